Context: an optimization exercise on an open-source flow, tuned for small area, a short achievable clock period and few clock cycles per item. The choices shown serve that exercise and are no tape-out recipe. RTL that was checked went through simulation tests only; none was proved equivalent to the original. The runs stand in the order in which they began. Some may have run side by side, so a run need not build on the results above it, and the first need not be the original design. Not every run is shown, and edits may drop behaviour that the tests do not exercise. For run 2, only the layout was checked, not whether the RTL still works.

===== design/flow/run.sh =====
#!/bin/bash
# synth_recipe.tcl (not shown) runs the flow's synth.tcl, then flattens the netlist and writes it again
# the make line also repeats each setting of config.mk as NAME=value (left out here)
make -C /OpenROAD-flow-scripts/flow DESIGN_CONFIG=/design/flow/config.mk WORK_HOME=/design/flow/orfs CLKGATE_MAP_FILE= SYNTH_SCRIPT=/design/flow/synth_recipe.tcl finish

===== design/flow/config.mk =====
export PLATFORM = sky130hd
export DESIGN_NAME = hsv_to_rgb_dim_curve_unit
export DESIGN_NICKNAME = hsv_to_rgb_dim_curve_unit
export VERILOG_FILES = /design/flow/design.v
export SDC_FILE = /design/flow/constraint.sdc
export NUM_CORES = 4
export LEC_CHECK = 0
export CAP_MARGIN = 20
export CORE_MARGIN = 2
export CORE_UTILIZATION = 40
export SETUP_SLACK_MARGIN = 0.3
export SLEW_MARGIN = 20

===== design/flow/constraint.sdc =====
create_clock -name core_clock -period 10.0 [get_ports {clk}]
set_input_delay 2.0000 -clock core_clock [delete_from_list [all_inputs] [get_ports {clk}]]
set_output_delay 2.0000 -clock core_clock [all_outputs]
set_load 0.01 [all_outputs]

===== design/flow/design.v =====
`default_nettype none
package hrdc_pkg;
    localparam logic OpConvert = 1'b0;
    localparam logic OpLoad    = 1'b1;
    localparam int unsigned SectorDegInt = 60;
    localparam int unsigned CurveDepth   = 256;
    localparam logic [7:0]  FullLevel   = 8'd255;
    localparam logic [8:0]  HueScale    = 9'd359;
    localparam logic [6:0]  SectorDeg   = 7'(SectorDegInt);
    localparam logic [10:0] RecipSector = 11'd1092;
    typedef logic [7:0]  level_t;
    typedef logic [8:0]  deg_t;
    typedef logic [2:0]  sector_t;
    typedef logic [5:0]  pos_t;
    typedef logic [6:0]  ramp_pos_t;
    typedef logic [13:0] prod_t;
    typedef struct packed {
        logic s1_free;
        logic s1_valid;
        logic s2_valid;
        logic s3_valid;
        logic s4_valid;
    } pipe_status_t;
    function automatic deg_t hue_to_deg(input level_t hue);
        logic [16:0] scaled;
        logic [24:0] approx;
        deg_t        quot;
        logic [16:0] rem;
        scaled = 17'(hue) * 17'(HueScale);
        approx = (25'(scaled) << 8) + 25'(scaled);
        quot   = approx[24:16];
        rem    = scaled - ((17'(quot) << 8) - 17'(quot));
        if (rem >= 17'(FullLevel))
        begin
            quot = quot + 9'd1;
        end
        hue_to_deg = quot;
    endfunction
endpackage
`default_nettype wire
`default_nettype none
module hrdc_curve_mem (
    input  wire logic            clk,
    input  wire logic            wr_en,
    input  wire hrdc_pkg::level_t wr_addr,
    input  wire hrdc_pkg::level_t wr_data,
    input  wire logic            rd_en,
    input  wire hrdc_pkg::level_t rd_addr_a,
    input  wire hrdc_pkg::level_t rd_addr_b,
    output hrdc_pkg::level_t     rd_data_a,
    output hrdc_pkg::level_t     rd_data_b
);
    hrdc_pkg::level_t curve_mem [hrdc_pkg::CurveDepth];
    hrdc_pkg::level_t rd_a_reg;
    hrdc_pkg::level_t rd_b_reg;
    always_ff @(posedge clk)
    begin
        if (wr_en)
        begin
            curve_mem[wr_addr] <= wr_data;
        end
    end
    always_ff @(posedge clk)
    begin
        if (rd_en)
        begin
            rd_a_reg <= curve_mem[rd_addr_a];
            rd_b_reg <= curve_mem[rd_addr_b];
        end
    end
    assign rd_data_a = rd_a_reg;
    assign rd_data_b = rd_b_reg;
endmodule
`default_nettype wire
`default_nettype none
module hrdc_color_pipe (
    input  wire logic                 clk,
    input  wire logic                 rst_n,
    input  wire logic                 conv_en,
    input  wire hrdc_pkg::deg_t       deg,
    input  wire hrdc_pkg::level_t     curve_v,
    input  wire hrdc_pkg::level_t     curve_cs,
    input  wire logic                 out_ready,
    output logic                      out_valid,
    output hrdc_pkg::level_t          red,
    output hrdc_pkg::level_t          green,
    output hrdc_pkg::level_t          blue,
    output hrdc_pkg::pipe_status_t    status
);
    localparam hrdc_pkg::deg_t Sec1Start = 9'(1 * hrdc_pkg::SectorDegInt);
    localparam hrdc_pkg::deg_t Sec2Start = 9'(2 * hrdc_pkg::SectorDegInt);
    localparam hrdc_pkg::deg_t Sec3Start = 9'(3 * hrdc_pkg::SectorDegInt);
    localparam hrdc_pkg::deg_t Sec4Start = 9'(4 * hrdc_pkg::SectorDegInt);
    localparam hrdc_pkg::deg_t Sec5Start = 9'(5 * hrdc_pkg::SectorDegInt);
    logic    s1_valid_reg;
    hrdc_pkg::deg_t    s1_deg_reg;
    logic    s2_valid_reg;
    hrdc_pkg::level_t  s2_v_reg;
    hrdc_pkg::level_t  s2_base_reg;
    hrdc_pkg::sector_t s2_sector_reg;
    hrdc_pkg::pos_t    s2_pos_reg;
    logic    s2_gray_reg;
    logic    s3_valid_reg;
    hrdc_pkg::level_t  s3_v_reg;
    hrdc_pkg::level_t  s3_base_reg;
    hrdc_pkg::sector_t s3_sector_reg;
    logic    s3_gray_reg;
    hrdc_pkg::prod_t   s3_prod_reg;
    logic    s4_valid_reg;
    hrdc_pkg::level_t  s4_v_reg;
    hrdc_pkg::level_t  s4_base_reg;
    hrdc_pkg::sector_t s4_sector_reg;
    logic    s4_gray_reg;
    hrdc_pkg::prod_t   s4_prod_reg;
    hrdc_pkg::level_t  s4_quot_reg;
    logic    out_valid_reg;
    hrdc_pkg::level_t  red_reg;
    hrdc_pkg::level_t  green_reg;
    hrdc_pkg::level_t  blue_reg;
    logic out_en;
    logic s4_en;
    logic s3_en;
    logic s2_en;
    logic s1_en;
    assign out_en = !out_valid_reg || out_ready;
    assign s4_en  = !s4_valid_reg || out_en;
    assign s3_en  = !s3_valid_reg || s4_en;
    assign s2_en  = !s2_valid_reg || s3_en;
    assign s1_en  = !s1_valid_reg || s2_en;
    logic [15:0] base_prod;
    hrdc_pkg::level_t      s2_base_next;
    logic        s2_gray_next;
    hrdc_pkg::sector_t     s2_sector_next;
    hrdc_pkg::deg_t        sector_start;
    hrdc_pkg::pos_t        s2_pos_next;
    always_comb
    begin
        base_prod    = 16'(curve_cs) * 16'(curve_v);
        s2_base_next = base_prod[15:8];
        s2_gray_next = (curve_cs == hrdc_pkg::FullLevel);
        if (s1_deg_reg >= Sec5Start)
        begin
            s2_sector_next = 3'd5;
            sector_start   = Sec5Start;
        end
        else if (s1_deg_reg >= Sec4Start)
        begin
            s2_sector_next = 3'd4;
            sector_start   = Sec4Start;
        end
        else if (s1_deg_reg >= Sec3Start)
        begin
            s2_sector_next = 3'd3;
            sector_start   = Sec3Start;
        end
        else if (s1_deg_reg >= Sec2Start)
        begin
            s2_sector_next = 3'd2;
            sector_start   = Sec2Start;
        end
        else if (s1_deg_reg >= Sec1Start)
        begin
            s2_sector_next = 3'd1;
            sector_start   = Sec1Start;
        end
        else
        begin
            s2_sector_next = 3'd0;
            sector_start   = 9'd0;
        end
        s2_pos_next = 6'(s1_deg_reg - sector_start);
    end
    hrdc_pkg::ramp_pos_t   ramp_x;
    hrdc_pkg::level_t      diff;
    logic [14:0] ramp_prod;
    hrdc_pkg::prod_t       s3_prod_next;
    always_comb
    begin
        ramp_x       = s2_sector_reg[0] ? (hrdc_pkg::SectorDeg - 7'(s2_pos_reg)) : 7'(s2_pos_reg);
        diff         = s2_v_reg - s2_base_reg;
        ramp_prod    = 15'(diff) * 15'(ramp_x);
        s3_prod_next = ramp_prod[13:0];
    end
    logic [23:0] recip_prod;
    hrdc_pkg::level_t      s4_quot_next;
    always_comb
    begin
        recip_prod   = 24'(s3_prod_reg) * 24'(hrdc_pkg::RecipSector);
        s4_quot_next = recip_prod[23:16];
    end
    hrdc_pkg::prod_t  rem;
    hrdc_pkg::level_t quot;
    hrdc_pkg::level_t ramp;
    hrdc_pkg::level_t red_next;
    hrdc_pkg::level_t green_next;
    hrdc_pkg::level_t blue_next;
    always_comb
    begin
        rem  = s4_prod_reg - ((14'(s4_quot_reg) << 6) - (14'(s4_quot_reg) << 2));
        quot = s4_quot_reg + ((rem >= 14'(hrdc_pkg::SectorDeg)) ? 8'd1 : 8'd0);
        ramp = quot + s4_base_reg;
        case (s4_sector_reg)
            3'd0:
            begin
                red_next   = s4_v_reg;
                green_next = ramp;
                blue_next  = s4_base_reg;
            end
            3'd1:
            begin
                red_next   = ramp;
                green_next = s4_v_reg;
                blue_next  = s4_base_reg;
            end
            3'd2:
            begin
                red_next   = s4_base_reg;
                green_next = s4_v_reg;
                blue_next  = ramp;
            end
            3'd3:
            begin
                red_next   = s4_base_reg;
                green_next = ramp;
                blue_next  = s4_v_reg;
            end
            3'd4:
            begin
                red_next   = ramp;
                green_next = s4_base_reg;
                blue_next  = s4_v_reg;
            end
            default:
            begin
                red_next   = s4_v_reg;
                green_next = s4_base_reg;
                blue_next  = ramp;
            end
        endcase
        if (s4_gray_reg)
        begin
            red_next   = s4_v_reg;
            green_next = s4_v_reg;
            blue_next  = s4_v_reg;
        end
    end
    always_ff @(posedge clk or negedge rst_n)
    begin
        if (!rst_n)
        begin
            s1_valid_reg  <= 1'b0;
            s2_valid_reg  <= 1'b0;
            s3_valid_reg  <= 1'b0;
            s4_valid_reg  <= 1'b0;
            out_valid_reg <= 1'b0;
        end
        else
        begin
            if (s1_en)
            begin
                s1_valid_reg <= conv_en;
            end
            if (s2_en)
            begin
                s2_valid_reg <= s1_valid_reg;
            end
            if (s3_en)
            begin
                s3_valid_reg <= s2_valid_reg;
            end
            if (s4_en)
            begin
                s4_valid_reg <= s3_valid_reg;
            end
            if (out_en)
            begin
                out_valid_reg <= s4_valid_reg;
            end
        end
    end
    always_ff @(posedge clk)
    begin
        if (conv_en)
        begin
            s1_deg_reg <= deg;
        end
        if (s2_en && s1_valid_reg)
        begin
            s2_v_reg      <= curve_v;
            s2_base_reg   <= s2_base_next;
            s2_sector_reg <= s2_sector_next;
            s2_pos_reg    <= s2_pos_next;
            s2_gray_reg   <= s2_gray_next;
        end
        if (s3_en && s2_valid_reg)
        begin
            s3_v_reg      <= s2_v_reg;
            s3_base_reg   <= s2_base_reg;
            s3_sector_reg <= s2_sector_reg;
            s3_gray_reg   <= s2_gray_reg;
            s3_prod_reg   <= s3_prod_next;
        end
        if (s4_en && s3_valid_reg)
        begin
            s4_v_reg      <= s3_v_reg;
            s4_base_reg   <= s3_base_reg;
            s4_sector_reg <= s3_sector_reg;
            s4_gray_reg   <= s3_gray_reg;
            s4_prod_reg   <= s3_prod_reg;
            s4_quot_reg   <= s4_quot_next;
        end
        if (out_en && s4_valid_reg)
        begin
            red_reg   <= red_next;
            green_reg <= green_next;
            blue_reg  <= blue_next;
        end
    end
    assign out_valid = out_valid_reg;
    assign red       = red_reg;
    assign green     = green_reg;
    assign blue      = blue_reg;
    assign status.s1_free  = s1_en;
    assign status.s1_valid = s1_valid_reg;
    assign status.s2_valid = s2_valid_reg;
    assign status.s3_valid = s3_valid_reg;
    assign status.s4_valid = s4_valid_reg;
endmodule
`default_nettype wire
`default_nettype none
module hsv_to_rgb_dim_curve_unit (
    input  wire logic             clk,
    input  wire logic             rst_n,
    input  wire logic             in_valid,
    output logic                  in_ready,
    input  wire logic             operation,
    input  wire hrdc_pkg::level_t hue,
    input  wire hrdc_pkg::level_t saturation,
    input  wire hrdc_pkg::level_t brightness,
    input  wire hrdc_pkg::level_t curve_index,
    input  wire hrdc_pkg::level_t curve_value,
    output logic                  out_valid,
    input  wire logic             out_ready,
    output hrdc_pkg::level_t      red,
    output hrdc_pkg::level_t      green,
    output hrdc_pkg::level_t      blue
);
    logic         accept;
    logic         load_en;
    logic         conv_en;
    hrdc_pkg::deg_t         deg;
    hrdc_pkg::level_t       curve_v;
    hrdc_pkg::level_t       curve_cs;
    hrdc_pkg::pipe_status_t status;
    assign accept  = in_valid && in_ready;
    assign load_en = accept && (operation == hrdc_pkg::OpLoad);
    assign conv_en = accept && (operation == hrdc_pkg::OpConvert);
    assign deg     = hrdc_pkg::hue_to_deg(hue);
    assign in_ready = status.s1_free;
    hrdc_curve_mem u_curve_mem (
        .clk       (clk),
        .wr_en     (load_en),
        .wr_addr   (curve_index),
        .wr_data   (curve_value),
        .rd_en     (conv_en),
        .rd_addr_a (brightness),
        .rd_addr_b (hrdc_pkg::FullLevel - saturation),
        .rd_data_a (curve_v),
        .rd_data_b (curve_cs)
    );
    hrdc_color_pipe u_color_pipe (
        .clk       (clk),
        .rst_n     (rst_n),
        .conv_en   (conv_en),
        .deg       (deg),
        .curve_v   (curve_v),
        .curve_cs  (curve_cs),
        .out_ready (out_ready),
        .out_valid (out_valid),
        .red       (red),
        .green     (green),
        .blue      (blue),
        .status    (status)
    );
endmodule
`default_nettype wire

==> reports/results.md, run 1 <==
| Result | Reported |
|---|---|
| Largest net degree at the start of global routing | 146 |
| Post-placement worst setup slack | -0.661 ns |
| Synth top area share | 0.603 |
| Mapped cell area | 109000 sq um |
| Synth async-reset ratio | 0.00227 |
| Number of clock sinks | 2203 |
| Total Negative Setup Slacks | 0 ns |
| Min setup slack post-route | 0.711 ns |
| Highest fanout seen on the critical path | 6 |
| Most Frequent Cell on Critical Path | sky130_fd_sc_hd__inv_1 |
| Final design utilization | 0.451 |
| Area growth syn-to-layout | 12.5% |
| Distinct cell type count after synthesis | 81 |
| Critical path's top delay family | adder cells |
| Data arrival time of the critical path | 9.83 ns |
| Wire length reported by the detailed router | 301000 um |
| Cell types with the largest area share after synthesis | sky130_fd_sc_hd__edfxtp_1, sky130_fd_sc_hd__mux4_2, sky130_fd_sc_hd__ha_1 |
| FF+latch count, synth | 2203 |
| Clk slew on worst S/H paths | 0.06 ns |
| Setup repair after global routing missed its margin | false |
| Sort of element at the start of the critical path | input port |
| Vias in the first global route | 60481 |
| Last weighted congestion value of the routability-driven placer | 0.824 |
| Floorplan core area | 273000 sq um |
| Cell accounting for the most synthesized area | sky130_fd_sc_hd__edfxtp_1 |
| Data required time at the worst endpoint | 10.54 ns |
| Run status | complete, no violations |
| CP max-delay cell | sky130_fd_sc_hd__fa_1 |
| Cell at the root of the clock tree | sky130_fd_sc_hd__clkbuf_16 |
| Via-per-instance ratio | 6.27 |
| Gate Count Post-Synth | 5492 |
| Setup slack of the worst register-to-register path | 4.07 ns |
| Leading cell types in the layout, fill and taps excluded | sky130_fd_sc_hd__edfxtp_1, sky130_fd_sc_hd__mux4_2, sky130_fd_sc_hd__nor2_1 |
| Initial antenna violation count | 25 |
| Gr usage total | 0.216 |
| Relative slew slack | 0.208 |
| Number of nets produced by synthesis | 5856 |
| Height of the chip | 527 um |
| Number of pins with negative max-slew slack in the final report | 0 |
| Most used flip-flop cell after synthesis | sky130_fd_sc_hd__edfxtp_1 |
| Number of remaining DRC errors | 0 |
| Sequential fraction of the synthesis area | 0.604 |
| Remaining global-route overflow | 0 |
| Buffers from clock root to sink, at most | 4 |
| Number of enable flip-flop cells after synthesis | 2198 |
| Horizontal die dimension | 527 um |
| Most common cell after layout, fill and taps aside | sky130_fd_sc_hd__edfxtp_1 |
| Worst reg2reg startpoint | u_color_pipe.s2_v_reg[1]$_DFFE_PP_ |
| Antenna viol nets, final | 0 |
| Filler instances | 22889 |
| Final hold violations | 0 |
| Placement Rows | 192 |
| Setup crit start | hue[3] |
| Worst r2r dst | u_color_pipe.s3_prod_reg[13]$_DFFE_PP_ |
| Share of cells above drive strength 1 | 0.345 |
| Category of the critical setup timing path | input port to flip-flop |
| Vias | 59374 |
| Die outline area | 278000 sq um |
| Number of buffers added on ports | 70 |
| Starting utilization of the core area | 0.401 |
| Count of synthesis-stage warnings from yosys | 3 |
| Top-level port count | 71 |
| First-pass detailed-route iteration total | 6 |
| TritonCTS clock tree | done |
| Worst Tran Pin Value | 1.18 ns |
| Depth of the most critical reg-to-reg path | 22 |
| Endpoint class of the critical path | flip-flop |
| NumNets Final | 6037 |
| Min-Delay Endpoint | u_color_pipe.s4_base_reg[3]$_DFFE_PP_ |
| Initial DRC count | 7135 |
| Clock skew | 0.168 ns |
| H-tree Lvls | 4 |
| Number of instances on the worst hold path | 0 |
| Min-Delay Startpoint | u_color_pipe.s3_base_reg[3]$_DFFE_PP_ |
| Min Tclk post-route | 9.29 ns |
| Final setup fails | 0 |
| Number of buffers inserted during clock tree synthesis | 240 |
| Clock latency on the worst-skew pair | 0.96 ns |
| Peak Freq | 108 MHz |
| Buffer and inverter count on the worst path | 7 |
| Period utilization | 0.929 |
| Hold crit path type | flip-flop to flip-flop |
| WL/cell | 31.9 um |
| Flip-flop count of the largest register, all copies and words added | 2048 |
| Biggest cell delay along the critical path | 0.54 ns |
| Global-route wire length before repair | 437000 um |
| Maximum capacitance violations | 0 |
| Hpwl dp | 192000 um |
| Per-instance average area after synthesis | 19.9 sq um |
## worst max-delay path by stage
stage / to / slack [ns] / cells after the start
2_1_floorplan: u_color_pipe.s1_deg_reg[1]$_DFFE_PP_ / 0.35 / 31
3_3_place_gp: u_color_pipe.s1_deg_reg[5]$_DFFE_PP_ / -0.47 / 37
3_5_place_dp: u_color_pipe.s1_deg_reg[5]$_DFFE_PP_ / -0.66 / 37
4_1_cts: u_color_pipe.s1_deg_reg[5]$_DFFE_PP_ / 0.31 / 37
5_1_grt: u_color_pipe.s1_deg_reg[7]$_DFFE_PP_ / 0.29 / 35
6_report: u_color_pipe.s1_deg_reg[7]$_DFFE_PP_ / 0.71 / 36
## repair_timing
action	in CTS	in global routing
gates cloned	0	0
resized for setup	2	31
hold buffers	0	0
pin swaps	2	19
setup buffers	0	3
setup endpoints to repair	2	9
## synthesized netlist by cell type (19+ instances only)
cell type and number:
sky130_fd_sc_hd__nand2_1 140, sky130_fd_sc_hd__buf_2 106, sky130_fd_sc_hd__ha_1 225, sky130_fd_sc_hd__nor2b_1 20
sky130_fd_sc_hd__and2_1 49, sky130_fd_sc_hd__inv_1 246, sky130_fd_sc_hd__a22oi_1 19, sky130_fd_sc_hd__nor2_1 337
sky130_fd_sc_hd__o21ai_0 55, sky130_fd_sc_hd__buf_1 50, sky130_fd_sc_hd__edfxtp_1 2198, sky130_fd_sc_hd__xnor2_1 66
sky130_fd_sc_hd__clkbuf_1 191, sky130_fd_sc_hd__mux4_2 1360, sky130_fd_sc_hd__a21oi_1 60, sky130_fd_sc_hd__fa_1 94
sky130_fd_sc_hd__nor3_1 20, sky130_fd_sc_hd__nand3_1 29, sky130_fd_sc_hd__xor2_1 19
## layer usage
metal,GRT usage,vias to the layer above,wire [um]
met4,0.0658,18,10200
met3,0.0480,514,26900
met2,0.345,3178,145000
met5,0,-,118
li1,-,23613,-
met1,0.296,32051,119000
## kinds of logic (layout without fill, tap and decap cells)
family | after synthesis | after routing | synth area share
other | 0 | 13 | 0
AND/OR/NAND/NOR | 651 | 651 | 0.0261
adder cells (fa/ha/maj) | 319 | 319 | 0.0429
flip-flops | 2203 | 2203 | 0.604
XOR/XNOR | 88 | 88 | 0.00735
buffers and inverters | 595 | 963 | 0.0218
AO/OA/AOI/OAI | 269 | 269 | 0.0170
multiplexers | 1367 | 1367 | 0.281
## through the flow
stage / instance area [sq um] / hold WS (ns) / cells
2_1_floorplan: 110000 / 0.400 / 5492
3_3_place_gp: 115000 / 0.400 / 9010
5_1_grt: 123000 / 0.430 / 9457
4_1_cts: 123000 / 0.420 / 9444
6_report: 123000 / 0.418 / 9462
3_5_place_dp: 115000 / 0.405 / 9015
## worst register-to-register path, delay by kind of cell (launching register included)
family	cells	cell delay, ns
buffers and inverters	2	0.14
adders and majority gates	6	2.36
xor gates and xnor gates	1	0.14
AOI/OAI and AO/OA	10	1.72
and+or+nand+nor	3	0.86
DFF	1	0.45
## area by class of cell
cell class / instances / area [sq um] / area share
clock inverter: 141 / 1370 / 0.0111
inverter: 246 / 923 / 0.00750
sequential: 2203 / 66100 / 0.537
timing repair buffer: 288 / 2690 / 0.0218
clock buffer: 288 / 6250 / 0.0508
multi-input combinational: 2694 / 41200 / 0.335
antenna: 13 / 32.5 / 0.000264
tap: 3589 / 4490 / 0.0365
Testbench counts, summed over its fixed seeds: cycles 24,037, items 20,961.
Power of run 1 is not shown: the default activity estimate is doubtful for this run.
==> run 2: changes to the inputs <==
==> design/flow/design.v (replaced) <==
`default_nettype none
package hrdc_pkg;
    localparam logic OpConvert = 1'b0;
    localparam logic OpLoad    = 1'b1;
    localparam int unsigned CurveDepth = 256;
    typedef logic [7:0]  level_t;
    typedef logic [2:0]  sector_t;
    typedef logic [5:0]  ramp_pos_t;
    typedef logic [13:0] prod_t;
endpackage
`default_nettype wire
`default_nettype none
module hrdc_curve_rd (
    input  wire logic [2047:0]    mem,
    input  wire hrdc_pkg::level_t addr,
    output hrdc_pkg::level_t      data
);
    assign data = mem[{addr, 3'b000} +: 8];
endmodule
`default_nettype wire
`default_nettype none
module hrdc_hue_lut (
    input  wire hrdc_pkg::level_t   hue,
    output hrdc_pkg::sector_t       sector,
    output hrdc_pkg::ramp_pos_t     x
);
    always_comb
    begin
        case (hue)
            8'd0: begin sector = 3'd0; x = 6'd0; end
            8'd1: begin sector = 3'd0; x = 6'd1; end
            8'd2: begin sector = 3'd0; x = 6'd2; end
            8'd3: begin sector = 3'd0; x = 6'd4; end
            8'd4: begin sector = 3'd0; x = 6'd5; end
            8'd5: begin sector = 3'd0; x = 6'd7; end
            8'd6: begin sector = 3'd0; x = 6'd8; end
            8'd7: begin sector = 3'd0; x = 6'd9; end
            8'd8: begin sector = 3'd0; x = 6'd11; end
            8'd9: begin sector = 3'd0; x = 6'd12; end
            8'd10: begin sector = 3'd0; x = 6'd14; end
            8'd11: begin sector = 3'd0; x = 6'd15; end
            8'd12: begin sector = 3'd0; x = 6'd16; end
            8'd13: begin sector = 3'd0; x = 6'd18; end
            8'd14: begin sector = 3'd0; x = 6'd19; end
            8'd15: begin sector = 3'd0; x = 6'd21; end
            8'd16: begin sector = 3'd0; x = 6'd22; end
            8'd17: begin sector = 3'd0; x = 6'd23; end
            8'd18: begin sector = 3'd0; x = 6'd25; end
            8'd19: begin sector = 3'd0; x = 6'd26; end
            8'd20: begin sector = 3'd0; x = 6'd28; end
            8'd21: begin sector = 3'd0; x = 6'd29; end
            8'd22: begin sector = 3'd0; x = 6'd30; end
            8'd23: begin sector = 3'd0; x = 6'd32; end
            8'd24: begin sector = 3'd0; x = 6'd33; end
            8'd25: begin sector = 3'd0; x = 6'd35; end
            8'd26: begin sector = 3'd0; x = 6'd36; end
            8'd27: begin sector = 3'd0; x = 6'd38; end
            8'd28: begin sector = 3'd0; x = 6'd39; end
            8'd29: begin sector = 3'd0; x = 6'd40; end
            8'd30: begin sector = 3'd0; x = 6'd42; end
            8'd31: begin sector = 3'd0; x = 6'd43; end
            8'd32: begin sector = 3'd0; x = 6'd45; end
            8'd33: begin sector = 3'd0; x = 6'd46; end
            8'd34: begin sector = 3'd0; x = 6'd47; end
            8'd35: begin sector = 3'd0; x = 6'd49; end
            8'd36: begin sector = 3'd0; x = 6'd50; end
            8'd37: begin sector = 3'd0; x = 6'd52; end
            8'd38: begin sector = 3'd0; x = 6'd53; end
            8'd39: begin sector = 3'd0; x = 6'd54; end
            8'd40: begin sector = 3'd0; x = 6'd56; end
            8'd41: begin sector = 3'd0; x = 6'd57; end
            8'd42: begin sector = 3'd0; x = 6'd59; end
            8'd43: begin sector = 3'd1; x = 6'd60; end
            8'd44: begin sector = 3'd1; x = 6'd59; end
            8'd45: begin sector = 3'd1; x = 6'd57; end
            8'd46: begin sector = 3'd1; x = 6'd56; end
            8'd47: begin sector = 3'd1; x = 6'd54; end
            8'd48: begin sector = 3'd1; x = 6'd53; end
            8'd49: begin sector = 3'd1; x = 6'd52; end
            8'd50: begin sector = 3'd1; x = 6'd50; end
            8'd51: begin sector = 3'd1; x = 6'd49; end
            8'd52: begin sector = 3'd1; x = 6'd47; end
            8'd53: begin sector = 3'd1; x = 6'd46; end
            8'd54: begin sector = 3'd1; x = 6'd44; end
            8'd55: begin sector = 3'd1; x = 6'd43; end
            8'd56: begin sector = 3'd1; x = 6'd42; end
            8'd57: begin sector = 3'd1; x = 6'd40; end
            8'd58: begin sector = 3'd1; x = 6'd39; end
            8'd59: begin sector = 3'd1; x = 6'd37; end
            8'd60: begin sector = 3'd1; x = 6'd36; end
            8'd61: begin sector = 3'd1; x = 6'd35; end
            8'd62: begin sector = 3'd1; x = 6'd33; end
            8'd63: begin sector = 3'd1; x = 6'd32; end
            8'd64: begin sector = 3'd1; x = 6'd30; end
            8'd65: begin sector = 3'd1; x = 6'd29; end
            8'd66: begin sector = 3'd1; x = 6'd28; end
            8'd67: begin sector = 3'd1; x = 6'd26; end
            8'd68: begin sector = 3'd1; x = 6'd25; end
            8'd69: begin sector = 3'd1; x = 6'd23; end
            8'd70: begin sector = 3'd1; x = 6'd22; end
            8'd71: begin sector = 3'd1; x = 6'd21; end
            8'd72: begin sector = 3'd1; x = 6'd19; end
            8'd73: begin sector = 3'd1; x = 6'd18; end
            8'd74: begin sector = 3'd1; x = 6'd16; end
            8'd75: begin sector = 3'd1; x = 6'd15; end
            8'd76: begin sector = 3'd1; x = 6'd14; end
            8'd77: begin sector = 3'd1; x = 6'd12; end
            8'd78: begin sector = 3'd1; x = 6'd11; end
            8'd79: begin sector = 3'd1; x = 6'd9; end
            8'd80: begin sector = 3'd1; x = 6'd8; end
            8'd81: begin sector = 3'd1; x = 6'd6; end
            8'd82: begin sector = 3'd1; x = 6'd5; end
            8'd83: begin sector = 3'd1; x = 6'd4; end
            8'd84: begin sector = 3'd1; x = 6'd2; end
            8'd85: begin sector = 3'd1; x = 6'd1; end
            8'd86: begin sector = 3'd2; x = 6'd1; end
            8'd87: begin sector = 3'd2; x = 6'd2; end
            8'd88: begin sector = 3'd2; x = 6'd3; end
            8'd89: begin sector = 3'd2; x = 6'd5; end
            8'd90: begin sector = 3'd2; x = 6'd6; end
            8'd91: begin sector = 3'd2; x = 6'd8; end
            8'd92: begin sector = 3'd2; x = 6'd9; end
            8'd93: begin sector = 3'd2; x = 6'd10; end
            8'd94: begin sector = 3'd2; x = 6'd12; end
            8'd95: begin sector = 3'd2; x = 6'd13; end
            8'd96: begin sector = 3'd2; x = 6'd15; end
            8'd97: begin sector = 3'd2; x = 6'd16; end
            8'd98: begin sector = 3'd2; x = 6'd17; end
            8'd99: begin sector = 3'd2; x = 6'd19; end
            8'd100: begin sector = 3'd2; x = 6'd20; end
            8'd101: begin sector = 3'd2; x = 6'd22; end
            8'd102: begin sector = 3'd2; x = 6'd23; end
            8'd103: begin sector = 3'd2; x = 6'd25; end
            8'd104: begin sector = 3'd2; x = 6'd26; end
            8'd105: begin sector = 3'd2; x = 6'd27; end
            8'd106: begin sector = 3'd2; x = 6'd29; end
            8'd107: begin sector = 3'd2; x = 6'd30; end
            8'd108: begin sector = 3'd2; x = 6'd32; end
            8'd109: begin sector = 3'd2; x = 6'd33; end
            8'd110: begin sector = 3'd2; x = 6'd34; end
            8'd111: begin sector = 3'd2; x = 6'd36; end
            8'd112: begin sector = 3'd2; x = 6'd37; end
            8'd113: begin sector = 3'd2; x = 6'd39; end
            8'd114: begin sector = 3'd2; x = 6'd40; end
            8'd115: begin sector = 3'd2; x = 6'd41; end
            8'd116: begin sector = 3'd2; x = 6'd43; end
            8'd117: begin sector = 3'd2; x = 6'd44; end
            8'd118: begin sector = 3'd2; x = 6'd46; end
            8'd119: begin sector = 3'd2; x = 6'd47; end
            8'd120: begin sector = 3'd2; x = 6'd48; end
            8'd121: begin sector = 3'd2; x = 6'd50; end
            8'd122: begin sector = 3'd2; x = 6'd51; end
            8'd123: begin sector = 3'd2; x = 6'd53; end
            8'd124: begin sector = 3'd2; x = 6'd54; end
            8'd125: begin sector = 3'd2; x = 6'd55; end
            8'd126: begin sector = 3'd2; x = 6'd57; end
            8'd127: begin sector = 3'd2; x = 6'd58; end
            8'd128: begin sector = 3'd3; x = 6'd60; end
            8'd129: begin sector = 3'd3; x = 6'd59; end
            8'd130: begin sector = 3'd3; x = 6'd57; end
            8'd131: begin sector = 3'd3; x = 6'd56; end
            8'd132: begin sector = 3'd3; x = 6'd55; end
            8'd133: begin sector = 3'd3; x = 6'd53; end
            8'd134: begin sector = 3'd3; x = 6'd52; end
            8'd135: begin sector = 3'd3; x = 6'd50; end
            8'd136: begin sector = 3'd3; x = 6'd49; end
            8'd137: begin sector = 3'd3; x = 6'd48; end
            8'd138: begin sector = 3'd3; x = 6'd46; end
            8'd139: begin sector = 3'd3; x = 6'd45; end
            8'd140: begin sector = 3'd3; x = 6'd43; end
            8'd141: begin sector = 3'd3; x = 6'd42; end
            8'd142: begin sector = 3'd3; x = 6'd41; end
            8'd143: begin sector = 3'd3; x = 6'd39; end
            8'd144: begin sector = 3'd3; x = 6'd38; end
            8'd145: begin sector = 3'd3; x = 6'd36; end
            8'd146: begin sector = 3'd3; x = 6'd35; end
            8'd147: begin sector = 3'd3; x = 6'd34; end
            8'd148: begin sector = 3'd3; x = 6'd32; end
            8'd149: begin sector = 3'd3; x = 6'd31; end
            8'd150: begin sector = 3'd3; x = 6'd29; end
            8'd151: begin sector = 3'd3; x = 6'd28; end
            8'd152: begin sector = 3'd3; x = 6'd27; end
            8'd153: begin sector = 3'd3; x = 6'd25; end
            8'd154: begin sector = 3'd3; x = 6'd24; end
            8'd155: begin sector = 3'd3; x = 6'd22; end
            8'd156: begin sector = 3'd3; x = 6'd21; end
            8'd157: begin sector = 3'd3; x = 6'd19; end
            8'd158: begin sector = 3'd3; x = 6'd18; end
            8'd159: begin sector = 3'd3; x = 6'd17; end
            8'd160: begin sector = 3'd3; x = 6'd15; end
            8'd161: begin sector = 3'd3; x = 6'd14; end
            8'd162: begin sector = 3'd3; x = 6'd12; end
            8'd163: begin sector = 3'd3; x = 6'd11; end
            8'd164: begin sector = 3'd3; x = 6'd10; end
            8'd165: begin sector = 3'd3; x = 6'd8; end
            8'd166: begin sector = 3'd3; x = 6'd7; end
            8'd167: begin sector = 3'd3; x = 6'd5; end
            8'd168: begin sector = 3'd3; x = 6'd4; end
            8'd169: begin sector = 3'd3; x = 6'd3; end
            8'd170: begin sector = 3'd3; x = 6'd1; end
            8'd171: begin sector = 3'd4; x = 6'd0; end
            8'd172: begin sector = 3'd4; x = 6'd2; end
            8'd173: begin sector = 3'd4; x = 6'd3; end
            8'd174: begin sector = 3'd4; x = 6'd4; end
            8'd175: begin sector = 3'd4; x = 6'd6; end
            8'd176: begin sector = 3'd4; x = 6'd7; end
            8'd177: begin sector = 3'd4; x = 6'd9; end
            8'd178: begin sector = 3'd4; x = 6'd10; end
            8'd179: begin sector = 3'd4; x = 6'd12; end
            8'd180: begin sector = 3'd4; x = 6'd13; end
            8'd181: begin sector = 3'd4; x = 6'd14; end
            8'd182: begin sector = 3'd4; x = 6'd16; end
            8'd183: begin sector = 3'd4; x = 6'd17; end
            8'd184: begin sector = 3'd4; x = 6'd19; end
            8'd185: begin sector = 3'd4; x = 6'd20; end
            8'd186: begin sector = 3'd4; x = 6'd21; end
            8'd187: begin sector = 3'd4; x = 6'd23; end
            8'd188: begin sector = 3'd4; x = 6'd24; end
            8'd189: begin sector = 3'd4; x = 6'd26; end
            8'd190: begin sector = 3'd4; x = 6'd27; end
            8'd191: begin sector = 3'd4; x = 6'd28; end
            8'd192: begin sector = 3'd4; x = 6'd30; end
            8'd193: begin sector = 3'd4; x = 6'd31; end
            8'd194: begin sector = 3'd4; x = 6'd33; end
            8'd195: begin sector = 3'd4; x = 6'd34; end
            8'd196: begin sector = 3'd4; x = 6'd35; end
            8'd197: begin sector = 3'd4; x = 6'd37; end
            8'd198: begin sector = 3'd4; x = 6'd38; end
            8'd199: begin sector = 3'd4; x = 6'd40; end
            8'd200: begin sector = 3'd4; x = 6'd41; end
            8'd201: begin sector = 3'd4; x = 6'd42; end
            8'd202: begin sector = 3'd4; x = 6'd44; end
            8'd203: begin sector = 3'd4; x = 6'd45; end
            8'd204: begin sector = 3'd4; x = 6'd47; end
            8'd205: begin sector = 3'd4; x = 6'd48; end
            8'd206: begin sector = 3'd4; x = 6'd50; end
            8'd207: begin sector = 3'd4; x = 6'd51; end
            8'd208: begin sector = 3'd4; x = 6'd52; end
            8'd209: begin sector = 3'd4; x = 6'd54; end
            8'd210: begin sector = 3'd4; x = 6'd55; end
            8'd211: begin sector = 3'd4; x = 6'd57; end
            8'd212: begin sector = 3'd4; x = 6'd58; end
            8'd213: begin sector = 3'd4; x = 6'd59; end
            8'd214: begin sector = 3'd5; x = 6'd59; end
            8'd215: begin sector = 3'd5; x = 6'd58; end
            8'd216: begin sector = 3'd5; x = 6'd56; end
            8'd217: begin sector = 3'd5; x = 6'd55; end
            8'd218: begin sector = 3'd5; x = 6'd54; end
            8'd219: begin sector = 3'd5; x = 6'd52; end
            8'd220: begin sector = 3'd5; x = 6'd51; end
            8'd221: begin sector = 3'd5; x = 6'd49; end
            8'd222: begin sector = 3'd5; x = 6'd48; end
            8'd223: begin sector = 3'd5; x = 6'd47; end
            8'd224: begin sector = 3'd5; x = 6'd45; end
            8'd225: begin sector = 3'd5; x = 6'd44; end
            8'd226: begin sector = 3'd5; x = 6'd42; end
            8'd227: begin sector = 3'd5; x = 6'd41; end
            8'd228: begin sector = 3'd5; x = 6'd40; end
            8'd229: begin sector = 3'd5; x = 6'd38; end
            8'd230: begin sector = 3'd5; x = 6'd37; end
            8'd231: begin sector = 3'd5; x = 6'd35; end
            8'd232: begin sector = 3'd5; x = 6'd34; end
            8'd233: begin sector = 3'd5; x = 6'd32; end
            8'd234: begin sector = 3'd5; x = 6'd31; end
            8'd235: begin sector = 3'd5; x = 6'd30; end
            8'd236: begin sector = 3'd5; x = 6'd28; end
            8'd237: begin sector = 3'd5; x = 6'd27; end
            8'd238: begin sector = 3'd5; x = 6'd25; end
            8'd239: begin sector = 3'd5; x = 6'd24; end
            8'd240: begin sector = 3'd5; x = 6'd23; end
            8'd241: begin sector = 3'd5; x = 6'd21; end
            8'd242: begin sector = 3'd5; x = 6'd20; end
            8'd243: begin sector = 3'd5; x = 6'd18; end
            8'd244: begin sector = 3'd5; x = 6'd17; end
            8'd245: begin sector = 3'd5; x = 6'd16; end
            8'd246: begin sector = 3'd5; x = 6'd14; end
            8'd247: begin sector = 3'd5; x = 6'd13; end
            8'd248: begin sector = 3'd5; x = 6'd11; end
            8'd249: begin sector = 3'd5; x = 6'd10; end
            8'd250: begin sector = 3'd5; x = 6'd9; end
            8'd251: begin sector = 3'd5; x = 6'd7; end
            8'd252: begin sector = 3'd5; x = 6'd6; end
            8'd253: begin sector = 3'd5; x = 6'd4; end
            8'd254: begin sector = 3'd5; x = 6'd3; end
            8'd255: begin sector = 3'd5; x = 6'd1; end
            default: begin sector = 3'd0; x = 6'd0; end
        endcase
    end
endmodule
`default_nettype wire
`default_nettype none
module hsv_to_rgb_dim_curve_unit (
    input  wire logic             clk,
    input  wire logic             rst_n,
    input  wire logic             in_valid,
    output logic                  in_ready,
    input  wire logic             operation,
    input  wire hrdc_pkg::level_t hue,
    input  wire hrdc_pkg::level_t saturation,
    input  wire hrdc_pkg::level_t brightness,
    input  wire hrdc_pkg::level_t curve_index,
    input  wire hrdc_pkg::level_t curve_value,
    output logic                  out_valid,
    input  wire logic             out_ready,
    output hrdc_pkg::level_t      red,
    output hrdc_pkg::level_t      green,
    output hrdc_pkg::level_t      blue
);
    logic              in_op;
    hrdc_pkg::level_t  in_h;
    hrdc_pkg::level_t  in_a;
    hrdc_pkg::level_t  in_b;
    assign in_op = operation;
    assign in_h  = hue;
    assign in_a  = operation ? curve_index : ~saturation;
    assign in_b  = operation ? curve_value : brightness;
    logic              k_cv;
    logic              k_ld;
    hrdc_pkg::level_t  k_h;
    hrdc_pkg::level_t  k_a;
    hrdc_pkg::level_t  k_b;
    logic              s0_cv;
    logic              s0_ld;
    hrdc_pkg::level_t  s0_h;
    hrdc_pkg::level_t  s0_a;
    hrdc_pkg::level_t  s0_b;
    hrdc_pkg::level_t  curve [hrdc_pkg::CurveDepth];
    logic               s1_valid;
    hrdc_pkg::level_t   s1_v;
    hrdc_pkg::level_t   s1_cs;
    hrdc_pkg::sector_t  s1_sec;
    hrdc_pkg::ramp_pos_t s1_x;
    logic               s2_valid;
    hrdc_pkg::level_t   s2_v;
    hrdc_pkg::level_t   s2_base;
    hrdc_pkg::prod_t    s2_vx;
    hrdc_pkg::ramp_pos_t s2_y;
    hrdc_pkg::sector_t  s2_sec;
    logic               s2_gray;
    logic               s3_valid;
    hrdc_pkg::level_t   s3_v;
    hrdc_pkg::level_t   s3_base;
    hrdc_pkg::prod_t    s3_t;
    hrdc_pkg::sector_t  s3_sec;
    logic               s3_gray;
    logic               o_valid;
    hrdc_pkg::level_t   o_r;
    hrdc_pkg::level_t   o_g;
    hrdc_pkg::level_t   o_b;
    logic en_o;
    logic en3;
    logic en2;
    logic en1;
    logic en0;
    assign en_o = !o_valid || out_ready;
    assign en3  = !s3_valid || en_o;
    assign en2  = !s2_valid || en3;
    assign en1  = !s1_valid || en2;
    assign en0  = !s0_cv || en1;
    logic k_any;
    logic accept;
    logic new_cv;
    logic new_ld;
    assign k_any    = k_cv || k_ld;
    assign in_ready = !k_any;
    assign accept   = in_valid && !k_any;
    assign new_cv   = k_any ? k_cv : (accept && !in_op);
    assign new_ld   = k_any ? k_ld : (accept && in_op);
    always_ff @(posedge clk or negedge rst_n)
    begin
        if (!rst_n)
        begin
            k_cv     <= 1'b0;
            s0_cv    <= 1'b0;
            s1_valid <= 1'b0;
            s2_valid <= 1'b0;
            s3_valid <= 1'b0;
            o_valid  <= 1'b0;
        end
        else
        begin
            if (en0)
            begin
                k_cv  <= 1'b0;
                s0_cv <= new_cv;
            end
            else if (!k_any)
            begin
                k_cv <= accept && !in_op;
            end
            if (en1)
            begin
                s1_valid <= s0_cv;
            end
            if (en2)
            begin
                s2_valid <= s1_valid;
            end
            if (en3)
            begin
                s3_valid <= s2_valid;
            end
            if (en_o)
            begin
                o_valid <= s3_valid;
            end
        end
    end
    always_ff @(posedge clk)
    begin
        if (en0)
        begin
            k_ld  <= 1'b0;
            s0_ld <= new_ld;
        end
        else
        begin
            if (!k_any)
            begin
                k_ld <= accept && in_op;
            end
            s0_ld <= 1'b0;
        end
    end
    always_ff @(posedge clk)
    begin
        if (!k_any)
        begin
            k_h  <= in_h;
            k_a  <= in_a;
            k_b  <= in_b;
        end
        if (en0)
        begin
            s0_h  <= k_any ? k_h  : in_h;
            s0_a  <= k_any ? k_a  : in_a;
            s0_b  <= k_any ? k_b  : in_b;
        end
    end
    always_ff @(posedge clk)
    begin
        if (s0_ld)
        begin
            curve[s0_a] <= s0_b;
        end
    end
    logic [2047:0]       curve_flat;
    hrdc_pkg::level_t    rd_v;
    hrdc_pkg::level_t    rd_cs;
    hrdc_pkg::sector_t   hue_sec;
    hrdc_pkg::ramp_pos_t hue_x;
    always_comb
    begin
        for (int i = 0; i < hrdc_pkg::CurveDepth; i++)
        begin
            curve_flat[i * 8 +: 8] = curve[i];
        end
    end
    hrdc_curve_rd u_rd_v (
        .mem  (curve_flat),
        .addr (s0_b),
        .data (rd_v)
    );
    hrdc_curve_rd u_rd_cs (
        .mem  (curve_flat),
        .addr (s0_a),
        .data (rd_cs)
    );
    hrdc_hue_lut u_hue (
        .hue    (s0_h),
        .sector (hue_sec),
        .x      (hue_x)
    );
    logic [15:0] base_prod;
    assign base_prod = 16'(s1_cs) * 16'(s1_v);
    hrdc_pkg::prod_t t_next;
    assign t_next = 14'(s2_base) * 14'(s2_y) + s2_vx;
    logic [27:0]      ramp_prod;
    hrdc_pkg::level_t ramp;
    hrdc_pkg::level_t r_next;
    hrdc_pkg::level_t g_next;
    hrdc_pkg::level_t b_next;
    always_comb
    begin
        ramp_prod = 28'(s3_t[13:2]) * 28'd4370;
        ramp      = ramp_prod[23:16];
        case (s3_sec)
            3'd0:
            begin
                r_next = s3_v;
                g_next = ramp;
                b_next = s3_base;
            end
            3'd1:
            begin
                r_next = ramp;
                g_next = s3_v;
                b_next = s3_base;
            end
            3'd2:
            begin
                r_next = s3_base;
                g_next = s3_v;
                b_next = ramp;
            end
            3'd3:
            begin
                r_next = s3_base;
                g_next = ramp;
                b_next = s3_v;
            end
            3'd4:
            begin
                r_next = ramp;
                g_next = s3_base;
                b_next = s3_v;
            end
            default:
            begin
                r_next = s3_v;
                g_next = s3_base;
                b_next = ramp;
            end
        endcase
        if (s3_gray)
        begin
            r_next = s3_v;
            g_next = s3_v;
            b_next = s3_v;
        end
    end
    always_ff @(posedge clk)
    begin
        if (en1)
        begin
            s1_v   <= rd_v;
            s1_cs  <= rd_cs;
            s1_sec <= hue_sec;
            s1_x   <= hue_x;
        end
        if (en2)
        begin
            s2_v    <= s1_v;
            s2_base <= base_prod[15:8];
            s2_vx   <= 14'(s1_v) * 14'(s1_x);
            s2_y    <= 6'd60 - s1_x;
            s2_sec  <= s1_sec;
            s2_gray <= (s1_cs == 8'd255);
        end
        if (en3)
        begin
            s3_v    <= s2_v;
            s3_base <= s2_base;
            s3_t    <= t_next;
            s3_sec  <= s2_sec;
            s3_gray <= s2_gray;
        end
        if (en_o)
        begin
            o_r <= r_next;
            o_g <= g_next;
            o_b <= b_next;
        end
    end
    assign out_valid = o_valid;
    assign red       = o_r;
    assign green     = o_g;
    assign blue      = o_b;
endmodule
`default_nettype wire
--- a/design/flow/config.mk
+++ b/design/flow/config.mk
@@ -5,8 +5,9 @@
 export SDC_FILE = /design/flow/constraint.sdc
 export NUM_CORES = 4
 export LEC_CHECK = 0
+export ABC_CLOCK_PERIOD_IN_PS = 3000
 export CAP_MARGIN = 20
 export CORE_MARGIN = 2
-export CORE_UTILIZATION = 40
-export SETUP_SLACK_MARGIN = 0.3
+export CORE_UTILIZATION = 55
+export SETUP_SLACK_MARGIN = 5
 export SLEW_MARGIN = 20
==> reports/results.md, run 2 <==
| Result | Reported | Delta |
|---|---|---|
| Run status | complete, no violations |  |
| Vias in the first global route | 60534 | +0.088% |
| Endpoint class of the critical path | flip-flop |  |
| Vias | 60739 | +2.3% |
| Number of remaining DRC errors | 0 | unchanged |
| Wire length reported by the detailed router | 321000 um | +6.4% |
| CP max-delay cell | sky130_fd_sc_hd__buf_4 |  |
| Initial DRC count | 8072 | +13% |
| Data required time at the worst endpoint | 10.61 ns | +0.07 ns |
| Portion of netlist area occupied by mux cells | 0.268 | -0.0121 |
| NumNets Final | 6165 | +2.1% |
| Period utilization | 0.497 | -0.432 |
| Flip-flop count of the largest register, all copies and words added | 2048 | unchanged |
| WL/cell | 36.8 um | +16% |
| Synth top area share | 0.601 | -0.00211 |
| Largest net degree at the start of global routing | 160 | +9.6% |
| Placement Rows | 163 | -15% |
| Sequential standard cell area | 66500 sq um | +0.60% |
| Data arrival time of the critical path | 5.58 ns | -4.25 ns |
| Critical path's top delay family | buffers and inverters |  |
| Most common cell after layout, fill and taps aside | sky130_fd_sc_hd__edfxtp_1 |  |
| Clock skew | 0.0575 ns | -0.111 ns |
| Clk slew on worst S/H paths | 0.06 ns | about the same |
| Horizontal die dimension | 450 um | -15% |
| Leading cell types in the layout, fill and taps excluded | sky130_fd_sc_hd__edfxtp_1, sky130_fd_sc_hd__mux4_2, sky130_fd_sc_hd__nor2_1 |  |
| Sort of element at the start of the critical path | flip-flop |  |
| Area of the multi-input gates | 40600 sq um | -1.4% |
| Relative slew slack | 0.178 | -0.0296 |
| Buffers from clock root to sink, at most | 3 | -1 |
| Number of buffers inserted during clock tree synthesis | 230 | -4.2% |
| Distinct cell type count after synthesis | 70 | -14% |
| Worst Tran Pin Value | 1.23 ns | +0.0442 ns |
| Antenna viol nets, final | 0 | unchanged |
| Initial antenna violation count | 15 | -40% |
| Cell accounting for the most synthesized area | sky130_fd_sc_hd__edfxtp_1 |  |
| Maximum capacitance violations | 0 | unchanged |
| Gr usage total | 0.320 | +0.104 |
| Worst-path cell chain | buf_4 > buf_4 > mux4_2 > mux4_2 > a32oi_1 > o311ai_0 > or3_1 |  |
| Mapped cell area | 110000 sq um | +0.12% |
| Area share of fa/ha/maj cells after synthesis | 0.0357 | -0.00718 |
| Ranking of synthesized cells by instance count | sky130_fd_sc_hd__edfxtp_1, sky130_fd_sc_hd__mux4_2, sky130_fd_sc_hd__nor2_1 |  |
| Final Hold Slack | 0.423 ns | +0.00529 ns |
| Buffer and inverter count on the worst path | 2 | -5 |
| Synth async-reset ratio | 0.00270 | +0.000427 |
| Area fraction in compound gates after synthesis | 0.0265 | +0.00944 |
| Category of the critical setup timing path | flip-flop to flip-flop |  |
| Biggest cell delay along the critical path | 0.86 ns | +0.32 ns |
| Peak Freq | 201 MHz | +87% |
| Share of cells above drive strength 1 | 0.305 | -0.0400 |
| Per-instance average area after synthesis | 19.0 sq um | -4.8% |
| Starting utilization of the core area | 0.554 | +0.153 |
| Number of buffers added on ports | 70 | unchanged |
| Min-Delay Startpoint | s1_sec[2]$_SDFFCE_PN0P_ |  |
| Min Tclk post-route | 4.97 ns | -4.32 ns |
| Final setup fails | 0 | unchanged |
| Clock latency on the worst-skew pair | 0.90 ns | -0.06 ns |
| Setup crit start | s0_a[1]$_DFFE_PN_ |  |
| Worst reg2reg startpoint | s0_a[1]$_DFFE_PN_ |  |
| Hpwl dp | 207000 um | +8.1% |
| Highest fanout seen on the critical path | 60 | +54 |
| Final design utilization | 0.613 | +0.161 |
| Area growth syn-to-layout | 10.5% |  |
| Floorplan core area | 198000 sq um | -28% |
| Last weighted congestion value of the routability-driven placer | 0.900 | +9.2% |
| Final hold violations | 0 | unchanged |
| Sequential fraction of the synthesis area | 0.607 | +0.00286 |
| Remaining global-route overflow | 0 | unchanged |
| First-pass detailed-route iteration total | 8 | +2 |
| Height of the chip | 450 um | -15% |
| Via-per-instance ratio | 6.97 | +11% |
| Global-route wire length before repair | 457000 um | +4.7% |
| Number of clock sinks | 2225 | +1.0% |
| H-tree Lvls | 4 | unchanged |
| Synthesized-area fraction occupied by xor and xnor cells | 0.00352 | -0.00383 |
| FF+latch count, synth | 2225 | +1.0% |
| Setup repair after global routing missed its margin | false |  |
| TritonCTS clock tree | done |  |
| Register with the highest flop count | curve |  |
| Filler instances | 14014 | -39% |
| Gate Count Post-Synth | 5778 | +5.2% |
| Number of enable flip-flop cells after synthesis | 2193 | -0.23% |
| Simple-gate share of the synthesized area | 0.0352 | +0.00903 |
| Count of synthesis-stage warnings from yosys | 2 | -1 |
| Die outline area | 203000 sq um | -27% |
| Combinational family with the most area after synthesis | multiplexers |  |
| Total Negative Setup Slacks | 0 ns | unchanged |
| Dominant cell by count in the synthesized netlist | sky130_fd_sc_hd__edfxtp_1 |  |
| Cell at the root of the clock tree | sky130_fd_sc_hd__clkbuf_16 |  |
| Number of pins with negative max-slew slack in the final report | 0 | unchanged |
| Hold crit path type | flip-flop to flip-flop |  |
| Most used flip-flop cell after synthesis | sky130_fd_sc_hd__edfxtp_1 |  |
| Top-level port count | 71 | unchanged |
| Cell types with the largest area share after synthesis | sky130_fd_sc_hd__edfxtp_1, sky130_fd_sc_hd__mux4_2, sky130_fd_sc_hd__fa_1 |  |
| Number of nets produced by synthesis | 6074 | +3.7% |
## run 2: timing repair
| action | CTS | global route |
|---|---|---|
| hold buffers | 0 | 0 |
| setup buffers | 0 | 9 |
| resized for setup | 0 | 3 |
| endpoints found under the setup margin | 0 | 5 |
## run 2: path summary, 6_finish.rpt
check	slack, ns	depth (start not counted)	end
hold reg to reg	0.42	0	s2_sec[2]$_DFFE_PP_
setup reg to reg	5.03	7	s1_cs[1]$_DFFE_PP_
min in group asynchronous	1.37	1	s0_cv$_DFFE_PN0N_
max in group asynchronous	8.40	1	s2_valid$_DFFE_PN0P_
setup / recovery	5.03	7	s1_cs[1]$_DFFE_PP_
hold / removal	0.42	0	s2_sec[2]$_DFFE_PP_
## run 2: cell type report
type                    count  area share
inverters                 166     0.00517
repair buffers            280      0.0216
multi-input cells        2966       0.336
diodes                     11    0.000227
flip-flops and latches   2225       0.550
clock buffers             275      0.0495
clock inverters           153      0.0110
well taps                2640      0.0273
## run 2: per-stage QoR
step                area (sq um)  setup slack, ns  cells
global placement          113000             5.09   8258
global route              121000             5.01   8707
floorplan                 110000             4.08   5778
detailed placement        114000             5.05   8264
finish                    121000             5.03   8716
CTS                       121000             5.06   8692
## run 2: logic make-up after synthesis
kind of cell / count (synthesis)
buf+inv: 587
flops: 2225
fa+ha+maj: 252
simple gates: 842
xor+xnor: 44
compound gates: 449
mux: 1379
## run 2: routing by layer
metal	wire length (um)	part of all wire	global-route usage	up-vias
met5	145	0.00045	0	-
met4	13800	0.043	0.124	6
met3	30100	0.094	0.0684	581
met2	150000	0.47	0.485	3046
met1	127000	0.40	0.461	32657
li1	-	-	-	24449
Power of run 2 is not shown: the default activity estimate is doubtful for this run.
==> run 3: changes to the inputs <==
--- a/design/flow/design.v
+++ b/design/flow/design.v
@@ -10,15 +10,221 @@
 endpackage
 `default_nettype wire
 `default_nettype none
+module hrdc_aoi222 (
+    input  wire logic a0, input wire logic s0,
+    input  wire logic a1, input wire logic s1,
+    input  wire logic a2, input wire logic s2,
+    output logic      y
+);
+    assign y = !((a0 && s0) || (a1 && s1) || (a2 && s2));
+endmodule
+module hrdc_nand2 (input wire logic a, input wire logic b, output logic y);
+    assign y = !(a && b);
+endmodule
+module hrdc_nand4 (input wire logic a, input wire logic b, input wire logic c, input wire logic d, output logic y);
+    assign y = !(a && b && c && d);
+endmodule
+module hrdc_nand3 (input wire logic a, input wire logic b, input wire logic c, output logic y);
+    assign y = !(a && b && c);
+endmodule
+module hrdc_rd_out (input wire logic [2:0] p, input wire logic hit, input wire logic f, output logic y);
+    logic x;
+    hrdc_a31oi u_a (.a(p[0]), .b(p[1]), .c(p[2]), .d(hit), .y(x));
+    hrdc_nor2 u_n (.a(x), .b(f), .y(y));
+endmodule
+module hrdc_a31oi (input wire logic a, input wire logic b, input wire logic c, input wire logic d, output logic y);
+    assign y = !((a && b && c) || d);
+endmodule
+module hrdc_and4 (input wire logic a, input wire logic b, input wire logic c, input wire logic d, output logic y);
+    assign y = a && b && c && d;
+endmodule
+module hrdc_and3 (input wire logic a, input wire logic b, input wire logic c, output logic y);
+    assign y = a && b && c;
+endmodule
+module hrdc_nor2 (input wire logic a, input wire logic b, output logic y);
+    assign y = !(a || b);
+endmodule
+module hrdc_curve_dec (
+    input  wire hrdc_pkg::level_t addr,
+    output logic [255:0]          sel
+);
+    logic [15:0] lo_n;
+    logic [15:0] hi_n;
+    always_comb
+    begin
+        for (int i = 0; i < 16; i++)
+        begin
+            lo_n[i] = (addr[3:0] != 4'(i));
+            hi_n[i] = (addr[7:4] != 4'(i));
+        end
+    end
+    for (genvar i = 0; i < 256; i++)
+    begin : g_sel
+        hrdc_nor2 u_sel (.a(lo_n[i % 16]), .b(hi_n[i / 16]), .y(sel[i]));
+    end
+endmodule
+module hrdc_curve_bit (
+    input  wire logic [255:0] d,
+    input  wire logic [255:0] sel,
+    output logic [2:0]        p
+);
+    logic [85:0] n1;
+    hrdc_aoi222 u_l1_0 (.a0(d[0]), .s0(sel[0]), .a1(d[1]), .s1(sel[1]), .a2(d[2]), .s2(sel[2]), .y(n1[0]));
+    hrdc_aoi222 u_l1_1 (.a0(d[3]), .s0(sel[3]), .a1(d[4]), .s1(sel[4]), .a2(d[5]), .s2(sel[5]), .y(n1[1]));
+    hrdc_aoi222 u_l1_2 (.a0(d[6]), .s0(sel[6]), .a1(d[7]), .s1(sel[7]), .a2(d[8]), .s2(sel[8]), .y(n1[2]));
+    hrdc_aoi222 u_l1_3 (.a0(d[9]), .s0(sel[9]), .a1(d[10]), .s1(sel[10]), .a2(d[11]), .s2(sel[11]), .y(n1[3]));
+    hrdc_aoi222 u_l1_4 (.a0(d[12]), .s0(sel[12]), .a1(d[13]), .s1(sel[13]), .a2(d[14]), .s2(sel[14]), .y(n1[4]));
+    hrdc_aoi222 u_l1_5 (.a0(d[15]), .s0(sel[15]), .a1(d[16]), .s1(sel[16]), .a2(d[17]), .s2(sel[17]), .y(n1[5]));
+    hrdc_aoi222 u_l1_6 (.a0(d[18]), .s0(sel[18]), .a1(d[19]), .s1(sel[19]), .a2(d[20]), .s2(sel[20]), .y(n1[6]));
+    hrdc_aoi222 u_l1_7 (.a0(d[21]), .s0(sel[21]), .a1(d[22]), .s1(sel[22]), .a2(d[23]), .s2(sel[23]), .y(n1[7]));
+    hrdc_aoi222 u_l1_8 (.a0(d[24]), .s0(sel[24]), .a1(d[25]), .s1(sel[25]), .a2(d[26]), .s2(sel[26]), .y(n1[8]));
+    hrdc_aoi222 u_l1_9 (.a0(d[27]), .s0(sel[27]), .a1(d[28]), .s1(sel[28]), .a2(d[29]), .s2(sel[29]), .y(n1[9]));
+    hrdc_aoi222 u_l1_10 (.a0(d[30]), .s0(sel[30]), .a1(d[31]), .s1(sel[31]), .a2(d[32]), .s2(sel[32]), .y(n1[10]));
+    hrdc_aoi222 u_l1_11 (.a0(d[33]), .s0(sel[33]), .a1(d[34]), .s1(sel[34]), .a2(d[35]), .s2(sel[35]), .y(n1[11]));
+    hrdc_aoi222 u_l1_12 (.a0(d[36]), .s0(sel[36]), .a1(d[37]), .s1(sel[37]), .a2(d[38]), .s2(sel[38]), .y(n1[12]));
+    hrdc_aoi222 u_l1_13 (.a0(d[39]), .s0(sel[39]), .a1(d[40]), .s1(sel[40]), .a2(d[41]), .s2(sel[41]), .y(n1[13]));
+    hrdc_aoi222 u_l1_14 (.a0(d[42]), .s0(sel[42]), .a1(d[43]), .s1(sel[43]), .a2(d[44]), .s2(sel[44]), .y(n1[14]));
+    hrdc_aoi222 u_l1_15 (.a0(d[45]), .s0(sel[45]), .a1(d[46]), .s1(sel[46]), .a2(d[47]), .s2(sel[47]), .y(n1[15]));
+    hrdc_aoi222 u_l1_16 (.a0(d[48]), .s0(sel[48]), .a1(d[49]), .s1(sel[49]), .a2(d[50]), .s2(sel[50]), .y(n1[16]));
+    hrdc_aoi222 u_l1_17 (.a0(d[51]), .s0(sel[51]), .a1(d[52]), .s1(sel[52]), .a2(d[53]), .s2(sel[53]), .y(n1[17]));
+    hrdc_aoi222 u_l1_18 (.a0(d[54]), .s0(sel[54]), .a1(d[55]), .s1(sel[55]), .a2(d[56]), .s2(sel[56]), .y(n1[18]));
+    hrdc_aoi222 u_l1_19 (.a0(d[57]), .s0(sel[57]), .a1(d[58]), .s1(sel[58]), .a2(d[59]), .s2(sel[59]), .y(n1[19]));
+    hrdc_aoi222 u_l1_20 (.a0(d[60]), .s0(sel[60]), .a1(d[61]), .s1(sel[61]), .a2(d[62]), .s2(sel[62]), .y(n1[20]));
+    hrdc_aoi222 u_l1_21 (.a0(d[63]), .s0(sel[63]), .a1(d[64]), .s1(sel[64]), .a2(d[65]), .s2(sel[65]), .y(n1[21]));
+    hrdc_aoi222 u_l1_22 (.a0(d[66]), .s0(sel[66]), .a1(d[67]), .s1(sel[67]), .a2(d[68]), .s2(sel[68]), .y(n1[22]));
+    hrdc_aoi222 u_l1_23 (.a0(d[69]), .s0(sel[69]), .a1(d[70]), .s1(sel[70]), .a2(d[71]), .s2(sel[71]), .y(n1[23]));
+    hrdc_aoi222 u_l1_24 (.a0(d[72]), .s0(sel[72]), .a1(d[73]), .s1(sel[73]), .a2(d[74]), .s2(sel[74]), .y(n1[24]));
+    hrdc_aoi222 u_l1_25 (.a0(d[75]), .s0(sel[75]), .a1(d[76]), .s1(sel[76]), .a2(d[77]), .s2(sel[77]), .y(n1[25]));
+    hrdc_aoi222 u_l1_26 (.a0(d[78]), .s0(sel[78]), .a1(d[79]), .s1(sel[79]), .a2(d[80]), .s2(sel[80]), .y(n1[26]));
+    hrdc_aoi222 u_l1_27 (.a0(d[81]), .s0(sel[81]), .a1(d[82]), .s1(sel[82]), .a2(d[83]), .s2(sel[83]), .y(n1[27]));
+    hrdc_aoi222 u_l1_28 (.a0(d[84]), .s0(sel[84]), .a1(d[85]), .s1(sel[85]), .a2(d[86]), .s2(sel[86]), .y(n1[28]));
+    hrdc_aoi222 u_l1_29 (.a0(d[87]), .s0(sel[87]), .a1(d[88]), .s1(sel[88]), .a2(d[89]), .s2(sel[89]), .y(n1[29]));
+    hrdc_aoi222 u_l1_30 (.a0(d[90]), .s0(sel[90]), .a1(d[91]), .s1(sel[91]), .a2(d[92]), .s2(sel[92]), .y(n1[30]));
+    hrdc_aoi222 u_l1_31 (.a0(d[93]), .s0(sel[93]), .a1(d[94]), .s1(sel[94]), .a2(d[95]), .s2(sel[95]), .y(n1[31]));
+    hrdc_aoi222 u_l1_32 (.a0(d[96]), .s0(sel[96]), .a1(d[97]), .s1(sel[97]), .a2(d[98]), .s2(sel[98]), .y(n1[32]));
+    hrdc_aoi222 u_l1_33 (.a0(d[99]), .s0(sel[99]), .a1(d[100]), .s1(sel[100]), .a2(d[101]), .s2(sel[101]), .y(n1[33]));
+    hrdc_aoi222 u_l1_34 (.a0(d[102]), .s0(sel[102]), .a1(d[103]), .s1(sel[103]), .a2(d[104]), .s2(sel[104]), .y(n1[34]));
+    hrdc_aoi222 u_l1_35 (.a0(d[105]), .s0(sel[105]), .a1(d[106]), .s1(sel[106]), .a2(d[107]), .s2(sel[107]), .y(n1[35]));
+    hrdc_aoi222 u_l1_36 (.a0(d[108]), .s0(sel[108]), .a1(d[109]), .s1(sel[109]), .a2(d[110]), .s2(sel[110]), .y(n1[36]));
+    hrdc_aoi222 u_l1_37 (.a0(d[111]), .s0(sel[111]), .a1(d[112]), .s1(sel[112]), .a2(d[113]), .s2(sel[113]), .y(n1[37]));
+    hrdc_aoi222 u_l1_38 (.a0(d[114]), .s0(sel[114]), .a1(d[115]), .s1(sel[115]), .a2(d[116]), .s2(sel[116]), .y(n1[38]));
+    hrdc_aoi222 u_l1_39 (.a0(d[117]), .s0(sel[117]), .a1(d[118]), .s1(sel[118]), .a2(d[119]), .s2(sel[119]), .y(n1[39]));
+    hrdc_aoi222 u_l1_40 (.a0(d[120]), .s0(sel[120]), .a1(d[121]), .s1(sel[121]), .a2(d[122]), .s2(sel[122]), .y(n1[40]));
+    hrdc_aoi222 u_l1_41 (.a0(d[123]), .s0(sel[123]), .a1(d[124]), .s1(sel[124]), .a2(d[125]), .s2(sel[125]), .y(n1[41]));
+    hrdc_aoi222 u_l1_42 (.a0(d[126]), .s0(sel[126]), .a1(d[127]), .s1(sel[127]), .a2(d[128]), .s2(sel[128]), .y(n1[42]));
+    hrdc_aoi222 u_l1_43 (.a0(d[129]), .s0(sel[129]), .a1(d[130]), .s1(sel[130]), .a2(d[131]), .s2(sel[131]), .y(n1[43]));
+    hrdc_aoi222 u_l1_44 (.a0(d[132]), .s0(sel[132]), .a1(d[133]), .s1(sel[133]), .a2(d[134]), .s2(sel[134]), .y(n1[44]));
+    hrdc_aoi222 u_l1_45 (.a0(d[135]), .s0(sel[135]), .a1(d[136]), .s1(sel[136]), .a2(d[137]), .s2(sel[137]), .y(n1[45]));
+    hrdc_aoi222 u_l1_46 (.a0(d[138]), .s0(sel[138]), .a1(d[139]), .s1(sel[139]), .a2(d[140]), .s2(sel[140]), .y(n1[46]));
+    hrdc_aoi222 u_l1_47 (.a0(d[141]), .s0(sel[141]), .a1(d[142]), .s1(sel[142]), .a2(d[143]), .s2(sel[143]), .y(n1[47]));
+    hrdc_aoi222 u_l1_48 (.a0(d[144]), .s0(sel[144]), .a1(d[145]), .s1(sel[145]), .a2(d[146]), .s2(sel[146]), .y(n1[48]));
+    hrdc_aoi222 u_l1_49 (.a0(d[147]), .s0(sel[147]), .a1(d[148]), .s1(sel[148]), .a2(d[149]), .s2(sel[149]), .y(n1[49]));
+    hrdc_aoi222 u_l1_50 (.a0(d[150]), .s0(sel[150]), .a1(d[151]), .s1(sel[151]), .a2(d[152]), .s2(sel[152]), .y(n1[50]));
+    hrdc_aoi222 u_l1_51 (.a0(d[153]), .s0(sel[153]), .a1(d[154]), .s1(sel[154]), .a2(d[155]), .s2(sel[155]), .y(n1[51]));
+    hrdc_aoi222 u_l1_52 (.a0(d[156]), .s0(sel[156]), .a1(d[157]), .s1(sel[157]), .a2(d[158]), .s2(sel[158]), .y(n1[52]));
+    hrdc_aoi222 u_l1_53 (.a0(d[159]), .s0(sel[159]), .a1(d[160]), .s1(sel[160]), .a2(d[161]), .s2(sel[161]), .y(n1[53]));
+    hrdc_aoi222 u_l1_54 (.a0(d[162]), .s0(sel[162]), .a1(d[163]), .s1(sel[163]), .a2(d[164]), .s2(sel[164]), .y(n1[54]));
+    hrdc_aoi222 u_l1_55 (.a0(d[165]), .s0(sel[165]), .a1(d[166]), .s1(sel[166]), .a2(d[167]), .s2(sel[167]), .y(n1[55]));
+    hrdc_aoi222 u_l1_56 (.a0(d[168]), .s0(sel[168]), .a1(d[169]), .s1(sel[169]), .a2(d[170]), .s2(sel[170]), .y(n1[56]));
+    hrdc_aoi222 u_l1_57 (.a0(d[171]), .s0(sel[171]), .a1(d[172]), .s1(sel[172]), .a2(d[173]), .s2(sel[173]), .y(n1[57]));
+    hrdc_aoi222 u_l1_58 (.a0(d[174]), .s0(sel[174]), .a1(d[175]), .s1(sel[175]), .a2(d[176]), .s2(sel[176]), .y(n1[58]));
+    hrdc_aoi222 u_l1_59 (.a0(d[177]), .s0(sel[177]), .a1(d[178]), .s1(sel[178]), .a2(d[179]), .s2(sel[179]), .y(n1[59]));
+    hrdc_aoi222 u_l1_60 (.a0(d[180]), .s0(sel[180]), .a1(d[181]), .s1(sel[181]), .a2(d[182]), .s2(sel[182]), .y(n1[60]));
+    hrdc_aoi222 u_l1_61 (.a0(d[183]), .s0(sel[183]), .a1(d[184]), .s1(sel[184]), .a2(d[185]), .s2(sel[185]), .y(n1[61]));
+    hrdc_aoi222 u_l1_62 (.a0(d[186]), .s0(sel[186]), .a1(d[187]), .s1(sel[187]), .a2(d[188]), .s2(sel[188]), .y(n1[62]));
+    hrdc_aoi222 u_l1_63 (.a0(d[189]), .s0(sel[189]), .a1(d[190]), .s1(sel[190]), .a2(d[191]), .s2(sel[191]), .y(n1[63]));
+    hrdc_aoi222 u_l1_64 (.a0(d[192]), .s0(sel[192]), .a1(d[193]), .s1(sel[193]), .a2(d[194]), .s2(sel[194]), .y(n1[64]));
+    hrdc_aoi222 u_l1_65 (.a0(d[195]), .s0(sel[195]), .a1(d[196]), .s1(sel[196]), .a2(d[197]), .s2(sel[197]), .y(n1[65]));
+    hrdc_aoi222 u_l1_66 (.a0(d[198]), .s0(sel[198]), .a1(d[199]), .s1(sel[199]), .a2(d[200]), .s2(sel[200]), .y(n1[66]));
+    hrdc_aoi222 u_l1_67 (.a0(d[201]), .s0(sel[201]), .a1(d[202]), .s1(sel[202]), .a2(d[203]), .s2(sel[203]), .y(n1[67]));
+    hrdc_aoi222 u_l1_68 (.a0(d[204]), .s0(sel[204]), .a1(d[205]), .s1(sel[205]), .a2(d[206]), .s2(sel[206]), .y(n1[68]));
+    hrdc_aoi222 u_l1_69 (.a0(d[207]), .s0(sel[207]), .a1(d[208]), .s1(sel[208]), .a2(d[209]), .s2(sel[209]), .y(n1[69]));
+    hrdc_aoi222 u_l1_70 (.a0(d[210]), .s0(sel[210]), .a1(d[211]), .s1(sel[211]), .a2(d[212]), .s2(sel[212]), .y(n1[70]));
+    hrdc_aoi222 u_l1_71 (.a0(d[213]), .s0(sel[213]), .a1(d[214]), .s1(sel[214]), .a2(d[215]), .s2(sel[215]), .y(n1[71]));
+    hrdc_aoi222 u_l1_72 (.a0(d[216]), .s0(sel[216]), .a1(d[217]), .s1(sel[217]), .a2(d[218]), .s2(sel[218]), .y(n1[72]));
+    hrdc_aoi222 u_l1_73 (.a0(d[219]), .s0(sel[219]), .a1(d[220]), .s1(sel[220]), .a2(d[221]), .s2(sel[221]), .y(n1[73]));
+    hrdc_aoi222 u_l1_74 (.a0(d[222]), .s0(sel[222]), .a1(d[223]), .s1(sel[223]), .a2(d[224]), .s2(sel[224]), .y(n1[74]));
+    hrdc_aoi222 u_l1_75 (.a0(d[225]), .s0(sel[225]), .a1(d[226]), .s1(sel[226]), .a2(d[227]), .s2(sel[227]), .y(n1[75]));
+    hrdc_aoi222 u_l1_76 (.a0(d[228]), .s0(sel[228]), .a1(d[229]), .s1(sel[229]), .a2(d[230]), .s2(sel[230]), .y(n1[76]));
+    hrdc_aoi222 u_l1_77 (.a0(d[231]), .s0(sel[231]), .a1(d[232]), .s1(sel[232]), .a2(d[233]), .s2(sel[233]), .y(n1[77]));
+    hrdc_aoi222 u_l1_78 (.a0(d[234]), .s0(sel[234]), .a1(d[235]), .s1(sel[235]), .a2(d[236]), .s2(sel[236]), .y(n1[78]));
+    hrdc_aoi222 u_l1_79 (.a0(d[237]), .s0(sel[237]), .a1(d[238]), .s1(sel[238]), .a2(d[239]), .s2(sel[239]), .y(n1[79]));
+    hrdc_aoi222 u_l1_80 (.a0(d[240]), .s0(sel[240]), .a1(d[241]), .s1(sel[241]), .a2(d[242]), .s2(sel[242]), .y(n1[80]));
+    hrdc_aoi222 u_l1_81 (.a0(d[243]), .s0(sel[243]), .a1(d[244]), .s1(sel[244]), .a2(d[245]), .s2(sel[245]), .y(n1[81]));
+    hrdc_aoi222 u_l1_82 (.a0(d[246]), .s0(sel[246]), .a1(d[247]), .s1(sel[247]), .a2(d[248]), .s2(sel[248]), .y(n1[82]));
+    hrdc_aoi222 u_l1_83 (.a0(d[249]), .s0(sel[249]), .a1(d[250]), .s1(sel[250]), .a2(d[251]), .s2(sel[251]), .y(n1[83]));
+    hrdc_aoi222 u_l1_84 (.a0(d[252]), .s0(sel[252]), .a1(d[253]), .s1(sel[253]), .a2(d[254]), .s2(sel[254]), .y(n1[84]));
+    hrdc_nand2 u_l1_85 (.a(d[255]), .b(sel[255]), .y(n1[85]));
+    logic [21:0] p2;
+    hrdc_nand4 u_l2_0 (.a(n1[0]), .b(n1[1]), .c(n1[2]), .d(n1[3]), .y(p2[0]));
+    hrdc_nand4 u_l2_1 (.a(n1[4]), .b(n1[5]), .c(n1[6]), .d(n1[7]), .y(p2[1]));
+    hrdc_nand4 u_l2_2 (.a(n1[8]), .b(n1[9]), .c(n1[10]), .d(n1[11]), .y(p2[2]));
+    hrdc_nand4 u_l2_3 (.a(n1[12]), .b(n1[13]), .c(n1[14]), .d(n1[15]), .y(p2[3]));
+    hrdc_nand4 u_l2_4 (.a(n1[16]), .b(n1[17]), .c(n1[18]), .d(n1[19]), .y(p2[4]));
+    hrdc_nand4 u_l2_5 (.a(n1[20]), .b(n1[21]), .c(n1[22]), .d(n1[23]), .y(p2[5]));
+    hrdc_nand4 u_l2_6 (.a(n1[24]), .b(n1[25]), .c(n1[26]), .d(n1[27]), .y(p2[6]));
+    hrdc_nand4 u_l2_7 (.a(n1[28]), .b(n1[29]), .c(n1[30]), .d(n1[31]), .y(p2[7]));
+    hrdc_nand4 u_l2_8 (.a(n1[32]), .b(n1[33]), .c(n1[34]), .d(n1[35]), .y(p2[8]));
+    hrdc_nand4 u_l2_9 (.a(n1[36]), .b(n1[37]), .c(n1[38]), .d(n1[39]), .y(p2[9]));
+    hrdc_nand4 u_l2_10 (.a(n1[40]), .b(n1[41]), .c(n1[42]), .d(n1[43]), .y(p2[10]));
+    hrdc_nand4 u_l2_11 (.a(n1[44]), .b(n1[45]), .c(n1[46]), .d(n1[47]), .y(p2[11]));
+    hrdc_nand4 u_l2_12 (.a(n1[48]), .b(n1[49]), .c(n1[50]), .d(n1[51]), .y(p2[12]));
+    hrdc_nand4 u_l2_13 (.a(n1[52]), .b(n1[53]), .c(n1[54]), .d(n1[55]), .y(p2[13]));
+    hrdc_nand4 u_l2_14 (.a(n1[56]), .b(n1[57]), .c(n1[58]), .d(n1[59]), .y(p2[14]));
+    hrdc_nand4 u_l2_15 (.a(n1[60]), .b(n1[61]), .c(n1[62]), .d(n1[63]), .y(p2[15]));
+    hrdc_nand4 u_l2_16 (.a(n1[64]), .b(n1[65]), .c(n1[66]), .d(n1[67]), .y(p2[16]));
+    hrdc_nand4 u_l2_17 (.a(n1[68]), .b(n1[69]), .c(n1[70]), .d(n1[71]), .y(p2[17]));
+    hrdc_nand4 u_l2_18 (.a(n1[72]), .b(n1[73]), .c(n1[74]), .d(n1[75]), .y(p2[18]));
+    hrdc_nand4 u_l2_19 (.a(n1[76]), .b(n1[77]), .c(n1[78]), .d(n1[79]), .y(p2[19]));
+    hrdc_nand4 u_l2_20 (.a(n1[80]), .b(n1[81]), .c(n1[82]), .d(n1[83]), .y(p2[20]));
+    hrdc_nand2 u_l2_21 (.a(n1[84]), .b(n1[85]), .y(p2[21]));
+    logic [10:0] n3;
+    hrdc_nor2 u_l3_0 (.a(p2[0]), .b(p2[1]), .y(n3[0]));
+    hrdc_nor2 u_l3_1 (.a(p2[2]), .b(p2[3]), .y(n3[1]));
+    hrdc_nor2 u_l3_2 (.a(p2[4]), .b(p2[5]), .y(n3[2]));
+    hrdc_nor2 u_l3_3 (.a(p2[6]), .b(p2[7]), .y(n3[3]));
+    hrdc_nor2 u_l3_4 (.a(p2[8]), .b(p2[9]), .y(n3[4]));
+    hrdc_nor2 u_l3_5 (.a(p2[10]), .b(p2[11]), .y(n3[5]));
+    hrdc_nor2 u_l3_6 (.a(p2[12]), .b(p2[13]), .y(n3[6]));
+    hrdc_nor2 u_l3_7 (.a(p2[14]), .b(p2[15]), .y(n3[7]));
+    hrdc_nor2 u_l3_8 (.a(p2[16]), .b(p2[17]), .y(n3[8]));
+    hrdc_nor2 u_l3_9 (.a(p2[18]), .b(p2[19]), .y(n3[9]));
+    hrdc_nor2 u_l3_10 (.a(p2[20]), .b(p2[21]), .y(n3[10]));
+    hrdc_and4 u_l4_0 (.a(n3[0]), .b(n3[1]), .c(n3[2]), .d(n3[3]), .y(p[0]));
+    hrdc_and4 u_l4_1 (.a(n3[4]), .b(n3[5]), .c(n3[6]), .d(n3[7]), .y(p[1]));
+    hrdc_and3 u_l4_2 (.a(n3[8]), .b(n3[9]), .c(n3[10]), .y(p[2]));
+endmodule
 module hrdc_curve_rd (
     input  wire logic [2047:0]    mem,
     input  wire hrdc_pkg::level_t addr,
-    output hrdc_pkg::level_t      data
+    input  wire logic             hit,
+    input  wire hrdc_pkg::level_t fwd,
+    output hrdc_pkg::level_t      data_n
 );
-    assign data = mem[{addr, 3'b000} +: 8];
+    logic [255:0] sel;
+    hrdc_curve_dec u_dec (.addr(addr), .sel(sel));
+    for (genvar b = 0; b < 8; b++)
+    begin : g_bit
+        logic [255:0] d;
+        for (genvar i = 0; i < 256; i++)
+        begin : g_d
+            assign d[i] = mem[i * 8 + b];
+        end
+        logic [2:0] p;
+        hrdc_curve_bit u_bit (.d(d), .sel(sel), .p(p));
+        hrdc_rd_out u_out (.p(p), .hit(hit), .f(fwd[b]), .y(data_n[b]));
+    end
 endmodule
 `default_nettype wire
 `default_nettype none
+module hrdc_hold8 (
+    input  wire logic             sel,
+    input  wire hrdc_pkg::level_t a,
+    input  wire hrdc_pkg::level_t b,
+    output hrdc_pkg::level_t      y
+);
+    assign y = sel ? a : b;
+endmodule
 module hrdc_hue_lut (
     input  wire hrdc_pkg::level_t   hue,
     output hrdc_pkg::sector_t       sector,
@@ -324,46 +530,87 @@
     hrdc_pkg::level_t  s0_h;
     hrdc_pkg::level_t  s0_a;
     hrdc_pkg::level_t  s0_b;
-    hrdc_pkg::level_t  curve [hrdc_pkg::CurveDepth];
+    logic [2047:0]     ring;
+    logic [2:0]        phase;
+    localparam int     NPend = 7;
+    logic [NPend-1:0]  pv;
+    hrdc_pkg::level_t  pa [NPend];
+    hrdc_pkg::level_t  pd [NPend];
+    logic [2:0]        s0_pla;
+    logic [2:0]        s0_plb;
     logic               s1_valid;
-    hrdc_pkg::level_t   s1_v;
-    hrdc_pkg::level_t   s1_cs;
+    hrdc_pkg::level_t   s1_vn;
+    hrdc_pkg::level_t   s1_csn;
     hrdc_pkg::sector_t  s1_sec;
     hrdc_pkg::ramp_pos_t s1_x;
     logic               s2_valid;
     hrdc_pkg::level_t   s2_v;
-    hrdc_pkg::level_t   s2_base;
-    hrdc_pkg::prod_t    s2_vx;
-    hrdc_pkg::ramp_pos_t s2_y;
+    logic [10:0]        s2_p2;
+    logic [10:0]        s2_p1;
+    logic [9:0]         s2_p0;
+    hrdc_pkg::ramp_pos_t s2_x;
     hrdc_pkg::sector_t  s2_sec;
-    logic               s2_gray;
     logic               s3_valid;
     hrdc_pkg::level_t   s3_v;
     hrdc_pkg::level_t   s3_base;
-    hrdc_pkg::prod_t    s3_t;
+    hrdc_pkg::ramp_pos_t s3_x;
     hrdc_pkg::sector_t  s3_sec;
-    logic               s3_gray;
+    logic               s4_valid;
+    hrdc_pkg::level_t   s4_v;
+    hrdc_pkg::level_t   s4_base;
+    hrdc_pkg::level_t   s4_d;
+    hrdc_pkg::ramp_pos_t s4_x;
+    hrdc_pkg::sector_t  s4_sec;
+    logic               s5_valid;
+    hrdc_pkg::level_t   s5_v;
+    hrdc_pkg::level_t   s5_base;
+    logic [10:0]        s5_phi;
+    logic [10:0]        s5_plo;
+    hrdc_pkg::sector_t  s5_sec;
+    logic               s6_valid;
+    hrdc_pkg::level_t   s6_v;
+    hrdc_pkg::level_t   s6_base;
+    logic [23:0]        s6_qs;
+    logic [23:0]        s6_qc;
+    hrdc_pkg::sector_t  s6_sec;
+    logic               s7_valid;
+    hrdc_pkg::level_t   s7_v;
+    hrdc_pkg::level_t   s7_base;
+    hrdc_pkg::level_t   s7_q;
+    hrdc_pkg::sector_t  s7_sec;
     logic               o_valid;
     hrdc_pkg::level_t   o_r;
     hrdc_pkg::level_t   o_g;
     hrdc_pkg::level_t   o_b;
     logic en_o;
+    logic en7;
+    logic en6;
+    logic en5;
+    logic en4;
     logic en3;
     logic en2;
     logic en1;
     logic en0;
     assign en_o = !o_valid || out_ready;
-    assign en3  = !s3_valid || en_o;
+    assign en7  = !s7_valid || en_o;
+    assign en6  = !s6_valid || en7;
+    assign en5  = !s5_valid || en6;
+    assign en4  = !s4_valid || en5;
+    assign en3  = !s3_valid || en4;
     assign en2  = !s2_valid || en3;
     assign en1  = !s1_valid || en2;
-    assign en0  = !s0_cv || en1;
+    logic pend_ok;
+    assign en0  = s0_cv ? en1 : (!s0_ld || pend_ok);
     logic k_any;
     logic accept;
     logic new_cv;
     logic new_ld;
+    logic rdy_q;
+    logic k_cv_next;
+    logic k_ld_next;
     assign k_any    = k_cv || k_ld;
-    assign in_ready = !k_any;
-    assign accept   = in_valid && !k_any;
+    assign in_ready = rdy_q;
+    assign accept   = in_valid && rdy_q;
     assign new_cv   = k_any ? k_cv : (accept && !in_op);
     assign new_ld   = k_any ? k_ld : (accept && in_op);
     always_ff @(posedge clk or negedge rst_n)
@@ -371,23 +618,25 @@
         if (!rst_n)
         begin
             k_cv     <= 1'b0;
+            rdy_q    <= 1'b0;
             s0_cv    <= 1'b0;
             s1_valid <= 1'b0;
             s2_valid <= 1'b0;
             s3_valid <= 1'b0;
+            s4_valid <= 1'b0;
+            s5_valid <= 1'b0;
+            s6_valid <= 1'b0;
+            s7_valid <= 1'b0;
             o_valid  <= 1'b0;
         end
         else
         begin
+            k_cv  <= k_cv_next;
+            rdy_q <= !(k_cv_next || k_ld_next);
             if (en0)
             begin
-                k_cv  <= 1'b0;
                 s0_cv <= new_cv;
             end
-            else if (!k_any)
-            begin
-                k_cv <= accept && !in_op;
-            end
             if (en1)
             begin
                 s1_valid <= s0_cv;
@@ -400,26 +649,52 @@
             begin
                 s3_valid <= s2_valid;
             end
+            if (en4)
+            begin
+                s4_valid <= s3_valid;
+            end
+            if (en5)
+            begin
+                s5_valid <= s4_valid;
+            end
+            if (en6)
+            begin
+                s6_valid <= s5_valid;
+            end
+            if (en7)
+            begin
+                s7_valid <= s6_valid;
+            end
             if (en_o)
             begin
-                o_valid <= s3_valid;
+                o_valid <= s7_valid;
             end
         end
     end
-    always_ff @(posedge clk)
+    always_comb
     begin
         if (en0)
         begin
-            k_ld  <= 1'b0;
-            s0_ld <= new_ld;
+            k_cv_next = 1'b0;
+            k_ld_next = 1'b0;
+        end
+        else if (!k_any)
+        begin
+            k_cv_next = accept && !in_op;
+            k_ld_next = accept && in_op;
         end
         else
         begin
-            if (!k_any)
-            begin
-                k_ld <= accept && in_op;
-            end
-            s0_ld <= 1'b0;
+            k_cv_next = k_cv;
+            k_ld_next = k_ld;
+        end
+    end
+    always_ff @(posedge clk)
+    begin
+        k_ld <= k_ld_next;
+        if (en0)
+        begin
+            s0_ld <= new_ld;
         end
     end
     always_ff @(posedge clk)
@@ -436,131 +711,265 @@
             s0_a  <= k_any ? k_a  : in_a;
             s0_b  <= k_any ? k_b  : in_b;
         end
+        s0_pla <= en0 ? (k_any ? k_a[2:0] : in_a[2:0]) + phase_inc : s0_pla + 3'd1;
+        s0_plb <= en0 ? (k_any ? k_b[2:0] : in_b[2:0]) + phase_inc : s0_plb + 3'd1;
+    end
+    logic [2:0]       phase_inc;
+    logic [NPend-1:0] cq;
+    logic [NPend-1:0] uq;
+    logic             wq_any;
+    logic [4:0]       wq_ring;
+    hrdc_pkg::level_t wq_data;
+    logic [NPend-1:0] plan_cand;
+    logic [NPend-1:0] plan;
+    logic [NPend-1:0] done;
+    logic [NPend-1:0] match_a;
+    logic [NPend-1:0] match_b;
+    logic [NPend-1:0] free;
+    logic [NPend-1:0] alloc;
+    logic             hit_a;
+    logic             hit_b;
+    hrdc_pkg::level_t plan_data;
+    logic [4:0]       plan_ring;
+    hrdc_pkg::level_t fwd_a;
+    hrdc_pkg::level_t fwd_b;
+    assign phase_inc = phase + 3'd1;
+    always_comb
+    begin
+        plan_data = '0;
+        plan_ring = '0;
+        fwd_a     = '0;
+        fwd_b     = '0;
+        for (int i = 0; i < NPend; i++)
+        begin
+            plan_cand[i] = pv[i] && (pa[i][2:0] == ~phase_inc);
+            plan[i]      = plan_cand[i];
+            for (int j = 0; j < i; j++)
+            begin
+                if (plan_cand[j])
+                begin
+                    plan[i] = 1'b0;
+                end
+            end
+            done[i]    = cq[i] && !uq[i];
+            match_a[i] = pv[i] && (pa[i] == s0_a);
+            match_b[i] = pv[i] && (pa[i] == s0_b);
+            free[i]    = !pv[i] || done[i];
+            plan_data  = plan_data | (pd[i] & {8{plan[i]}});
+            plan_ring  = plan_ring | (pa[i][7:3] & {5{plan[i]}});
+            fwd_a      = fwd_a | (pd[i] & {8{match_a[i]}});
+            fwd_b      = fwd_b | (pd[i] & {8{match_b[i]}});
+        end
+        hit_a = |match_a;
+        hit_b = |match_b;
+        for (int i = 0; i < NPend; i++)
+        begin
+            alloc[i] = free[i] && !hit_a;
+            for (int j = 0; j < i; j++)
+            begin
+                if (free[j])
+                begin
+                    alloc[i] = 1'b0;
+                end
+            end
+        end
+        pend_ok = hit_a || (|free);
     end
     always_ff @(posedge clk)
     begin
-        if (s0_ld)
+        for (int i = 0; i < NPend; i++)
         begin
-            curve[s0_a] <= s0_b;
+            if (s0_ld && match_a[i])
+            begin
+                pd[i] <= s0_b;
+            end
+            else if (s0_ld && alloc[i])
+            begin
+                pv[i] <= 1'b1;
+                pa[i] <= s0_a;
+                pd[i] <= s0_b;
+            end
+            else if (done[i])
+            begin
+                pv[i] <= 1'b0;
+            end
         end
+        cq      <= plan;
+        uq      <= s0_ld ? match_a : '0;
+        wq_any  <= |plan_cand;
+        wq_ring <= plan_ring;
+        wq_data <= plan_data;
     end
-    logic [2047:0]       curve_flat;
-    hrdc_pkg::level_t    rd_v;
-    hrdc_pkg::level_t    rd_cs;
-    hrdc_pkg::sector_t   hue_sec;
-    hrdc_pkg::ramp_pos_t hue_x;
-    always_comb
+    always_ff @(posedge clk)
     begin
-        for (int i = 0; i < hrdc_pkg::CurveDepth; i++)
+        phase <= phase_inc;
+        for (int r = 0; r < 32; r++)
         begin
-            curve_flat[i * 8 +: 8] = curve[i];
+            for (int p = 1; p < 8; p++)
+            begin
+                ring[(r * 8 + p) * 8 +: 8] <= ring[(r * 8 + p - 1) * 8 +: 8];
+            end
+            if (wq_any && (wq_ring == 5'(r)))
+            begin
+                ring[r * 64 +: 8] <= wq_data;
+            end
+            else
+            begin
+                ring[r * 64 +: 8] <= ring[r * 64 + 56 +: 8];
+            end
         end
     end
+    hrdc_pkg::level_t    rd_vn;
+    hrdc_pkg::level_t    rd_csn;
+    hrdc_pkg::sector_t   hue_sec;
+    hrdc_pkg::ramp_pos_t hue_x;
     hrdc_curve_rd u_rd_v (
-        .mem  (curve_flat),
-        .addr (s0_b),
-        .data (rd_v)
+        .mem  (ring),
+        .addr ({s0_b[7:3], s0_plb}),
+        .hit  (hit_b),
+        .fwd  (fwd_b),
+        .data_n (rd_vn)
     );
     hrdc_curve_rd u_rd_cs (
-        .mem  (curve_flat),
-        .addr (s0_a),
-        .data (rd_cs)
+        .mem  (ring),
+        .addr ({s0_a[7:3], s0_pla}),
+        .hit  (hit_a),
+        .fwd  (fwd_a),
+        .data_n (rd_csn)
     );
     hrdc_hue_lut u_hue (
         .hue    (s0_h),
         .sector (hue_sec),
         .x      (hue_x)
     );
-    logic [15:0] base_prod;
-    assign base_prod = 16'(s1_cs) * 16'(s1_v);
-    hrdc_pkg::prod_t t_next;
-    assign t_next = 14'(s2_base) * 14'(s2_y) + s2_vx;
-    logic [27:0]      ramp_prod;
+    hrdc_pkg::level_t s1_v;
+    hrdc_pkg::level_t s1_cs;
+    assign s1_v  = ~s1_vn;
+    assign s1_cs = ~s1_csn;
+    logic [15:0]      base_prod;
+    hrdc_pkg::level_t base;
+    assign base_prod = {s2_p2, 5'b00000} + {3'b000, s2_p1, 2'b00} + 16'(s2_p0);
+    assign base      = base_prod[15:8];
+    logic [23:0] qr [8];
+    logic [23:0] q_s1a, q_c1a, q_s1b, q_c1b;
+    logic [23:0] q_s2a, q_c2a, q_s2b, q_c2b;
+    logic [23:0] q_s3, q_c3;
+    logic [23:0] q_s4, q_c4;
+    function automatic logic [47:0] csa(input logic [23:0] a, input logic [23:0] b,
+                                        input logic [23:0] c);
+        logic [23:0] sum;
+        logic [23:0] cy;
+        sum = a ^ b ^ c;
+        cy  = ((a & b) | (a & c) | (b & c)) << 1;
+        csa = {sum, cy};
+    endfunction
+    always_comb
+    begin
+        qr[0] = 24'({s5_phi, 1'b0}) << 12;
+        qr[1] = 24'({s5_phi, 1'b0}) << 8;
+        qr[2] = 24'({s5_phi, 1'b0}) << 4;
+        qr[3] = 24'({s5_phi, 1'b0}) << 1;
+        qr[4] = 24'(s5_plo[10:2]) << 12;
+        qr[5] = 24'(s5_plo[10:2]) << 8;
+        qr[6] = 24'(s5_plo[10:2]) << 4;
+        qr[7] = 24'(s5_plo[10:2]) << 1;
+        {q_s1a, q_c1a} = csa(qr[0], qr[1], qr[2]);
+        {q_s1b, q_c1b} = csa(qr[3], qr[4], qr[5]);
+        {q_s2a, q_c2a} = csa(q_s1a, q_c1a, q_s1b);
+        {q_s2b, q_c2b} = csa(q_c1b, qr[6], qr[7]);
+        {q_s3, q_c3}   = csa(q_s2a, q_c2a, q_s2b);
+        {q_s4, q_c4}   = csa(q_s3, q_c3, q_c2b);
+    end
+    logic [23:0] q_sum;
+    assign q_sum = s6_qs + s6_qc;
     hrdc_pkg::level_t ramp;
+    hrdc_pkg::level_t r_other;
+    hrdc_pkg::level_t g_other;
+    hrdc_pkg::level_t b_other;
+    logic             r_ramp;
+    logic             g_ramp;
+    logic             b_ramp;
     hrdc_pkg::level_t r_next;
     hrdc_pkg::level_t g_next;
     hrdc_pkg::level_t b_next;
     always_comb
     begin
-        ramp_prod = 28'(s3_t[13:2]) * 28'd4370;
-        ramp      = ramp_prod[23:16];
-        case (s3_sec)
-            3'd0:
-            begin
-                r_next = s3_v;
-                g_next = ramp;
-                b_next = s3_base;
-            end
-            3'd1:
-            begin
-                r_next = ramp;
-                g_next = s3_v;
-                b_next = s3_base;
-            end
-            3'd2:
-            begin
-                r_next = s3_base;
-                g_next = s3_v;
-                b_next = ramp;
-            end
-            3'd3:
-            begin
-                r_next = s3_base;
-                g_next = ramp;
-                b_next = s3_v;
-            end
-            3'd4:
-            begin
-                r_next = ramp;
-                g_next = s3_base;
-                b_next = s3_v;
-            end
-            default:
-            begin
-                r_next = s3_v;
-                g_next = s3_base;
-                b_next = ramp;
-            end
-        endcase
-        if (s3_gray)
-        begin
-            r_next = s3_v;
-            g_next = s3_v;
-            b_next = s3_v;
-        end
+        ramp    = s7_base + s7_q;
+        r_ramp  = (s7_sec == 3'd1) || (s7_sec == 3'd4);
+        g_ramp  = (s7_sec == 3'd0) || (s7_sec == 3'd3);
+        b_ramp  = (s7_sec == 3'd2) || (s7_sec == 3'd5);
+        r_other = ((s7_sec == 3'd2) || (s7_sec == 3'd3)) ? s7_base : s7_v;
+        g_other = ((s7_sec == 3'd4) || (s7_sec == 3'd5)) ? s7_base : s7_v;
+        b_other = ((s7_sec == 3'd0) || (s7_sec == 3'd1)) ? s7_base : s7_v;
+        r_next  = r_ramp ? ramp : r_other;
+        g_next  = g_ramp ? ramp : g_other;
+        b_next  = b_ramp ? ramp : b_other;
     end
+    hrdc_pkg::level_t o_r_d;
+    hrdc_pkg::level_t o_g_d;
+    hrdc_pkg::level_t o_b_d;
+    hrdc_hold8 u_hold_r (.sel(en_o), .a(r_next), .b(o_r), .y(o_r_d));
+    hrdc_hold8 u_hold_g (.sel(en_o), .a(g_next), .b(o_g), .y(o_g_d));
+    hrdc_hold8 u_hold_b (.sel(en_o), .a(b_next), .b(o_b), .y(o_b_d));
     always_ff @(posedge clk)
     begin
         if (en1)
         begin
-            s1_v   <= rd_v;
-            s1_cs  <= rd_cs;
+            s1_vn  <= rd_vn;
+            s1_csn <= rd_csn;
             s1_sec <= hue_sec;
             s1_x   <= hue_x;
         end
         if (en2)
         begin
             s2_v    <= s1_v;
-            s2_base <= base_prod[15:8];
-            s2_vx   <= 14'(s1_v) * 14'(s1_x);
-            s2_y    <= 6'd60 - s1_x;
-            s2_sec  <= s1_sec;
-            s2_gray <= (s1_cs == 8'd255);
+            s2_p2   <= 11'(s1_cs[7:5]) * 11'(s1_v);
+            s2_p1   <= 11'(s1_cs[4:2]) * 11'(s1_v);
+            s2_p0   <= 10'(s1_cs[1:0]) * 10'(s1_v);
+            s2_x    <= s1_x;
+            s2_sec  <= (s1_csn == 8'd0) ? 3'd6 : s1_sec;
         end
         if (en3)
         begin
             s3_v    <= s2_v;
-            s3_base <= s2_base;
-            s3_t    <= t_next;
+            s3_base <= base;
+            s3_x    <= s2_x;
             s3_sec  <= s2_sec;
-            s3_gray <= s2_gray;
         end
-        if (en_o)
+        if (en4)
         begin
-            o_r <= r_next;
-            o_g <= g_next;
-            o_b <= b_next;
-        end
+            s4_v    <= s3_v;
+            s4_base <= s3_base;
+            s4_d    <= s3_v - s3_base;
+            s4_x    <= s3_x;
+            s4_sec  <= s3_sec;
+        end
+        if (en5)
+        begin
+            s5_v    <= s4_v;
+            s5_base <= s4_base;
+            s5_phi  <= 11'(s4_d) * 11'(s4_x[5:3]);
+            s5_plo  <= 11'(s4_d) * 11'(s4_x[2:0]);
+            s5_sec  <= s4_sec;
+        end
+        if (en6)
+        begin
+            s6_v    <= s5_v;
+            s6_base <= s5_base;
+            s6_qs   <= q_s4;
+            s6_qc   <= q_c4;
+            s6_sec  <= s5_sec;
+        end
+        if (en7)
+        begin
+            s7_v    <= s6_v;
+            s7_base <= s6_base;
+            s7_q    <= q_sum[23:16];
+            s7_sec  <= s6_sec;
+        end
+        o_r <= o_r_d;
+        o_g <= o_g_d;
+        o_b <= o_b_d;
     end
     assign out_valid = o_valid;
     assign red       = o_r;
==> design/flow/flow/run.sh (new file) <==
#!/bin/bash
set -euo pipefail
MARGIN=6.6
export CTS_ARGS="-sink_clustering_enable -repair_clock_nets -sink_clustering_size 22 -sink_clustering_max_diameter 100 -dont_use_dummy_load"
export BUFFER_PORTS_ARGS="-buffer_cell sky130_fd_sc_hd__buf_4"
sed "s/SETUP_SLACK_MARGIN=[0-9.]*/SETUP_SLACK_MARGIN=${MARGIN}/" standard.sh > standard_margin.sh
grep -q "SETUP_SLACK_MARGIN=${MARGIN}" standard_margin.sh
bash standard_margin.sh > flow_make.log 2>&1
==> design/flow/standard.sh (new file) <==
#!/bin/bash
# synth_recipe.tcl (not shown) runs the flow's synth.tcl, then flattens the netlist and writes it again
# the make line also repeats each setting of config.mk as NAME=value (left out here)
make -C /OpenROAD-flow-scripts/flow DESIGN_CONFIG=/design/flow/config.mk WORK_HOME=/design/flow/orfs CLKGATE_MAP_FILE= SYNTH_SCRIPT=/design/flow/synth_recipe.tcl "${@:-finish}"
--- a/design/flow/config.mk
+++ b/design/flow/config.mk
@@ -7,7 +7,12 @@
 export LEC_CHECK = 0
 export ABC_CLOCK_PERIOD_IN_PS = 3000
 export CAP_MARGIN = 20
+export CELL_PAD_IN_SITES_DETAIL_PLACEMENT = 1
+export CELL_PAD_IN_SITES_GLOBAL_PLACEMENT = 2
 export CORE_MARGIN = 2
-export CORE_UTILIZATION = 55
+export CORE_UTILIZATION = 32
+export PLACE_DENSITY = 0.42
 export SETUP_SLACK_MARGIN = 5
 export SLEW_MARGIN = 20
+export SYNTH_HIERARCHICAL = 1
+export SYNTH_MINIMUM_KEEP_SIZE = 0
removed: design/flow/run.sh
==> reports/results.md, run 3 <==
| Result | Reported | Delta |
|---|---|---|
| Number of enable flip-flop cells after synthesis | 399 | -82% |
| Dominant cell by count in the synthesized netlist | sky130_fd_sc_hd__dfxtp_1 |  |
| Data required time at the worst endpoint | 10.71 ns | +0.10 ns |
| Worst reg2reg startpoint | s0_b[3]$_DFFE_PN_ |  |
| Routed wire length on met3 | 28600 um | -4.7% |
| Ranking of synthesized cells by instance count | sky130_fd_sc_hd__dfxtp_1, sky130_fd_sc_hd__a222oi_1, sky130_fd_sc_hd__nor2_1 |  |
| Top-level port count | 71 | unchanged |
| Min-Delay Endpoint | ring[87]$_DFF_P_ |  |
| Floorplan core area | 282000 sq um | +43% |
| Leading cell types in the layout, fill and taps excluded | sky130_fd_sc_hd__dfxtp_1, sky130_fd_sc_hd__a222oi_1, sky130_fd_sc_hd__edfxtp_1 |  |
| Cell accounting for the most synthesized area | sky130_fd_sc_hd__dfxtp_1 |  |
| Number of instances on the worst hold path | 0 | unchanged |
| Highest fanout seen on the critical path | 30 | -50% |
| Via-per-instance ratio | 6.26 | -10% |
| Starting utilization of the core area | 0.322 | -0.232 |
| Cell types with the largest area share after synthesis | sky130_fd_sc_hd__dfxtp_1, sky130_fd_sc_hd__a222oi_1, sky130_fd_sc_hd__edfxtp_1 |  |
| Placement Rows | 195 | +20% |
| Depth of the most critical reg-to-reg path | 11 | +4 |
| Height of the chip | 537 um | +19% |
| Sequential fraction of the synthesis area | 0.605 | -0.00228 |
| Clock skew | 0.101 ns | +0.0431 ns |
| Count of synthesis-stage warnings from yosys | 12 | +10 |
| Number of remaining DRC errors | 0 | unchanged |
| Wire length reported by the detailed router | 405000 um | +26% |
| Hold crit path type | flip-flop to flip-flop |  |
| Number of nets produced by synthesis | 7506 | +24% |
| WL/cell | 35.7 um | -3.1% |
| Period utilization | 0.352 | -0.145 |
| Vias in the first global route | 70800 | +17% |
| Worst r2r dst | s1_vn[2]$_DFFE_PN_ |  |
| Number of buffers inserted during clock tree synthesis | 148 | -36% |
| H-tree Lvls | 4 | unchanged |
| Antenna viol nets, final | 0 | unchanged |
| Synth async-reset ratio | 0.00432 | +0.00163 |
| Initial DRC count | 12480 | +55% |
| Maximum capacitance violations | 0 | unchanged |
| Synth top area share | 0.470 | -0.131 |
| Mapped cell area | 90900 sq um | -17% |
| Number of pins with negative max-slew slack in the final report | 0 | unchanged |
| Per-instance average area after synthesis | 12.6 sq um | -34% |
| FF+latch count, synth | 2544 | +14% |
| Last weighted congestion value of the routability-driven placer | 0.891 | -1.0% |
| Die outline area | 288000 sq um | +42% |
| Distinct cell type count after synthesis | 97 | +39% |
| Setup slack of the worst register-to-register path | 6.48 ns | +1.45 ns |
| Uppermost routed layer | met5 |  |
| Total Negative Setup Slacks | 0 ns | unchanged |
| Clk slew on worst S/H paths | 0.09 ns | +0.03 ns |
| Most used flip-flop cell after synthesis | sky130_fd_sc_hd__dfxtp_1 |  |
| Min Tclk post-route | 3.52 ns | -1.45 ns |
| NumNets Final | 7891 | +28% |
| Data arrival time of the critical path | 4.23 ns | -1.35 ns |
| Gate Count Post-Synth | 7236 | +25% |
| Met2 wirelength from detailed routing | 182000 um | +22% |
| Largest net degree at the start of global routing | 79 | -51% |
| Global-route wire length before repair | 559000 um | +22% |
| Flip-flop count of the largest register, all copies and words added | 2048 | unchanged |
| Share of cells above drive strength 1 | 0.196 | -0.109 |
| Initial antenna violation count | 29 | +14 |
| Cell at the root of the clock tree | sky130_fd_sc_hd__clkbuf_16 |  |
| Hpwl dp | 280000 um | +35% |
| Remaining global-route overflow | 0 | unchanged |
| Peak Freq | 284 MHz | +41% |
| Horizontal die dimension | 537 um | +19% |
| Category of the critical setup timing path | flip-flop to flip-flop |  |
| Setup repair after global routing missed its margin | true |  |
| Register with the highest flop count | ring |  |
| Buffers from clock root to sink, at most | 4 | +1 |
| Endpoint class of the critical path | flip-flop |  |
| Total routed wire length on the met1 layer | 182000 um | +43% |
| Gr usage total | 0.270 | -0.0498 |
| Worst Tran Pin Value | 1.16 ns | -0.0667 ns |
| Most common cell after layout, fill and taps aside | sky130_fd_sc_hd__dfxtp_1 |  |
| Final hold violations | 0 | unchanged |
| TritonCTS clock tree | done |  |
| Clock latency on the worst-skew pair | 0.88 ns | -0.02 ns |
| Min-Delay Startpoint | ring[79]$_DFF_P_ |  |
| Area growth syn-to-layout | 16.2% |  |
| Number of clock sinks | 2544 | +14% |
| First-pass detailed-route iteration total | 17 | +9 |
| Relative slew slack | 0.224 | +0.0459 |
| Sort of element at the start of the critical path | flip-flop |  |
| Number of buffers added on ports | 70 | unchanged |
| Run status | complete, no violations |  |
| Final setup fails | 0 | unchanged |
| Vias | 71201 | +17% |
==> run 3: cell count changes after synthesis, moves of 94 or more <==
cell / change
sky130_fd_sc_hd__dfxtp_1: +2108
sky130_fd_sc_hd__edfxtp_1: -1794
sky130_fd_sc_hd__a222oi_1: +1368
sky130_fd_sc_hd__mux4_2: -1244
sky130_fd_sc_hd__nor2_1: +463
sky130_fd_sc_hd__nand4_1: +345
sky130_fd_sc_hd__mux2_2: +244
sky130_fd_sc_hd__xnor2_1: +106
sky130_fd_sc_hd__clkbuf_1: -94
==> run 3: per-layer routing <==
metal / up-vias / global-route usage
met1: 36822 / 0.381
met2: 3186 / 0.426
met4: 2 / 0.0774
met5: - / 0
li1: 30704 / -
met3: 487 / 0.0415
==> run 3: layout make-up <==
cell class,instances,area (sq um)
Antenna cell,9,22.5
Tap cell,3743,4680
Sequential cell,2544,55000
Multi-Input combinational cell,4365,37300
Inverter,173,679
Timing Repair Buffer,389,4200
Clock buffer,148,3700
Fill cell,29367,177000
==> run 3: worst max-delay path by stage <==
| stage | from | to | slack (ns) |
|---|---|---|---|
| final | s0_b[3]$_DFFE_PN_ | s1_vn[2]$_DFFE_PN_ | 6.48 |
| after global routing | o_valid$_DFFE_PN0P_ | out_valid | 6.49 |
| after CTS | s0_a[3]$_DFFE_PN_ | s1_csn[0]$_DFFE_PN_ | 6.46 |
| after detailed placement | s0_pla[2]$_DFF_P_ | s1_csn[0]$_DFFE_PN_ | 5.04 |
| after global placement | s0_pla[2]$_DFF_P_ | s1_csn[0]$_DFFE_PN_ | 5.13 |
| after floorplan | out_ready | rdy_q$_DFF_PN0_ | 5.06 |
==> run 3: worst max-delay path: stages (launching register included) <==
cell	delay, ns
sky130_fd_sc_hd__edfxtp_1	0.39
sky130_fd_sc_hd__buf_12	0.24
sky130_fd_sc_hd__or4b_4	0.20
sky130_fd_sc_hd__buf_12	0.13
sky130_fd_sc_hd__buf_6	0.34
sky130_fd_sc_hd__nor2_4	0.12
sky130_fd_sc_hd__a222oi_1	0.55
sky130_fd_sc_hd__nand4_1	0.34
sky130_fd_sc_hd__nor2_1	0.35
sky130_fd_sc_hd__and4_4	0.40
sky130_fd_sc_hd__a31oi_1	0.10
sky130_fd_sc_hd__nor2_1	0.14
==> run 3: through the flow <==
step | hold slack (ns) | cell area (sq um) | util | std cells | setup WS, ns
floorplan | 0.350 | 90900 | - | 7236 | 5.06
global placement | 0.350 | 96400 | 0.341 | 10990 | 5.13
detailed placement | 0.357 | 96400 | 0.342 | 10992 | 5.04
CTS | 0.308 | 104000 | 0.369 | 11293 | 6.46
global route | 0.318 | 106000 | 0.374 | 11364 | 6.49
finish | 0.309 | 106000 | 0.374 | 11371 | 6.48
==> run 3: kinds of logic (layout without fill, tap and decap cells) <==
group	count (synthesis)	count (layout)	share of synthesized area
flip-flops	2544	2544	0.605
AO/OA/AOI/OAI	1821	1821	0.184
AND/OR/NAND/NOR	1809	1812	0.0999
buffers and inverters	330	710	0.0154
multiplexers	313	313	0.0398
adder cells (fa/ha/maj)	226	226	0.0373
XOR/XNOR	193	193	0.0191
other	0	9	0
==> run 3: repair_timing <==
item | in CTS | in global routing
resized for setup | 730 | 218
gates cloned | 6 | 2
endpoints found under the setup margin | 151 | 96
pin swaps | 67 | 60
hold buffers | 0 | 0
setup buffers | 147 | 67
hold endpoints to repair | 0 | 0
==> run 3: per-module statistics from Yosys, one instance, submodules excluded, a selection <==
module,flops+latches,cells,cell area [sq um],copies in the design
hrdc_a31oi,0,1,6.26,16
hrdc_and3,0,1,6.26,16
hrdc_and4,0,1,8.76,32
hrdc_aoi222,0,1,10.0,1360
hrdc_curve_dec,0,40,373,2
hrdc_hold8,0,9,131,3
hrdc_hue_lut,0,340,2080,1
hrdc_nand2,0,1,3.75,32
hrdc_nand4,0,1,6.26,336
hrdc_nor2,0,1,3.75,704
hsv_to_rgb_dim_curve_unit,2544,4293,68700,1
Testbench counts for the RTL of run 3, summed over its fixed seeds: cycles 24,069, items 20,961.
Power of run 3 is not shown: the default activity estimate is doubtful for this run.
==> run 4: changes to the inputs <==
--- a/design/flow/config.mk
+++ b/design/flow/config.mk
@@ -10,8 +10,8 @@
 export CELL_PAD_IN_SITES_DETAIL_PLACEMENT = 1
 export CELL_PAD_IN_SITES_GLOBAL_PLACEMENT = 2
 export CORE_MARGIN = 2
-export CORE_UTILIZATION = 32
-export PLACE_DENSITY = 0.42
+export CORE_UTILIZATION = 44
+export PLACE_DENSITY = 0.52
 export SETUP_SLACK_MARGIN = 5
 export SLEW_MARGIN = 20
 export SYNTH_HIERARCHICAL = 1
==> reports/results.md, run 4 <==
| Result | Reported | Delta |
|---|---|---|
| Setup crit start | s0_a[3]$_DFFE_PN_ |  |
| Final setup fails | 0 | unchanged |
| Data arrival time of the critical path | 4.13 ns | -0.10 ns |
| Setup slack of the worst register-to-register path | 6.51 ns | +0.03 ns |
| Initial antenna violation count | 30 | +3.4% |
| Cell types with the largest area share after synthesis | sky130_fd_sc_hd__dfxtp_1, sky130_fd_sc_hd__a222oi_1, sky130_fd_sc_hd__edfxtp_1 |  |
| First-pass detailed-route iteration total | 14 | -3 |
| Antenna viol nets, final | 0 | unchanged |
| Period utilization | 0.349 | -0.00340 |
| Gate Count Post-Synth | 7236 | unchanged |
| Area after detailed placement | 94900 sq um | -1.6% |
| Buffers from clock root to sink, at most | 3 | -1 |
| Vias in the first global route | 71099 | +0.42% |
| FF+latch count, synth | 2544 | unchanged |
| Number of pins with negative max-slew slack in the final report | 0 | unchanged |
| Most common cell after layout, fill and taps aside | sky130_fd_sc_hd__dfxtp_1 |  |
| TritonCTS clock tree | done |  |
| NumNets Final | 7735 | -2.0% |
| Hpwl dp | 247000 um | -12% |
| Run status | complete, no violations |  |
| Number of enable flip-flop cells after synthesis | 399 | unchanged |
| Cell accounting for the most synthesized area | sky130_fd_sc_hd__dfxtp_1 |  |
| Final hold violations | 0 | unchanged |
| H-tree Lvls | 4 | unchanged |
| Initial DRC count | 14973 | +20% |
| Leading cell types in the layout, fill and taps excluded | sky130_fd_sc_hd__dfxtp_1, sky130_fd_sc_hd__a222oi_1, sky130_fd_sc_hd__nor2_1 |  |
| Height of the chip | 459 um | -15% |
| Most Frequent Cell on Critical Path | sky130_fd_sc_hd__nor2_1 |  |
| Largest net degree at the start of global routing | 79 | unchanged |
| Dominant cell by count in the synthesized netlist | sky130_fd_sc_hd__dfxtp_1 |  |
| Clock latency on the worst-skew pair | 0.84 ns | -0.04 ns |
| CP max-delay cell | sky130_fd_sc_hd__a222oi_1 |  |
| Floorplan core area | 205000 sq um | -27% |
| Gr usage total | 0.335 | +0.0644 |
| Global-route wire length before repair | 514000 um | -8.0% |
| Synth top area share | 0.470 | unchanged |
| Number of buffers added on ports | 70 | unchanged |
| Synth async-reset ratio | 0.00432 | unchanged |
| Clk slew on worst S/H paths | 0.09 ns | about the same |
| Flip-flop count of the largest register, all copies and words added | 2048 | unchanged |
| Peak Freq | 287 MHz | +0.97% |
| Count of synthesis-stage warnings from yosys | 12 | unchanged |
| Number of clock sinks | 2544 | unchanged |
| Starting utilization of the core area | 0.443 | +0.121 |
| Endpoint class of the critical path | flip-flop |  |
| Distinct cell type count after synthesis | 97 | unchanged |
| Post-placement worst setup slack | 5.61 ns | +0.566 ns |
| Data required time at the worst endpoint | 10.64 ns | -0.07 ns |
| Share of cells above drive strength 1 | 0.158 | -0.0386 |
| Worst r2r dst | s1_csn[6]$_DFFE_PN_ |  |
| Wire length reported by the detailed router | 366000 um | -9.7% |
| Top-level port count | 71 | unchanged |
| Critical path depth in cells | 10 | -1 |
| Mapped cell area | 90900 sq um | unchanged |
| Maximum capacitance violations | 0 | unchanged |
| Min setup slack post-route | 6.51 ns | +0.0340 ns |
| Number of nets produced by synthesis | 7506 | unchanged |
| Die outline area | 210000 sq um | -27% |
| Remaining global-route overflow | 0 | unchanged |
| Placement Rows | 166 | -15% |
| Setup repair after global routing missed its margin | true |  |
| Category of the critical setup timing path | flip-flop to flip-flop |  |
| Total Negative Setup Slacks | 0 ns | unchanged |
| Sort of element at the start of the critical path | flip-flop |  |
| Highest fanout seen on the critical path | 30 | unchanged |
| Depth of the most critical reg-to-reg path | 10 | -1 |
| Vias | 71982 | +1.1% |
| Clock skew | 0.0626 ns | -0.0380 ns |
| Horizontal die dimension | 459 um | -15% |
| Biggest cell delay along the critical path | 0.49 ns | -0.06 ns |
| Register with the highest flop count | ring |  |
| Per-instance average area after synthesis | 12.6 sq um | unchanged |
| Most used flip-flop cell after synthesis | sky130_fd_sc_hd__dfxtp_1 |  |
| Relative slew slack | 0.160 | -0.0642 |
| Area growth syn-to-layout | 11.5% |  |
| Worst reg2reg startpoint | s0_a[3]$_DFFE_PN_ |  |
| Hold crit path type | flip-flop to flip-flop |  |
| WL/cell | 36.0 um | +0.98% |
| Ranking of synthesized cells by instance count | sky130_fd_sc_hd__dfxtp_1, sky130_fd_sc_hd__a222oi_1, sky130_fd_sc_hd__nor2_1 |  |
| # hold bufs at CTS | 0 | unchanged |
| Cell area after layout | 101000 sq um | -4.1% |
| Min Tclk post-route | 3.49 ns | -0.0340 ns |
| Last weighted congestion value of the routability-driven placer | 0.965 | +8.4% |
| Crit path capture | s1_csn[6]$_DFFE_PN_ |  |
| Number of buffers inserted during clock tree synthesis | 136 | -8.1% |
| Via-per-instance ratio | 7.08 | +13% |
| Worst-path cell chain | buf_6 > or4_4 > buf_12 > nor2_4 > a222oi_1 > nand4_1 > nor2_1 > and3_1 > a31oi_1 > nor2_1 |  |
| Worst Tran Pin Value | 1.26 ns | +0.0940 ns |
| Sequential fraction of the synthesis area | 0.605 | unchanged |
| Cell at the root of the clock tree | sky130_fd_sc_hd__clkbuf_16 |  |
| Number of remaining DRC errors | 0 | unchanged |
| Critical path's top delay family | simple AND/OR/NAND/NOR gates |  |
| Buffer and inverter count on the worst path | 2 | -1 |
-- run 4: cell types whose count changed in the layout (fill, tap and decap cells not counted), sizes merged --
cell      change
or4           -1
bufbuf        -3
clkbuf       -14
diode         +4
clkinvlp      -3
buf         -136
clkinv        +1
or4b          -2
inv           +2
-- run 4: final cells by class --
| cell class | count | area [sq um] |
|---|---|---|
| multi-input cells | 4362 | 36200 |
| fillers | 20654 | 104000 |
| inverters | 173 | 666 |
| repair buffers | 248 | 2680 |
| flip-flops and latches | 2544 | 55000 |
| clock buffers | 136 | 3400 |
| diodes | 13 | 32.5 |
| well taps | 2688 | 3360 |
-- run 4: metal layers --
layer,vias to the layer above,GRT usage,routed length (um)
li1,30387,-,-
met1,36771,0.458,152000
met2,4037,0.510,161000
met3,783,0.0543,32600
met4,4,0.174,21100
met5,-,0,22
-- run 4: per-module statistics from Yosys (local to each module, per instance), a selection --
module	flip-flops and latches	cells	area (sq um)	times used
hrdc_a31oi	0	1	6.26	16
hrdc_and3	0	1	6.26	16
hrdc_and4	0	1	8.76	32
hrdc_aoi222	0	1	10.0	1360
hrdc_curve_dec	0	40	373	2
hrdc_hold8	0	9	131	3
hrdc_hue_lut	0	340	2080	1
hrdc_nand2	0	1	3.75	32
hrdc_nand4	0	1	6.26	336
hrdc_nor2	0	1	3.75	704
hsv_to_rgb_dim_curve_unit	2544	4293	68700	1
-- run 4: worst reg2reg max path: stages, from the launching register on --
cell and delay [ns]:
sky130_fd_sc_hd__edfxtp_1 0.35, sky130_fd_sc_hd__buf_6 0.27, sky130_fd_sc_hd__or4_4 0.47, sky130_fd_sc_hd__buf_12 0.26, sky130_fd_sc_hd__nor2_4 0.11, sky130_fd_sc_hd__a222oi_1 0.50, sky130_fd_sc_hd__nand4_1 0.32, sky130_fd_sc_hd__nor2_1 0.47
sky130_fd_sc_hd__and3_1 0.36, sky130_fd_sc_hd__a31oi_1 0.12, sky130_fd_sc_hd__nor2_1 0.12
-- run 4: kinds of logic (layout without fill, tap and decap cells) --
group	Yosys count	in the layout	share of synthesized area
buffers and inverters	330	557	0.0154
AO/OA/AOI/OAI	1821	1821	0.184
multiplexers	313	313	0.0398
flip-flops	2544	2544	0.605
XOR/XNOR	193	193	0.0191
adder cells (fa/ha/maj)	226	226	0.0373
other	0	13	0
AND/OR/NAND/NOR	1809	1809	0.0999
-- run 4: how the worst min path moves through the flow --
stage,start,to,slack (ns),depth (start not counted)
after global placement,ring[606]$_DFF_P_,ring[614]$_DFF_P_,0.35,0
final,ring[1766]$_DFF_P_,ring[1774]$_DFF_P_,0.33,0
after CTS,ring[1761]$_DFF_P_,ring[1769]$_DFF_P_,0.33,0
after floorplan,ring[992]$_DFF_P_,ring[1000]$_DFF_P_,0.35,0
after detailed placement,ring[1548]$_DFF_P_,ring[1556]$_DFF_P_,0.36,0
after global routing,ring[1760]$_DFF_P_,ring[1768]$_DFF_P_,0.34,0
-- run 4: per-stage QoR --
stage          utilization  hold WS [ns]  instances
2_1_floorplan            -         0.350       7236
6_report             0.494         0.331      10164
3_3_place_gp         0.463         0.351       9925
5_1_grt              0.494         0.342      10154
3_5_place_dp         0.463         0.357       9926
4_1_cts              0.490         0.331      10132
-- run 4: what timing repair did --
| item | in CTS | in global routing |
|---|---|---|
| pin swaps | 25 | 30 |
| setup buffers | 70 | 14 |
| setup endpoints to repair | 86 | 119 |
| resized for setup | 414 | 188 |
| gates cloned | 0 | 2 |
Power of run 4 is not shown: the default activity estimate is doubtful for this run.

## what the ideal ports hide
The flow's constraints put no driver on any port. The routed layouts listed below were extracted and timed again, unchanged, in two steps. Step 1 assumes that a clkbuf_16 drives the clock port and a buf_2 every other input. Step 2 times the ports against the registers' clock, not the clock port: input delays grow and output delays shrink by t, the midpoint of the rising clock arrivals with the driver on. Three values: no drivers, after step 1, after step 2; two values: the first two.
| run | shift t [ns] | slack for setup (ns) | worst register clock-pin slew, ns | worst data-port slew with drivers (ns) |
|---|---|---|---|---|
| run 1 | 0.972 | 0.711 / 0.783 / -0.189 | 0.07 / 0.07 | 0.25 |
| run 2 | 0.954 | 5.030 / 5.030 / 5.030 | 0.07 / 0.07 | 0.06 |
| run 3 | 0.936 | 6.476 / 6.476 / 5.899 | 0.10 / 0.10 | 0.16 |
| run 4 | 0.893 | 6.510 / 6.510 / 5.973 | 0.10 / 0.10 | 0.04 |
With both steps, setup timing fails in run 1, where it was met with ideal ports. For run 1, which loses most, drivers alone change the setup slack by +0.072 ns; drivers and shift together by -0.900 ns.
